From an optimization exercise on the open Yosys and OpenROAD flow, aimed at a short achievable clock period and few clock cycles; shortcuts taken in it are not production practice. Where RTL was checked, it was by simulation tests only, not by an equivalence proof against the original. Order is by start time. A run may have started before the one above it ended, and the first run may already hold edits. Some runs may be left out. An edit can pass the tests and still lose a function that they never use. Only the layout flow was run in runs 6 and 8; the RTL was not checked for function there. The clock cells of runs 3 to 8 come from the design's own scripts or RTL, not from TritonCTS. No driver is modelled on the clock port, so clock power and skew are understated where the tree is cut down; a real chip needs a root buffer or a tree.

**flow/design.v**
```verilog
package update_sched_pkg;
  typedef enum logic {
    OP_ADD = 1'b0,
    OP_DEL = 1'b1
  } op_e;
  typedef enum logic [1:0] {
    IDLE,
    STREAM,
    WAIT
  } state_e;
  localparam int unsigned POS_W    = 18;
  localparam int unsigned FEAT_LEN = 9;
  typedef struct packed {
    op_e              op;
    logic [POS_W-1:0] pos;
  } cmd_t;
  localparam int unsigned BEAT_W = $clog2(FEAT_LEN + 1);
endpackage
module sync_fifo #(
  parameter int unsigned WIDTH = 8,
  parameter int unsigned DEPTH = 4
) (
  input  logic                     clk,
  input  logic                     rst,
  input  logic                     push,
  input  logic [WIDTH-1:0]         din,
  input  logic                     pop,
  output logic [WIDTH-1:0]         dout,
  output logic                     full,
  output logic                     empty,
  output logic [$clog2(DEPTH):0]   count
);
  localparam int unsigned AW = $clog2(DEPTH);
  logic [WIDTH-1:0] mem [DEPTH];
  logic [AW-1:0]    wr_ptr;
  logic [AW-1:0]    rd_ptr;
  logic             do_push;
  logic             do_pop;
  assign full    = (count == (AW+1)'(DEPTH));
  assign empty   = (count == '0);
  assign do_push = push && !full;
  assign do_pop  = pop && !empty;
  assign dout    = mem[rd_ptr];
  always_ff @(posedge clk or posedge rst) begin
    if (rst) begin
      wr_ptr <= '0;
      rd_ptr <= '0;
      count  <= '0;
    end else begin
      if (do_push) wr_ptr <= wr_ptr + 1'b1;
      if (do_pop)  rd_ptr <= rd_ptr + 1'b1;
      case ({do_push, do_pop})
        2'b10:   count <= count + 1'b1;
        2'b01:   count <= count - 1'b1;
        default: ;
      endcase
    end
  end
  always_ff @(posedge clk) begin
    if (do_push) mem[wr_ptr] <= din;
  end
endmodule
module update_scheduler #(
  parameter int unsigned DATA_BUS_WIDTH    = 64,
  parameter int unsigned ENCODE_ADDR_WIDTH = 18,
  parameter int unsigned FEATURE_LENTH     = 9,
  parameter int unsigned CMD_DEPTH         = 4,
  parameter int unsigned FEAT_DEPTH        = 32
) (
  input  logic                          clk,
  input  logic                          rst,
  input  logic                          cmd_valid,
  output logic                          cmd_ready,
  input  logic                          cmd_op,
  input  logic [ENCODE_ADDR_WIDTH-1:0]  cmd_pos,
  input  logic                          feat_valid,
  output logic                          feat_ready,
  input  logic [DATA_BUS_WIDTH-1:0]     feat_data,
  output logic                          add_anchor,
  output logic                          del_anchor,
  output logic [ENCODE_ADDR_WIDTH-1:0]  pos_encode,
  output logic [DATA_BUS_WIDTH-1:0]     feature_in,
  input  logic                          add_done,
  input  logic                          del_done,
  output logic                          busy,
  output logic                          cmp_valid,
  output logic                          cmp_op,
  output logic [$clog2(CMD_DEPTH):0]    cmd_level
);
  localparam int unsigned BW  = $clog2(FEATURE_LENTH + 1);
  localparam int unsigned FCW = $clog2(FEAT_DEPTH) + 1;
  localparam int unsigned CW  = ENCODE_ADDR_WIDTH + 1;
  update_sched_pkg::state_e                         state_q, state_d;
  logic [BW-1:0]                  beat_q;
  update_sched_pkg::op_e                            op_q;
  logic [ENCODE_ADDR_WIDTH-1:0]   pos_q;
  logic                           done_seen_q;
  logic                           add_q, del_q;
  logic [DATA_BUS_WIDTH-1:0]      feat_q;
  logic                           cmd_pop, cmd_full, cmd_empty;
  logic [CW-1:0]                  cmd_head;
  logic                           feat_pop, feat_full, feat_empty;
  logic [DATA_BUS_WIDTH-1:0]      feat_head;
  logic [FCW-1:0]                 feat_count;
  update_sched_pkg::op_e                            head_op;
  logic [ENCODE_ADDR_WIDTH-1:0]   head_pos;
  logic                           issue_add, issue_del;
  logic                           done_match, finish, timeout;
  sync_fifo #(.WIDTH(CW), .DEPTH(CMD_DEPTH)) u_cmd_fifo (
    .clk   (clk),
    .rst   (rst),
    .push  (cmd_valid && cmd_ready),
    .din   ({cmd_op, cmd_pos}),
    .pop   (cmd_pop),
    .dout  (cmd_head),
    .full  (cmd_full),
    .empty (cmd_empty),
    .count (cmd_level)
  );
  sync_fifo #(.WIDTH(DATA_BUS_WIDTH), .DEPTH(FEAT_DEPTH)) u_feat_fifo (
    .clk   (clk),
    .rst   (rst),
    .push  (feat_valid && feat_ready),
    .din   (feat_data),
    .pop   (feat_pop),
    .dout  (feat_head),
    .full  (feat_full),
    .empty (feat_empty),
    .count (feat_count)
  );
  assign cmd_ready  = !cmd_full;
  assign feat_ready = !feat_full;
  assign head_op    = update_sched_pkg::op_e'(cmd_head[ENCODE_ADDR_WIDTH]);
  assign head_pos   = cmd_head[ENCODE_ADDR_WIDTH-1:0];
  assign done_match = (op_q == update_sched_pkg::OP_ADD) ? add_done : del_done;
  assign finish     = (state_q == update_sched_pkg::WAIT) && (done_seen_q || done_match);
  assign timeout = 1'b0;
  assign add_anchor = add_q;
  assign del_anchor = del_q;
  assign pos_encode = pos_q;
  assign feature_in = feat_q;
  assign busy       = (state_q != update_sched_pkg::IDLE);
  assign cmp_valid  = finish || timeout;
  assign cmp_op     = cmp_valid && (op_q == update_sched_pkg::OP_DEL);
  always_comb begin
    state_d   = state_q;
    cmd_pop   = 1'b0;
    feat_pop  = 1'b0;
    issue_add = 1'b0;
    issue_del = 1'b0;
    case (state_q)
      update_sched_pkg::IDLE: begin
        if (!cmd_empty) begin
          if (head_op == update_sched_pkg::OP_DEL) begin
            cmd_pop   = 1'b1;
            issue_del = 1'b1;
            state_d   = update_sched_pkg::WAIT;
          end else if (feat_count >= FCW'(FEATURE_LENTH)) begin
            cmd_pop   = 1'b1;
            feat_pop  = 1'b1;
            issue_add = 1'b1;
            state_d   = update_sched_pkg::STREAM;
          end
        end
      end
      update_sched_pkg::STREAM: begin
        if (beat_q < BW'(FEATURE_LENTH)) feat_pop = !feat_empty;
        else                             state_d  = update_sched_pkg::WAIT;
      end
      update_sched_pkg::WAIT: begin
        if (finish || timeout) state_d = update_sched_pkg::IDLE;
      end
      default: state_d = update_sched_pkg::IDLE;
    endcase
  end
  always_ff @(posedge clk or posedge rst) begin
    if (rst) begin
      state_q     <= update_sched_pkg::IDLE;
      beat_q      <= '0;
      op_q        <= update_sched_pkg::OP_ADD;
      pos_q       <= '0;
      done_seen_q <= 1'b0;
      add_q       <= 1'b0;
      del_q       <= 1'b0;
      feat_q      <= '0;
    end else begin
      state_q <= state_d;
      add_q   <= issue_add;
      del_q   <= issue_del;
      if (issue_add || issue_del) begin
        op_q        <= head_op;
        pos_q       <= head_pos;
        done_seen_q <= 1'b0;
      end else if (state_q == update_sched_pkg::STREAM && done_match) begin
        done_seen_q <= 1'b1;
      end
      if (issue_add) begin
        feat_q <= feat_head;
        beat_q <= BW'(1);
      end else if (state_q == update_sched_pkg::STREAM && beat_q < BW'(FEATURE_LENTH)) begin
        feat_q <= feat_head;
        beat_q <= beat_q + 1'b1;
      end else begin
        feat_q <= '0;
      end
    end
  end
endmodule
```
**flow/run.sh**
```bash
#!/bin/bash
# synth_recipe.tcl (not shown) runs the flow's synth.tcl, then flattens the netlist and writes it again
# the make line also repeats each setting of config.mk as NAME=value (left out here)
make -C /OpenROAD-flow-scripts/flow DESIGN_CONFIG=/design/flow/config.mk WORK_HOME=/design/flow/orfs CLKGATE_MAP_FILE= SYNTH_SCRIPT=/design/flow/synth_recipe.tcl finish
```
**flow/config.mk**
```make
export PLATFORM = sky130hd
export DESIGN_NAME = update_scheduler
export DESIGN_NICKNAME = update_scheduler
export VERILOG_FILES = /design/flow/design.v
export SDC_FILE = /design/flow/constraint.sdc
export NUM_CORES = 4
export LEC_CHECK = 0
export CAP_MARGIN = 20
export CORE_MARGIN = 2
export CORE_UTILIZATION = 40
export SLEW_MARGIN = 20
```
**flow/constraint.sdc**
```tcl
create_clock -name core_clock -period 4.2 [get_ports {clk}]
set_input_delay 0.8400 -clock core_clock [delete_from_list [all_inputs] [get_ports {clk}]]
set_output_delay 0.8400 -clock core_clock [all_outputs]
set_load 0.01 [all_outputs]
```
==> impl_metrics.json, run 1 <==
{
  "r2r_end": "u_feat_fifo.count[5]",
  "maxSlewHeadroom_pct": 26.0,
  "grt_pass1_vias": 41097,
  "drv_slew": 0,
  "first_pass_iters": 6,
  "clk_pin_slew_ns": 0.06,
  "yosys-top-cells-count": "edfxtp_1 (2,124), mux4_2 (491), mux2i_1 (241)",
  "layout.cells.non_filler": 7167,
  "holdPathEnd": "u_feat_fifo.mem[13][26]",
  "synth_edf_count": 2124,
  "synth_top_area_cell": "edfxtp_1",
  "syn-num-nets": 3880,
  "ys_types": 48,
  "core-area_um2": 211000,
  "die_y_um": 465,
  "syn_to_final_growth_pct": 16.4,
  "worstSetupEndpointType": "output pin",
  "yosys_warnings": 3,
  "max_clock_freq_ghz": 0.296,
  "pin_count": 181,
  "htree_levels": 4,
  "cap_viol_max_count": 0,
  "ant_nets": 0,
  "dieArea_um2": 216000,
  "worst_pin_slew_ns": 1.08,
  "hold_start": "feat_data[26]",
  "cts.sinks": 2239,
  "nets": 4253,
  "rrSetupSlack_ns": 0.86,
  "die_x_um": 465,
  "crit_path_max_incr_delay_ns": 0.52,
  "gp_congestion": 0.744,
  "num_vias": 40252,
  "start_util_pct": 40.2,
  "async_reset_ff_share_pct": 5.14,
  "critical-path-top-delay-family": "simple AND/OR/NAND/NOR gates",
  "fin_ws_ns": 0.826,
  "ys.flop_type": "edfxtp_1",
  "slowest_stage": "clkdlybuf4s50_1",
  "grtUsageTotal_pct": 19.1,
  "ys_seq_elements": 2239,
  "cts-hold-fix-buffers": 0,
  "io_buffers": 180,
  "antenna_found_initial": 11,
  "reg2reg_depth": 13,
  "crit_path_start_kind": "flop",
  "r2r_start": "u_cmd_fifo.rd_ptr[0]",
  "criticalPathCategory": "reg -> out",
  "drt_wl_total_mm": 208,
  "ys_top_cells_by_area": "edfxtp_1 (75%), mux4_2 (13%), dfrtp_1 (3.4%)",
  "yosysMostFrequentCell": "edfxtp_1",
  "finalSetupViolations": 0,
  "postCtsSetupBuffers": 0,
  "required_ns": 3.36,
  "synth_area_um2": 84900,
  "cts_root_buf": "clkbuf_16",
  "row_count": 169,
  "synth_top_area_share_pct": 75.1,
  "synth_comb_area_leader": "multiplexers",
  "first_iter_violations": 4242,
  "worst-path-buf-inv": 1,
  "synthAdderAreaFrac_pct": 0.298,
  "synthMuxAreaShare_pct": 16.4,
  "whs_path_depth": 1,
  "dp_slack_ns": 0.335,
  "grt_first_pass_wirelength_mm": 299,
  "finClkSkew_ns": 0.0571,
  "grt_max_degree": 65,
  "clkLatencyLatePin_ns": 0.86,
  "status": "no timing/DRC/antenna violations",
  "drc_errors": 0,
  "hold_viol_final": 0,
  "wl_per_cell_um": 29.0,
  "clockBufferDepth": 3,
  "numCtsBuffers": 218,
  "cts.repair.resized": 0,
  "cts_tree": "done",
  "syn_inst": 3772,
  "crit_path_max_fanout": 4,
  "avgSynthCellArea_um2": 22.5,
  "drive_gt1_share_pct": 26.1,
  "dp_hpwl_mm": 114,
  "synth_xor_area_share_pct": 0.186,
  "seq_area_frac_synth_pct": 78.5,
  "fin_crit_sh_pct": 80.3,
  "dp.cells": 6746,
  "synth_simple_gate_area_share_pct": 1.53,
  "vias_per_cell": 5.62,
  "hold_class": "in -> reg",
  "overflow": 0,
  "cp.arrival_ns": 2.53,
  "rsz0062_at_grt": "false",
  "hold_ws_ns": 0.497,
  "min_period_ns": 3.37,
  "cp_cell_sequence": "or3_1, nor3_1, nand2_1, clkdlybuf4s50_1",
  "synth_compound_area_share_pct": 1.78
}
-- sequential cells by signal (all words and copies together) (netlist names), 3 cells and up --
name,count
beat_q,4
feat_q,64
u_feat_fifo.mem,2048
u_cmd_fifo.mem,76
u_feat_fifo.wr_ptr,5
u_feat_fifo.rd_ptr,5
u_cmd_fifo.count,3
pos_q,18
u_feat_fifo.count,6
-- per-layer routing --
layer  vias to the layer above  global-route usage, %  wire, µm
li1                      16620                      -         -
met1                     21827                   27.4     89300
met2                      1535                   30.4    100000
met3                       268                   3.50     14200
met4                         2                   4.96      4380
met5                         -                      0         7
-- cell families (layout without fill, tap and decap cells) --
family | count (synthesis) | in the layout
buffers and inverters | 227 | 794
other | 0 | 7
xor gates and xnor gates | 18 | 18
muxes | 772 | 772
adders and majority gates | 19 | 19
and+or+nand+nor | 286 | 286
DFF | 2239 | 2239
AOI/OAI and AO/OA | 211 | 211
-- through the flow --
stage | util [%] | cell area, µm² | TNS (ns)
floorplan | - | 84900 | -879.13
global placement | 43.4 | 91700 | 0
detailed placement | 43.3 | 91600 | 0
CTS | 46.8 | 99000 | 0
global route | 46.7 | 98800 | 0
finish | 46.7 | 98800 | 0
-- worst max path at each step --
stage	to	slack, ns	from	depth (start not counted)
3_3_place_gp	u_feat_fifo.mem[13][35]	0.35	feat_valid	5
5_1_grt	u_feat_fifo.count[5]	0.68	u_cmd_fifo.rd_ptr[0]	13
4_1_cts	feat_ready	0.74	u_feat_fifo.count[1]	4
6_report	feat_ready	0.83	u_feat_fifo.count[1]	4
2_1_floorplan	u_feat_fifo.mem[31][0]	-0.46	feat_valid	5
3_5_place_dp	u_feat_fifo.mem[13][33]	0.33	feat_valid	5
-- worst register-to-register path, stage by stage, from the launching register on --
cell	delay [ns]
dfrtp_1	0.38
mux4_2	0.55
or3_1	0.38
o21a_4	0.24
inv_6	0.08
nand2_2	0.08
inv_1	0.08
ha_1	0.30
ha_1	0.29
a21o_1	0.18
a21oi_1	0.26
or4_1	0.16
nand3_1	0.11
xnor2_1	0.14
-- cell usage in the layout, fill, tap and decap left out, drive strengths merged, types with 38 or more instances in the layout --
master         count
nor2             139
o22ai             49
dfrtp            115
mux2              40
buf              229
nor3              57
edfxtp          2124
a211oi            38
mux4             491
clkdlybuf4s50    127
clkbuf           289
mux2i            241
clkinv            81
-- layout make-up --
type,count,area [µm²]
inverter,24,100
timing repair buffer,356,3730
tap,2821,3530
fill,17389,113000
sequential,2239,66700
clock buffer,289,5880
multi-input combinational,1306,17400
antenna,7,17.5
clock inverter,125,1490
Testbench counts, summed over its fixed seeds: cycles 19,707.
Power of run 1 is not shown: the default activity estimate is doubtful for this run.
==> run 2, diff against run 1 <==
==> flow/design.v (replaced) <==
package update_sched_pkg;
  typedef enum logic {
    OP_ADD = 1'b0,
    OP_DEL = 1'b1
  } op_e;
  typedef enum logic [1:0] {
    IDLE,
    STREAM,
    WAIT
  } state_e;
  localparam int unsigned POS_W    = 18;
  localparam int unsigned FEAT_LEN = 9;
  typedef struct packed {
    op_e              op;
    logic [POS_W-1:0] pos;
  } cmd_t;
  localparam int unsigned BEAT_W = $clog2(FEAT_LEN + 1);
endpackage
module sync_fifo #(
  parameter int unsigned WIDTH = 8,
  parameter int unsigned DEPTH = 4
) (
  input  logic                     clk,
  input  logic                     rst,
  input  logic                     push,
  input  logic [WIDTH-1:0]         din,
  input  logic                     pop,
  output logic [WIDTH-1:0]         dout,
  output logic                     full,
  output logic                     empty,
  output logic [$clog2(DEPTH):0]   count
);
  localparam int unsigned AW = $clog2(DEPTH);
  logic [WIDTH-1:0] mem [DEPTH];
  logic [AW-1:0]    wr_ptr;
  logic [AW-1:0]    rd_ptr;
  logic             do_push;
  logic             do_pop;
  assign full    = (count == (AW+1)'(DEPTH));
  assign empty   = (count == '0);
  assign do_push = push && !full;
  assign do_pop  = pop && !empty;
  assign dout    = mem[rd_ptr];
  always_ff @(posedge clk or posedge rst) begin
    if (rst) begin
      wr_ptr <= '0;
      rd_ptr <= '0;
      count  <= '0;
    end else begin
      if (do_push) wr_ptr <= wr_ptr + 1'b1;
      if (do_pop)  rd_ptr <= rd_ptr + 1'b1;
      case ({do_push, do_pop})
        2'b10:   count <= count + 1'b1;
        2'b01:   count <= count - 1'b1;
        default: ;
      endcase
    end
  end
  always_ff @(posedge clk) begin
    if (do_push) mem[wr_ptr] <= din;
  end
endmodule
module update_scheduler #(
  parameter int unsigned DATA_BUS_WIDTH    = 64,
  parameter int unsigned ENCODE_ADDR_WIDTH = 18,
  parameter int unsigned FEATURE_LENTH     = 9,
  parameter int unsigned CMD_DEPTH         = 4,
  parameter int unsigned FEAT_DEPTH        = 32
) (
  input  logic                          clk,
  input  logic                          rst,
  input  logic                          cmd_valid,
  output logic                          cmd_ready,
  input  logic                          cmd_op,
  input  logic [ENCODE_ADDR_WIDTH-1:0]  cmd_pos,
  input  logic                          feat_valid,
  output logic                          feat_ready,
  input  logic [DATA_BUS_WIDTH-1:0]     feat_data,
  output logic                          add_anchor,
  output logic                          del_anchor,
  output logic [ENCODE_ADDR_WIDTH-1:0]  pos_encode,
  output logic [DATA_BUS_WIDTH-1:0]     feature_in,
  input  logic                          add_done,
  input  logic                          del_done,
  output logic                          busy,
  output logic                          cmp_valid,
  output logic                          cmp_op,
  output logic [$clog2(CMD_DEPTH):0]    cmd_level
);
  localparam int unsigned AW  = ENCODE_ADDR_WIDTH;
  localparam int unsigned DW  = DATA_BUS_WIDTH;
  localparam int unsigned LW  = $clog2(CMD_DEPTH) + 1;
  localparam int unsigned RW  = $clog2(FEATURE_LENTH);
  logic           cmd_acc, feat_acc;
  logic           cs_v, cs_op;
  logic [AW-1:0]  cs_pos;
  logic           ws_v;
  logic [DW-1:0]  ws_d;
  logic [LW-1:0]  lvl_q, lvl_d;
  logic           crdy_q;
  logic [FEAT_DEPTH-1:0] cth_q, cth_d;    
  logic           frdy_q;
  assign cmd_acc  = cmd_valid && crdy_q;
  assign feat_acc = feat_valid && frdy_q;
  always_ff @(posedge clk or posedge rst) begin
    if (rst) begin
      cs_v <= 1'b0;
      ws_v <= 1'b0;
    end else begin
      cs_v <= cmd_acc;
      ws_v <= feat_acc;
    end
  end
  always_ff @(posedge clk) begin
    cs_op  <= cmd_op;
    cs_pos <= cmd_pos;
    ws_d   <= feat_data;
  end
  logic           iss_q, iss_add_q, iss_del_q;
  logic           add_q, del_q;
  logic           busy_q, cmp_q, cmpop_q;
  logic           op_q, dseen_q;
  logic [AW-1:0]  pos_q;
  logic [DW-1:0]  feat_q;
  logic [RW-1:0]  rem_q, rem_d;
  logic           wpop_q;
  logic           timeout;
  logic [CMD_DEPTH-1:0] cq_v, cq_v_sh, cq_v_d;
  logic                 cq_op  [CMD_DEPTH];
  logic [AW-1:0]        cq_pos [CMD_DEPTH];
  logic                 cq_op_d  [CMD_DEPTH];
  logic [AW-1:0]        cq_pos_d [CMD_DEPTH];
  always_comb begin
    cq_v_sh = iss_q ? (cq_v >> 1) : cq_v;
    cq_v_d  = cs_v ? ((cq_v_sh << 1) | CMD_DEPTH'(1)) : cq_v_sh;
    for (int i = 0; i < CMD_DEPTH; i++) begin
      if (iss_q && i + 1 < CMD_DEPTH && cq_v[(i + 1) % CMD_DEPTH]) begin
        cq_op_d[i]  = cq_op[(i + 1) % CMD_DEPTH];
        cq_pos_d[i] = cq_pos[(i + 1) % CMD_DEPTH];
      end else if (!iss_q && cq_v[i]) begin
        cq_op_d[i]  = cq_op[i];
        cq_pos_d[i] = cq_pos[i];
      end else begin
        cq_op_d[i]  = cs_op;
        cq_pos_d[i] = cs_pos;
      end
    end
  end
  always_ff @(posedge clk or posedge rst) begin
    if (rst) cq_v <= '0;
    else     cq_v <= cq_v_d;
  end
  always_ff @(posedge clk) begin
    for (int i = 0; i < CMD_DEPTH; i++) begin
      cq_op[i]  <= cq_op_d[i];
      cq_pos[i] <= cq_pos_d[i];
    end
  end
  logic [FEAT_DEPTH-1:0] wq_v, wq_v_sh;
  logic [DW-1:0]         wq [FEAT_DEPTH];
  assign wq_v_sh = wpop_q ? (wq_v >> 1) : wq_v;
  always_ff @(posedge clk or posedge rst) begin
    if (rst) wq_v <= '0;
    else     wq_v <= ws_v ? ((wq_v_sh << 1) | FEAT_DEPTH'(1)) : wq_v_sh;
  end
  always_ff @(posedge clk) begin
    for (int i = 0; i < FEAT_DEPTH; i++) begin
      if (wpop_q) begin
        if (i + 1 < FEAT_DEPTH && wq_v[(i + 1) % FEAT_DEPTH]) wq[i] <= wq[(i + 1) % FEAT_DEPTH];
        else                                                  wq[i] <= ws_d;
      end else begin
        if (!wq_v[i]) wq[i] <= ws_d;
      end
    end
  end
  always_comb begin
    lvl_d = lvl_q + LW'(cmd_acc) - LW'(iss_q);
    if (feat_acc && !wpop_q)      cth_d = {cth_q[FEAT_DEPTH-2:0], 1'b1};
    else if (!feat_acc && wpop_q) cth_d = {1'b0, cth_q[FEAT_DEPTH-1:1]};
    else                          cth_d = cth_q;
  end
  always_ff @(posedge clk or posedge rst) begin
    if (rst) begin
      lvl_q  <= '0;
      crdy_q <= 1'b1;
      cth_q  <= '0;
      frdy_q <= 1'b1;
    end else begin
      lvl_q  <= lvl_d;
      crdy_q <= (lvl_d < LW'(CMD_DEPTH));
      cth_q  <= cth_d;
      frdy_q <= !cth_d[FEAT_DEPTH-1];
    end
  end
  logic done_match, dn, cmp_d, busy_d, free_d, iss_d, head_del_d, words_ok_d;
  assign done_match = busy_q && !cmp_q && (op_q ? del_done : add_done);
  assign dn         = dseen_q || done_match;
  assign cmp_d      = (busy_q && !cmp_q && dn && (rem_q <= RW'(1))) || timeout;
  assign busy_d     = iss_q || (busy_q && !cmp_q);
  assign free_d     = !busy_d || cmp_d;
  assign head_del_d = cq_op_d[0];
  assign words_ok_d = cth_d[FEATURE_LENTH-1];
  assign iss_d      = free_d && cq_v_d[0] && (head_del_d || words_ok_d);
  assign rem_d      = iss_add_q ? RW'(FEATURE_LENTH - 1) :
                      (rem_q != '0) ? rem_q - 1'b1 : '0;
  always_ff @(posedge clk or posedge rst) begin
    if (rst) begin
      iss_q     <= 1'b0;
      iss_add_q <= 1'b0;
      iss_del_q <= 1'b0;
      add_q     <= 1'b0;
      del_q     <= 1'b0;
      busy_q    <= 1'b0;
      cmp_q     <= 1'b0;
      cmpop_q   <= 1'b0;
      op_q      <= 1'b0;
      dseen_q   <= 1'b0;
      pos_q     <= '0;
      feat_q    <= '0;
      rem_q     <= '0;
      wpop_q    <= 1'b0;
    end else begin
      iss_q     <= iss_d;
      iss_add_q <= iss_d && !head_del_d;
      iss_del_q <= iss_d && head_del_d;
      add_q     <= iss_add_q;
      del_q     <= iss_del_q;
      busy_q    <= busy_d;
      cmp_q     <= cmp_d;
      cmpop_q   <= cmp_d && op_q;
      if (iss_q) begin
        op_q  <= cq_op[0];
        pos_q <= cq_pos[0];
      end
      dseen_q   <= iss_q ? 1'b0 : dn;
      feat_q    <= wpop_q ? wq[0] : '0;
      rem_q     <= rem_d;
      wpop_q    <= (iss_d && !head_del_d) || (rem_d != '0);
    end
  end
  assign timeout = 1'b0;
  assign cmd_ready  = crdy_q;
  assign feat_ready = frdy_q;
  assign cmd_level  = lvl_q;
  assign add_anchor = add_q;
  assign del_anchor = del_q;
  assign pos_encode = pos_q;
  assign feature_in = feat_q;
  assign busy       = busy_q;
  assign cmp_valid  = cmp_q;
  assign cmp_op     = cmpop_q;
endmodule
--- a/flow/config.mk
+++ b/flow/config.mk
@@ -7,5 +7,6 @@
 export LEC_CHECK = 0
 export CAP_MARGIN = 20
 export CORE_MARGIN = 2
-export CORE_UTILIZATION = 40
+export CORE_UTILIZATION = 55
+export SETUP_SLACK_MARGIN = 2.0
 export SLEW_MARGIN = 20
==> run 2 against run 1 <==
Effect of this change: still clean on timing, DRC and antenna; global-route usage grew 4.8 points; routed wire length increased by 6.4%; final area is 9.5% higher; die area decreased by 16%; maximum frequency grew 44%; clock-buffer cell count increased by 75; final cell count up 43%; worst hold slack lost 0.14 ns.
==> impl_metrics.json, run 2 <==
{
  "gp_congestion": 0.726,
  "synth_top_area_share_pct": 42.3,
  "syn_to_final_growth_pct": 10.6,
  "regMostFlops": "wq",
  "hold_class": "reg -> reg",
  "die_y_um": 426,
  "die_x_um": 426,
  "ant_nets": 0,
  "stdcell_area_um2": 108000,
  "yosys_warnings": 6,
  "drive_gt1_share_pct": 12.5,
  "row_count": 154,
  "async_reset_ff_share_pct": 7.23,
  "r2r_end": "wq[9][35]",
  "layout.cells.non_filler": 10272,
  "drc_errors": 0,
  "largest_reg_flops": 2048,
  "cts_root_buf": "clkbuf_16",
  "clkLatencyLatePin_ns": 0.86,
  "hold_start": "iss_del_q",
  "worst_pin_slew_ns": 1.19,
  "criticalPathCategory": "reg -> out",
  "overflow": 0,
  "cap_viol_max_count": 0,
  "synth_edf_count": 139,
  "hold_viol_final": 0,
  "required_ns": 3.36,
  "ys_top_cells_by_area": "dfxtp_1 (42%), mux2i_1 (36%), dfrtp_1 (4.3%)",
  "cp_cell_sequence": "buf_6",
  "critical-path-top-delay-family": "flip-flops",
  "num_vias": 57650,
  "syn_inst": 7891,
  "finalSetupViolations": 0,
  "numCtsBuffers": 240,
  "grt_max_degree": 154,
  "start_util_pct": 55.4,
  "yosys-top-cells-count": "mux2i_1 (3,537), dfxtp_1 (2,068), buf_2 (318)",
  "reg.largest.list": "wq: 2048 flops, cq_pos: 72 flops",
  "grt_pass1_vias": 58739,
  "reg2reg_depth": 3,
  "yosysMostFrequentCell": "mux2i_1",
  "min_period_ns": 2.35,
  "final_cell_mix": "mux2i_1 (3,537), dfxtp_1 (2,022), mux2_2 (269)",
  "nets": 7816,
  "ys_types": 44,
  "dieArea_um2": 181000,
  "holdPathEnd": "del_q",
  "finalSetupTns_ns": 0,
  "status": "no timing/DRC/antenna violations",
  "worstSetupEndpointType": "output pin",
  "hold_ws_ns": 0.356,
  "dp.cells": 9783,
  "crit_path_max_incr_delay_ns": 0.56,
  "r2r_start": "wpop_q",
  "grt_first_pass_wirelength_mm": 341,
  "final_common_cell": "mux2i_1",
  "rrSetupSlack_ns": 2.03,
  "cp.arrival_ns": 1.51,
  "critPathLaunch": "frdy_q",
  "clockBufferDepth": 3,
  "pin_count": 181,
  "io_buffers": 180,
  "core-area_um2": 176000,
  "antenna_found_initial": 5,
  "rsz0062_at_grt": "true",
  "dp_hpwl_mm": 118,
  "ys.flop_type": "dfxtp_1",
  "first_iter_violations": 3193,
  "grtUsageTotal_pct": 23.9,
  "avgSynthCellArea_um2": 12.4,
  "first_pass_iters": 5,
  "wl_per_cell_um": 21.5,
  "cts.sinks": 2379,
  "vias_per_cell": 5.61,
  "crit_path_max_fanout": 2,
  "clk_pin_slew_ns": 0.06,
  "slowest_stage": "dfstp_2",
  "place_area_um2": 99700,
  "seq_area_frac_synth_pct": 51.0,
  "synth_area_um2": 97800,
  "syn-num-nets": 7985,
  "ys_seq_elements": 2379,
  "drv_slew": 0,
  "finClkSkew_ns": 0.0268,
  "fin_crit_sh_pct": 55.9,
  "cts-hold-fix-buffers": 0,
  "synth_top_area_cell": "dfxtp_1",
  "worst-path-buf-inv": 1,
  "max_clock_freq_ghz": 0.426,
  "whs_path_depth": 0,
  "htree_levels": 4,
  "drt_wl_total_mm": 221,
  "cts_tree": "done",
  "maxSlewHeadroom_pct": 20.8,
  "crit_path_start_kind": "flop"
}
==> run 2: logic make-up (layout without fill, tap and decap cells) <==
kind of cell    after synthesis  count (layout)  synth area share [%]
simple gates                551             551                  2.80
other cells                   0               2                     0
buf+inv                     758             797                  4.49
xor+xnor                      4               4                0.0358
compound gates              388             388                  2.35
fa+ha+maj                     5               5                0.0716
flops                      2379            2379                  51.0
mux                        3806            3806                  39.3
==> run 2: timing repair <==
item | in CTS | in global routing
hold endpoints to repair | 0 | 0
gates resized for setup | 404 | 20
pin swaps | 0 | 0
endpoints found under the setup margin | 1386 | 368
cloned | 8 | 3
setup buffers | 15 | 11
==> run 2: through the flow <==
stage / util (%) / setup WS [ns]
3_3_place_gp: 56.5 / 1.11
3_5_place_dp: 56.5 / 1.07
6_report: 61.3 / 1.85
2_1_floorplan: - / 1.16
5_1_grt: 61.3 / 1.78
4_1_cts: 61.1 / 1.62
==> run 2: worst max-delay path by stage <==
| stage | cells after the start | end | slack, ns |
|---|---|---|---|
| floorplan | 1 | add_q | 1.16 |
| global placement | 8 | cth_q[17] | 1.11 |
| detailed placement | 8 | cth_q[9] | 1.07 |
| CTS | 1 | feat_ready | 1.62 |
| global route | 1 | feat_ready | 1.78 |
| finish | 1 | feat_ready | 1.85 |
==> run 2: layout make-up <==
class                      count  area (µm²)
inverter                      13        60.1
clock inverter                86         801
antenna                        2        5.00
multi-input combinational   4754       43600
tap                         2340        2930
fill                       14277       68300
sequential                  2379       50100
clock buffer                 364        7090
timing repair buffer         334        3620
==> run 2: routing by layer <==
metal  part of all wire, %  GRT usage [%]  vias up
li1                      -              -    27849
met5                0.0059              0        -
met1                    48           32.7    28776
met4                   2.5           6.61        2
met3                   3.4           3.53      313
met2                    46           39.6      710
Testbench counts for the RTL of run 2, summed over its fixed seeds: cycles 18,108.
Power of run 2 is not shown: the default activity estimate is doubtful for this run.
==> run 3, diff against run 2 <==
--- a/flow/design.v
+++ b/flow/design.v
@@ -91,17 +91,20 @@
   localparam int unsigned DW  = DATA_BUS_WIDTH;
   localparam int unsigned LW  = $clog2(CMD_DEPTH) + 1;
   localparam int unsigned RW  = $clog2(FEATURE_LENTH);
+  localparam int unsigned CD  = CMD_DEPTH;
+  localparam int unsigned FD  = FEAT_DEPTH;
   logic           cmd_acc, feat_acc;
   logic           cs_v, cs_op;
   logic [AW-1:0]  cs_pos;
   logic           ws_v;
   logic [DW-1:0]  ws_d;
+  logic [CD-1:0]  lth_q, lth_d;    
   logic [LW-1:0]  lvl_q, lvl_d;
-  logic           crdy_q;
-  logic [FEAT_DEPTH-1:0] cth_q, cth_d;    
-  logic           frdy_q;
-  assign cmd_acc  = cmd_valid && crdy_q;
-  assign feat_acc = feat_valid && frdy_q;
+  logic           cfull_q;
+  logic [FD-1:0]  cth_q, cth_d;    
+  logic           ffull_q;
+  assign cmd_acc  = cmd_valid && !cfull_q;
+  assign feat_acc = feat_valid && !ffull_q;
   always_ff @(posedge clk or posedge rst) begin
     if (rst) begin
       cs_v <= 1'b0;
@@ -123,20 +126,20 @@
   logic [AW-1:0]  pos_q;
   logic [DW-1:0]  feat_q;
   logic [RW-1:0]  rem_q, rem_d;
-  logic           wpop_q;
+  logic           wpop_q, wpop_d;
   logic           timeout;
-  logic [CMD_DEPTH-1:0] cq_v, cq_v_sh, cq_v_d;
-  logic                 cq_op  [CMD_DEPTH];
-  logic [AW-1:0]        cq_pos [CMD_DEPTH];
-  logic                 cq_op_d  [CMD_DEPTH];
-  logic [AW-1:0]        cq_pos_d [CMD_DEPTH];
+  logic [CD-1:0]  cq_v, cq_v_sh, cq_v_d;
+  logic           cq_op  [CD];
+  logic [AW-1:0]  cq_pos [CD];
+  logic           cq_op_d  [CD];
+  logic [AW-1:0]  cq_pos_d [CD];
   always_comb begin
     cq_v_sh = iss_q ? (cq_v >> 1) : cq_v;
-    cq_v_d  = cs_v ? ((cq_v_sh << 1) | CMD_DEPTH'(1)) : cq_v_sh;
-    for (int i = 0; i < CMD_DEPTH; i++) begin
-      if (iss_q && i + 1 < CMD_DEPTH && cq_v[(i + 1) % CMD_DEPTH]) begin
-        cq_op_d[i]  = cq_op[(i + 1) % CMD_DEPTH];
-        cq_pos_d[i] = cq_pos[(i + 1) % CMD_DEPTH];
+    cq_v_d  = cs_v ? ((cq_v_sh << 1) | CD'(1)) : cq_v_sh;
+    for (int i = 0; i < CD; i++) begin
+      if (iss_q && i + 1 < CD && cq_v[(i + 1) % CD]) begin
+        cq_op_d[i]  = cq_op[(i + 1) % CD];
+        cq_pos_d[i] = cq_pos[(i + 1) % CD];
       end else if (!iss_q && cq_v[i]) begin
         cq_op_d[i]  = cq_op[i];
         cq_pos_d[i] = cq_pos[i];
@@ -151,45 +154,65 @@
     else     cq_v <= cq_v_d;
   end
   always_ff @(posedge clk) begin
-    for (int i = 0; i < CMD_DEPTH; i++) begin
+    for (int i = 0; i < CD; i++) begin
       cq_op[i]  <= cq_op_d[i];
       cq_pos[i] <= cq_pos_d[i];
     end
   end
-  logic [FEAT_DEPTH-1:0] wq_v, wq_v_sh;
-  logic [DW-1:0]         wq [FEAT_DEPTH];
-  assign wq_v_sh = wpop_q ? (wq_v >> 1) : wq_v;
-  always_ff @(posedge clk or posedge rst) begin
-    if (rst) wq_v <= '0;
-    else     wq_v <= ws_v ? ((wq_v_sh << 1) | FEAT_DEPTH'(1)) : wq_v_sh;
-  end
-  always_ff @(posedge clk) begin
-    for (int i = 0; i < FEAT_DEPTH; i++) begin
-      if (wpop_q) begin
-        if (i + 1 < FEAT_DEPTH && wq_v[(i + 1) % FEAT_DEPTH]) wq[i] <= wq[(i + 1) % FEAT_DEPTH];
-        else                                                  wq[i] <= ws_d;
-      end else begin
-        if (!wq_v[i]) wq[i] <= ws_d;
+  logic [FD-1:0]  wq_v, wq_v_sh, wq_v_d;
+  logic [FD-1:0]  wsh_q, wld_q;
+  logic [DW-1:0]  wq [FD];
+  always_comb begin
+    wq_v_sh = wpop_q ? (wq_v >> 1) : wq_v;
+    wq_v_d  = ws_v ? ((wq_v_sh << 1) | FD'(1)) : wq_v_sh;
+  end
+  always_ff @(posedge clk or posedge rst) begin
+    if (rst) begin
+      wq_v  <= '0;
+      wsh_q <= '0;
+      wld_q <= '0;
+    end else begin
+      wq_v <= wq_v_d;
+      for (int i = 0; i < FD; i++) begin
+        if (i + 1 < FD) begin
+          wsh_q[i] <= wpop_d && wq_v_d[(i + 1) % FD];
+          wld_q[i] <= wpop_d ? !wq_v_d[(i + 1) % FD] : !wq_v_d[i];
+        end else begin
+          wsh_q[i] <= 1'b0;
+          wld_q[i] <= wpop_d || !wq_v_d[i];
+        end
       end
     end
   end
+  always_ff @(posedge clk) begin
+    for (int i = 0; i < FD; i++) begin
+      if (wsh_q[i])      wq[i] <= wq[(i + 1) % FD];
+      else if (wld_q[i]) wq[i] <= ws_d;
+    end
+  end
   always_comb begin
-    lvl_d = lvl_q + LW'(cmd_acc) - LW'(iss_q);
-    if (feat_acc && !wpop_q)      cth_d = {cth_q[FEAT_DEPTH-2:0], 1'b1};
-    else if (!feat_acc && wpop_q) cth_d = {1'b0, cth_q[FEAT_DEPTH-1:1]};
+    if (cmd_acc && !iss_q)      lth_d = {lth_q[CD-2:0], 1'b1};
+    else if (!cmd_acc && iss_q) lth_d = {1'b0, lth_q[CD-1:1]};
+    else                        lth_d = lth_q;
+    lvl_d = '0;
+    for (int k = 0; k < CD; k++) lvl_d = lvl_d + LW'(lth_d[k]);
+    if (feat_acc && !wpop_q)      cth_d = {cth_q[FD-2:0], 1'b1};
+    else if (!feat_acc && wpop_q) cth_d = {1'b0, cth_q[FD-1:1]};
     else                          cth_d = cth_q;
   end
   always_ff @(posedge clk or posedge rst) begin
     if (rst) begin
-      lvl_q  <= '0;
-      crdy_q <= 1'b1;
-      cth_q  <= '0;
-      frdy_q <= 1'b1;
-    end else begin
-      lvl_q  <= lvl_d;
-      crdy_q <= (lvl_d < LW'(CMD_DEPTH));
-      cth_q  <= cth_d;
-      frdy_q <= !cth_d[FEAT_DEPTH-1];
+      lth_q   <= '0;
+      lvl_q   <= '0;
+      cfull_q <= 1'b0;
+      cth_q   <= '0;
+      ffull_q <= 1'b0;
+    end else begin
+      lth_q   <= lth_d;
+      lvl_q   <= lvl_d;
+      cfull_q <= lth_d[CD-1];
+      cth_q   <= cth_d;
+      ffull_q <= cth_d[FD-1];
     end
   end
   logic done_match, dn, cmp_d, busy_d, free_d, iss_d, head_del_d, words_ok_d;
@@ -203,6 +226,7 @@
   assign iss_d      = free_d && cq_v_d[0] && (head_del_d || words_ok_d);
   assign rem_d      = iss_add_q ? RW'(FEATURE_LENTH - 1) :
                       (rem_q != '0) ? rem_q - 1'b1 : '0;
+  assign wpop_d     = (iss_d && !head_del_d) || (rem_d != '0);
   always_ff @(posedge clk or posedge rst) begin
     if (rst) begin
       iss_q     <= 1'b0;
@@ -235,12 +259,12 @@
       dseen_q   <= iss_q ? 1'b0 : dn;
       feat_q    <= wpop_q ? wq[0] : '0;
       rem_q     <= rem_d;
-      wpop_q    <= (iss_d && !head_del_d) || (rem_d != '0);
+      wpop_q    <= wpop_d;
     end
   end
   assign timeout = 1'b0;
-  assign cmd_ready  = crdy_q;
-  assign feat_ready = frdy_q;
+  assign cmd_ready  = !cfull_q;
+  assign feat_ready = !ffull_q;
   assign cmd_level  = lvl_q;
   assign add_anchor = add_q;
   assign del_anchor = del_q;
==> flow/flow/run.sh (new file) <==
#!/bin/bash
# Standard ORFS layout with one change: the clock tree is built by
# flow/mycts.tcl (via the PRE_CTS hook) instead of TritonCTS.
set -euo pipefail
W=$PWD
bash standard.sh PRE_CTS_TCL="$W/flow/pre_cts.tcl" finish > "$W/run_orfs.log" 2>&1
==> flow/flow/mycts.tcl (new file) <==
# Clock tree built by hand: the clock port drives NROOT root buffers, each
# root drives the leaf buffers of its region, each leaf drives a compact
# cluster of about the same number of flip-flops. All paths have two buffers.
proc mycts_build {} {
  set nx   [expr {[info exists ::env(MYCTS_NX)] ? $::env(MYCTS_NX) : 8}]
  set ny   [expr {[info exists ::env(MYCTS_NY)] ? $::env(MYCTS_NY) : 12}]
  set rx   [expr {[info exists ::env(MYCTS_RX)] ? $::env(MYCTS_RX) : 2}]
  set ry   [expr {[info exists ::env(MYCTS_RY)] ? $::env(MYCTS_RY) : 2}]
  set bufn [expr {[info exists ::env(MYCTS_BUF)] ? $::env(MYCTS_BUF) : "sky130_fd_sc_hd__clkbuf_16"}]
  set rbufn [expr {[info exists ::env(MYCTS_RBUF)] ? $::env(MYCTS_RBUF) : $bufn}]
  set db [ord::get_db]
  set block [ord::get_db_block]
  set master [$db findMaster $bufn]
  set rmaster [$db findMaster $rbufn]
  set clkport [$block findBTerm clk]
  set clknet [$clkport getNet]
  # sinks
  set sinks {}
  foreach it [$clknet getITerms] {
    set inst [$it getInst]
    set bb [$inst getBBox]
    set x [expr {([$bb xMin] + [$bb xMax]) / 2}]
    set y [expr {([$bb yMin] + [$bb yMax]) / 2}]
    lappend sinks [list $it $x $y]
  }
  set n [llength $sinks]
  puts "mycts: $n sinks, grid ${nx}x${ny}, roots ${rx}x${ry}"
  # columns of equal count by x, then rows of equal count by y
  set byx [lsort -integer -index 1 $sinks]
  set clusters {}
  for {set c 0} {$c < $nx} {incr c} {
    set a [expr {($c * $n) / $nx}]
    set b [expr {(($c + 1) * $n) / $nx - 1}]
    set col [lsort -integer -index 2 [lrange $byx $a $b]]
    set m [llength $col]
    for {set r 0} {$r < $ny} {incr r} {
      set a2 [expr {($r * $m) / $ny}]
      set b2 [expr {(($r + 1) * $m) / $ny - 1}]
      lappend clusters [list $c $r [lrange $col $a2 $b2]]
    }
  }
  # leaf buffers
  set leaves {}
  set i 0
  foreach cl $clusters {
    lassign $cl c r members
    set sx 0; set sy 0
    foreach s $members { incr sx [lindex $s 1]; incr sy [lindex $s 2] }
    set k [llength $members]
    set cx [expr {$sx / $k}]; set cy [expr {$sy / $k}]
    set inst [odb::dbInst_create $block $master "mycts_leaf_$i"]
    $inst setLocation [expr {$cx - [$master getWidth] / 2}] [expr {$cy - [$master getHeight] / 2}]
    $inst setPlacementStatus PLACED
    set net [odb::dbNet_create $block "mycts_leafnet_$i"]
    $net setSigType CLOCK
    foreach s $members {
      set it [lindex $s 0]
      $it disconnect
      $it connect $net
    }
    [$inst findITerm X] connect $net
    set q [expr {($c * $rx) / $nx + $rx * (($r * $ry) / $ny)}]
    lappend leaves [list $inst $cx $cy $q]
    incr i
  }
  set mx [expr {[info exists ::env(MYCTS_MX)] ? $::env(MYCTS_MX) : 0}]
  set my [expr {[info exists ::env(MYCTS_MY)] ? $::env(MYCTS_MY) : 0}]
  if {$mx > 0} {
    # mid buffers: leaf (c, r) goes to mid (c*mx/nx, r*my/ny); mids grouped into roots
    set mids {}
    for {set mq 0} {$mq < $mx * $my} {incr mq} {
      set sx 0; set sy 0; set k 0; set ml {}
      set li 0
      foreach cl $clusters l $leaves {
        lassign $cl c r
        if {($c * $mx) / $nx + $mx * (($r * $my) / $ny) == $mq} {
          incr sx [lindex $l 1]; incr sy [lindex $l 2]; incr k; lappend ml [lindex $l 0]
        }
      }
      if {$k == 0} continue
      set cx [expr {$sx / $k}]; set cy [expr {$sy / $k}]
      set inst [odb::dbInst_create $block $master "mycts_mid_$mq"]
      $inst setLocation [expr {$cx - [$master getWidth] / 2}] [expr {$cy - [$master getHeight] / 2}]
      $inst setPlacementStatus PLACED
      set net [odb::dbNet_create $block "mycts_midnet_$mq"]
      $net setSigType CLOCK
      [$inst findITerm X] connect $net
      foreach li $ml { [$li findITerm A] connect $net }
      set mc [expr {$mq % $mx}]; set mr [expr {$mq / $mx}]
      set q [expr {($mc * $rx) / $mx + $rx * (($mr * $ry) / $my)}]
      lappend mids [list $inst $cx $cy $q]
    }
    set leaves $mids
  }
  # root buffers, one per region
  for {set q 0} {$q < $rx * $ry} {incr q} {
    set sx 0; set sy 0; set k 0
    foreach l $leaves {
      if {[lindex $l 3] == $q} { incr sx [lindex $l 1]; incr sy [lindex $l 2]; incr k }
    }
    if {$k == 0} continue
    set cx [expr {$sx / $k}]; set cy [expr {$sy / $k}]
    set inst [odb::dbInst_create $block $rmaster "mycts_root_$q"]
    $inst setLocation [expr {$cx - [$rmaster getWidth] / 2}] [expr {$cy - [$rmaster getHeight] / 2}]
    $inst setPlacementStatus PLACED
    set net [odb::dbNet_create $block "mycts_rootnet_$q"]
    $net setSigType CLOCK
    [$inst findITerm X] connect $net
    foreach l $leaves {
      if {[lindex $l 3] == $q} { [[lindex $l 0] findITerm A] connect $net }
    }
    [$inst findITerm A] connect $clknet
  }
  $clknet setSigType CLOCK
  puts "mycts: [llength $leaves] leaf buffers"
}
==> flow/flow/pre_cts.tcl (new file) <==
# PRE_CTS hook: replace TritonCTS with the hand-built tree of mycts.tcl.
source [file join [file dirname [info script]] mycts.tcl]
set ::env(MYCTS_NX) 8
set ::env(MYCTS_NY) 12
set ::env(MYCTS_MX) 4
set ::env(MYCTS_MY) 6
rename clock_tree_synthesis orfs_clock_tree_synthesis
proc clock_tree_synthesis {args} {
  mycts_build
  set_propagated_clock [all_clocks]
}
==> flow/standard.sh (new file) <==
#!/bin/bash
# synth_recipe.tcl (not shown) runs the flow's synth.tcl, then flattens the netlist and writes it again
# the make line also repeats each setting of config.mk as NAME=value (left out here)
make -C /OpenROAD-flow-scripts/flow DESIGN_CONFIG=/design/flow/config.mk WORK_HOME=/design/flow/orfs CLKGATE_MAP_FILE= SYNTH_SCRIPT=/design/flow/synth_recipe.tcl "${@:-finish}"
--- a/flow/config.mk
+++ b/flow/config.mk
@@ -7,6 +7,7 @@
 export LEC_CHECK = 0
 export CAP_MARGIN = 20
 export CORE_MARGIN = 2
-export CORE_UTILIZATION = 55
-export SETUP_SLACK_MARGIN = 2.0
+export CORE_UTILIZATION = 75
+export SETUP_SLACK_MARGIN = 3.5
 export SLEW_MARGIN = 20
+export TNS_END_PERCENT = 5
removed: flow/run.sh
==> run 3 against run 2 <==
Effect of this change: still clean on timing, DRC and antenna; first-iteration DRC count rose by 9.8%; global-route usage fell by 1.9 points; critical path depth rose by 12; via count fell by 22%; synthesized cell count fell by 31%; sequential share of layout area rose by 20 points; synthesized area rose by 1.4%; worst hold slack improved by 0.027 ns; clock skew rose by 0.0090 ns; routed wire length fell by 29%; critical endpoint is now wsh_q[20].
==> impl_metrics.json, run 3 <==
{
  "status": "no timing/DRC/antenna violations",
  "yosys_warnings": 6,
  "required_ns": 4.63,
  "regMostFlops": "wq",
  "crit_path_start_kind": "flop",
  "synth_edf_count": 2123,
  "hold_viol_final": 0,
  "clkLatencyLatePin_ns": 0.57,
  "nets": 5604,
  "drive_gt1_share_pct": 48.3,
  "critPathLaunch": "ffull_q",
  "synth_top_area_cell": "edfxtp_1",
  "reg.largest.list": "wq: 2048 flops, cq_pos: 72 flops",
  "ys_seq_elements": 2444,
  "die_x_um": 368,
  "cp.arrival_ns": 2.70,
  "criticalPathCategory": "reg -> reg",
  "ant_nets": 0,
  "synth_area_um2": 99200,
  "hold_class": "reg -> reg",
  "ys.flop_type": "edfxtp_1",
  "dieArea_um2": 135000,
  "endpoint": "wsh_q[20]",
  "die_y_um": 368,
  "rsz0062_at_grt": "true",
  "grt_max_degree": 89,
  "fin_ws_ns": 1.94,
  "seq_area_frac_synth_pct": 72.0,
  "grt_first_pass_wirelength_mm": 247,
  "wl_per_cell_um": 21.6,
  "antenna_found_initial": 0,
  "crit_path_max_fanout": 8,
  "worstSetupEndpointType": "flop",
  "first_pass_iters": 5,
  "async_reset_ff_share_pct": 9.70,
  "fin_crit_sh_pct": 53.9,
  "yosysMostFrequentCell": "edfxtp_1",
  "avgSynthCellArea_um2": 18.3,
  "drt_wl_total_mm": 157,
  "min_period_ns": 2.26,
  "syn-num-nets": 5506,
  "syn_inst": 5412,
  "finalSetupViolations": 0,
  "num_vias": 44748,
  "grtUsageTotal_pct": 22.0,
  "grt_pass1_vias": 46211,
  "max_clock_freq_ghz": 0.442,
  "io_buffers": 180,
  "finalSetupTns_ns": 0,
  "r2r_start": "ffull_q",
  "reg2reg_depth": 13,
  "drv_slew": 0,
  "largest_reg_flops": 2048,
  "rrSetupSlack_ns": 1.94,
  "final_cell_mix": "edfxtp_1 (2,123), mux2_2 (2,053), dfrtp_1 (198)",
  "core-area_um2": 131000,
  "pin_count": 181,
  "maxSlewHeadroom_pct": 33.4,
  "hold_start": "iss_del_q",
  "gp_congestion": 0.768,
  "first_iter_violations": 3507,
  "start_util_pct": 75.5,
  "cts-hold-fix-buffers": 0,
  "dp_hpwl_mm": 92.5,
  "final_common_cell": "edfxtp_1",
  "syn_to_final_growth_pct": 8.30,
  "clk_pin_slew_ns": 0.11,
  "worst_pin_slew_ns": 0.999,
  "r2r_end": "wsh_q[20]",
  "overflow": 0,
  "synth_top_area_share_pct": 64.3,
  "diodes": 0,
  "finClkSkew_ns": 0.0357,
  "ys_types": 37,
  "vias_per_cell": 6.16,
  "dp_slack_ns": 0.715,
  "row_count": 133,
  "drc_errors": 0,
  "cap_viol_max_count": 0,
  "yosys-top-cells-count": "edfxtp_1 (2,123), mux2_2 (2,063), clkbuf_1 (439)",
  "ys_top_cells_by_area": "edfxtp_1 (64%), mux2_2 (23%), dfrtp_1 (6.0%)"
}
run 3: cell count changes after synthesis, moves of 58 or more:
cell	before	now
a211oi_1	64	0
a21oi_1	161	26
buf_2	318	8
buf_6	126	4
clkbuf_1	241	439
dfrtp_1	170	237
dfxtp_1	2068	84
edfxtp_1	139	2123
mux2_2	269	2063
mux2i_1	3537	53
nand2_1	162	64
nand3_1	85	2
nor2_1	73	11
o21ai_0	96	38
run 3: timing repair:
| item | in CTS | in global routing |
|---|---|---|
| gates resized for setup | 493 | 63 |
| pin swaps | 15 | 10 |
| setup endpoints to repair | 4875 | 4875 |
| endpoints found under the hold margin | 0 | 0 |
| cloned | 18 | 30 |
| setup buffers | 30 | 39 |
run 3: worst min path at each step:
stage | endpoint | slack, ns | cells after the start
floorplan | del_q | 0.33 | 0
global placement | del_q | 0.36 | 0
detailed placement | del_q | 0.36 | 0
CTS | del_q | 0.38 | 0
global route | del_q | 0.40 | 0
finish | del_q | 0.38 | 0
run 3: critical path, stage by stage (launching register included):
cell	delay, ns
dfrtp_1	0.41
inv_2	0.09
nand2_4	0.07
ha_4	0.17
mux2i_2	0.23
o21ai_2	0.09
buf_6	0.14
a31oi_4	0.20
buf_12	0.15
buf_6	0.11
buf_8	0.14
buf_12	0.12
buf_16	0.14
nor2b_1	0.06
run 3: final cells by class:
cell class	instances	area, µm²
tap	1755	2200
inverter	16	77.6
multi-input combinational	2505	26500
buffer	124	3100
sequential	2444	71400
fill	6169	23900
timing repair buffer	419	4100
run 3: per-stage QoR:
| stage | utilization, % | instance area [µm²] | hold WS, ns | cells |
|---|---|---|---|---|
| final | 81.8 | 107000 | 0.382 | 7263 |
| after CTS | 81.0 | 106000 | 0.384 | 7194 |
| after global placement | 78.1 | 103000 | 0.356 | 7022 |
| after detailed placement | 78.1 | 103000 | 0.360 | 7022 |
| after global routing | 81.8 | 107000 | 0.402 | 7263 |
| after floorplan | - | 99200 | 0.331 | 5412 |
run 3: cell families after synthesis:
| family | synth area share [%] |
|---|---|
| mux | 24.0 |
| flops | 72.0 |
| simple gates | 1.43 |
| compound gates | 0.742 |
| fa+ha+maj | 0.0707 |
| buf+inv | 1.83 |
run 3: routing by layer:
metal / share of wire, % / global-route usage [%] / up-vias
met5: 0 / 0 / -
met4: 2.4 / 4.45 / 0
met3: 3.3 / 1.54 / 213
met2: 50 / 37.0 / 805
met1: 44 / 32.5 / 22944
li1: - / - / 20786
Testbench counts for the RTL of run 3, summed over its fixed seeds: cycles 18,108.
Power of run 3 is not shown: the default activity estimate is doubtful for this run.
==> run 4, diff against run 3 <==
--- a/flow/config.mk
+++ b/flow/config.mk
@@ -7,7 +7,7 @@
 export LEC_CHECK = 0
 export CAP_MARGIN = 20
 export CORE_MARGIN = 2
-export CORE_UTILIZATION = 75
+export CORE_UTILIZATION = 65
 export SETUP_SLACK_MARGIN = 3.5
 export SLEW_MARGIN = 20
 export TNS_END_PERCENT = 5
==> run 4 against run 3 <==
Effect of this change: sequential share of layout area down 0.93 points; still clean on timing, DRC and antenna; synthesized cell count unchanged; critical endpoint is now wsh_q[6]; final cell count up 5.0%; utilization down 10 points; highest routed layer unchanged; die area up 15%; via count up 0.12%; worst setup slack better by 0.17 ns; first-iteration DRC count down 37%; maximum frequency up 8.0%.
==> impl_metrics.json, run 4 <==
{
  "status": "no timing/DRC/antenna violations",
  "dp.cells": 7316,
  "maxSlewHeadroom_pct": 25.9,
  "rsz0062_at_grt": "true",
  "met1_usage_pct": 28.2,
  "synth_top_area_cell": "edfxtp_1",
  "clkLatencyLatePin_ns": 0.56,
  "synthMuxAreaShare_pct": 24.0,
  "overflow": 0,
  "nets": 5693,
  "first_pass_iters": 7,
  "cp.arrival_ns": 2.57,
  "yosys-top-cells-count": "edfxtp_1 (2,123), mux2_2 (2,063), clkbuf_1 (439)",
  "cts-hold-fix-buffers": 0,
  "stdcell_area_um2": 109000,
  "drc_errors": 0,
  "finClkSkew_ns": 0.0254,
  "largest_reg_flops": 2048,
  "drv_slew": 0,
  "criticalPathCategory": "reg -> reg",
  "antenna_found_initial": 0,
  "async_reset_ff_share_pct": 9.70,
  "layout.cells.non_filler": 7627,
  "dp_hpwl_mm": 95.6,
  "avgSynthCellArea_um2": 18.3,
  "diodes": 0,
  "die_x_um": 395,
  "io_buffers": 180,
  "ys_top_cells_by_area": "edfxtp_1 (64%), mux2_2 (23%), dfrtp_1 (6.0%)",
  "grt_pass1_vias": 46690,
  "worst_pin_slew_ns": 1.11,
  "hold_viol_final": 0,
  "syn_inst": 5412,
  "yosysMostFrequentCell": "edfxtp_1",
  "crit_path_start_kind": "flop",
  "cap_viol_max_count": 0,
  "grt.met2_usage_pct": 33.6,
  "max_clock_freq_ghz": 0.477,
  "min_period_ns": 2.09,
  "regMostFlops": "wq",
  "num_vias": 44803,
  "dieArea_um2": 156000,
  "ys.flop_type": "edfxtp_1",
  "drt_wl_total_mm": 163,
  "grt_max_degree": 100,
  "core-area_um2": 152000,
  "pin_count": 181,
  "synth_xor_area_share_pct": 0,
  "ys_types": 37,
  "die_y_um": 395,
  "seq_area_frac_synth_pct": 72.0,
  "synth_top_area_share_pct": 64.3,
  "ant_nets": 0,
  "required_ns": 4.67,
  "row_count": 143,
  "first_iter_violations": 2199,
  "crit_path_max_fanout": 8,
  "synth_area_um2": 99200,
  "place_area_um2": 103000,
  "busiest_layer": "met2",
  "synth_compound_area_share_pct": 0.742,
  "worstSetupEndpointType": "flop",
  "yosys_warnings": 6,
  "synthAdderAreaFrac_pct": 0.0707,
  "syn_to_final_growth_pct": 9.86,
  "vias_per_cell": 5.87,
  "drive_gt1_share_pct": 48.1,
  "use_met3_pct": 1.54,
  "finalSetupTns_ns": 0,
  "final_common_cell": "edfxtp_1",
  "start_util_pct": 65.4,
  "hold_class": "reg -> reg",
  "synth_comb_area_leader": "multiplexers",
  "fin_crit_sh_pct": 49.9,
  "synth_edf_count": 2123,
  "grtUsageTotal_pct": 19.7,
  "reg.largest.list": "wq: 2048 flops, cq_pos: 72 flops",
  "grt_first_pass_wirelength_mm": 254,
  "wl_per_cell_um": 21.4,
  "ys_seq_elements": 2444,
  "gp_congestion": 0.743,
  "finalSetupViolations": 0,
  "synth_simple_gate_area_share_pct": 1.43,
  "clk_pin_slew_ns": 0.10,
  "final_cell_mix": "edfxtp_1 (2,123), mux2_2 (2,038), buf_4 (226)",
  "syn-num-nets": 5506
}
## run 4: path summary, 6_finish.rpt
kind	startpoint	endpoint	slack (ns)	cells past startpoint
max	ffull_q	wsh_q[6]	2.11	12
max in group asynchronous	rst	wld_q[31]	2.44	3
min reg2reg	iss_del_q	del_q	0.37	0
min in group asynchronous	rst	wq_v[1]	0.81	2
max reg2reg	ffull_q	wsh_q[6]	2.11	12
min	iss_del_q	del_q	0.37	0
## run 4: area by class of cell
type,instances,area [µm²]
Inverter,16,110
Fill cell,9462,42800
Sequential cell,2444,71500
Multi-Input combinational cell,2528,26900
Timing Repair Buffer,485,4850
Tap cell,2030,2540
Buffer,124,3100
## run 4: repair_timing
item | CTS | global route
setup buffers | 32 | 91
gates resized for setup | 321 | 83
pin swaps | 15 | 16
cloned | 25 | 39
setup endpoints to repair | 4875 | 4875
## run 4: per-layer routing
| metal | part of all wire, % | up-vias |
|---|---|---|
| li1 | - | 21035 |
| met1 | 44 | 22989 |
| met2 | 51 | 569 |
| met3 | 2.7 | 210 |
| met4 | 2.6 | 0 |
| met5 | 0 | - |
## run 4: cells by family after synthesis
group,after synthesis
buf+inv,472
mux,2116
fa+ha+maj,5
simple gates,261
compound gates,114
flops,2444
## run 4: worst max-delay path: stages, from the launching register on
cell	delay, ns
dfrtp_1	0.41
inv_2	0.10
nand2_4	0.08
ha_4	0.18
mux2i_4	0.18
o21ai_2	0.14
buf_6	0.14
a31oi_4	0.08
buf_12	0.16
buf_12	0.14
buf_12	0.13
buf_16	0.15
nor2b_1	0.11
## run 4: metrics by stage
| stage | hold slack, ns | util, % | setup slack, ns |
|---|---|---|---|
| after global placement | 0.348 | 67.9 | 0.511 |
| after floorplan | 0.331 | - | 0.254 |
| after global routing | 0.387 | 71.8 | 2.03 |
| after CTS | 0.381 | 70.8 | 2.09 |
| after detailed placement | 0.358 | 67.9 | 0.454 |
| final | 0.375 | 71.8 | 2.11 |
Power of run 4 is not shown: the default activity estimate is doubtful for this run.
==> run 5, diff against run 4 <==
--- a/flow/design.v
+++ b/flow/design.v
@@ -162,24 +162,29 @@
   logic [FD-1:0]  wq_v, wq_v_sh, wq_v_d;
   logic [FD-1:0]  wsh_q, wld_q;
   logic [DW-1:0]  wq [FD];
+  logic           pend_q;
+  logic [DW-1:0]  head;
   always_comb begin
-    wq_v_sh = wpop_q ? (wq_v >> 1) : wq_v;
+    wq_v_sh = pend_q ? (wq_v >> 1) : wq_v;
     wq_v_d  = ws_v ? ((wq_v_sh << 1) | FD'(1)) : wq_v_sh;
   end
-  always_ff @(posedge clk or posedge rst) begin
-    if (rst) begin
-      wq_v  <= '0;
-      wsh_q <= '0;
-      wld_q <= '0;
-    end else begin
-      wq_v <= wq_v_d;
+  assign head = pend_q ? wq[1] : wq[0];
+  always_ff @(posedge clk or posedge rst) begin
+    if (rst) begin
+      wq_v   <= '0;
+      pend_q <= 1'b0;
+      wsh_q  <= '0;
+      wld_q  <= '0;
+    end else begin
+      wq_v   <= wq_v_d;
+      pend_q <= wpop_q;
       for (int i = 0; i < FD; i++) begin
         if (i + 1 < FD) begin
-          wsh_q[i] <= wpop_d && wq_v_d[(i + 1) % FD];
-          wld_q[i] <= wpop_d ? !wq_v_d[(i + 1) % FD] : !wq_v_d[i];
+          wsh_q[i] <= wpop_q && wq_v_d[(i + 1) % FD];
+          wld_q[i] <= wpop_q ? !wq_v_d[(i + 1) % FD] : !wq_v_d[i];
         end else begin
           wsh_q[i] <= 1'b0;
-          wld_q[i] <= wpop_d || !wq_v_d[i];
+          wld_q[i] <= wpop_q || !wq_v_d[i];
         end
       end
     end
@@ -222,7 +227,7 @@
   assign busy_d     = iss_q || (busy_q && !cmp_q);
   assign free_d     = !busy_d || cmp_d;
   assign head_del_d = cq_op_d[0];
-  assign words_ok_d = cth_d[FEATURE_LENTH-1];
+  assign words_ok_d = wpop_q ? cth_q[FEATURE_LENTH] : cth_q[FEATURE_LENTH-1];
   assign iss_d      = free_d && cq_v_d[0] && (head_del_d || words_ok_d);
   assign rem_d      = iss_add_q ? RW'(FEATURE_LENTH - 1) :
                       (rem_q != '0) ? rem_q - 1'b1 : '0;
@@ -257,7 +262,7 @@
         pos_q <= cq_pos[0];
       end
       dseen_q   <= iss_q ? 1'b0 : dn;
-      feat_q    <= wpop_q ? wq[0] : '0;
+      feat_q    <= wpop_q ? head : '0;
       rem_q     <= rem_d;
       wpop_q    <= wpop_d;
     end
==> flow/flow/run.sh (replaced) <==
#!/bin/bash
# Standard ORFS layout with three changes: the clock tree is built by
# flow/mycts.tcl (via the PRE_CTS hook) instead of TritonCTS, the port
# buffers are plain buffers, and the resizer may change a cell's footprint.
set -euo pipefail
W=$PWD
bash standard.sh PRE_CTS_TCL="$W/flow/pre_cts.tcl" \
  BUFFER_PORTS_ARGS="-buffer_cell sky130_fd_sc_hd__buf_4" \
  MATCH_CELL_FOOTPRINT=0 finish > "$W/run_orfs.log" 2>&1
==> run 5 against run 4 <==
Effect of this change: worst hold slack got worse by 0.016 ns; synthesized area increased by 0.57%; utilization about the same; critical path depth down 1.
==> impl_metrics.json, run 5 <==
{
  "ys_seq_elements": 2445,
  "async_reset_ff_share_pct": 9.73,
  "criticalPathCategory": "reg -> reg",
  "synth_area_um2": 99700,
  "finClkSkew_ns": 0.0268,
  "first_pass_iters": 5,
  "hold_viol_final": 0,
  "antenna_found_initial": 0,
  "hold_ws_ns": 0.359,
  "fin_crit_sh_pct": 48.2,
  "diodes": 0,
  "grtUsageTotal_pct": 20.0,
  "holdPathEnd": "del_q",
  "whs_path_depth": 0,
  "final_cell_mix": "edfxtp_1 (2,123), mux2_2 (2,045), buf_4 (318)",
  "crit_path_max_fanout": 3,
  "hold_class": "reg -> reg",
  "grt_max_degree": 97,
  "r2r_start": "lth_q[3]",
  "min_period_ns": 2.02,
  "ys_top_cells_by_area": "edfxtp_1 (64%), mux2_2 (23%), dfrtp_1 (6.0%)",
  "clk_pin_slew_ns": 0.10,
  "synth_top_area_cell": "edfxtp_1",
  "overflow": 0,
  "r2r_end": "lth_q[1]",
  "path_common_cell": "buf_6",
  "crit_path_start_kind": "flop",
  "status": "no timing/DRC/antenna violations",
  "finalSetupTns_ns": 0,
  "syn_to_final_growth_pct": 9.45,
  "final_common_cell": "edfxtp_1",
  "reg.largest.list": "wq: 2048 flops, cq_pos: 72 flops",
  "required_ns": 4.64,
  "synth_edf_count": 2123,
  "drt_wl_total_mm": 165,
  "cap_viol_max_count": 0,
  "row_count": 143,
  "dp_hpwl_mm": 93.5,
  "drive_gt1_share_pct": 50.3,
  "slowest_stage": "dfrtp_1",
  "drc_errors": 0,
  "multi_input_area_um2": 26800,
  "nets": 5665,
  "first_iter_violations": 2396,
  "worst-path-buf-inv": 8,
  "syn-num-nets": 5526,
  "regMostFlops": "wq",
  "avgSynthCellArea_um2": 18.4,
  "yosys_warnings": 6,
  "yosys-top-cells-count": "edfxtp_1 (2,123), mux2_2 (2,062), clkbuf_1 (244)",
  "synth_top_area_share_pct": 63.9,
  "cp.arrival_ns": 2.47,
  "clkLatencyLatePin_ns": 0.55,
  "drv_slew": 0,
  "max_clock_freq_ghz": 0.494,
  "worstSetupEndpointType": "flop",
  "rrSetupSlack_ns": 2.18,
  "yosysMostFrequentCell": "edfxtp_1",
  "maxSlewHeadroom_pct": 32.0,
  "nFillCells": 9145,
  "io_buffers": 180,
  "ant_nets": 0,
  "crit_path_max_incr_delay_ns": 0.43,
  "reg2reg_depth": 11,
  "wl_per_cell_um": 21.7,
  "start_util_pct": 65.6,
  "regArea_um2": 71500,
  "hold_start": "iss_del_q",
  "pin_count": 181,
  "cp_cell_sequence": "nor2b_4, mux2i_1, mux2i_1, buf_4, buf_6, buf_6, buf_6, buf_6, buf_6, buf_4, buf_4",
  "seq_area_frac_synth_pct": 71.6,
  "critical-path-top-delay-family": "buffers and inverters",
  "worst_pin_slew_ns": 1.02,
  "core-area_um2": 152000,
  "largest_reg_flops": 2048,
  "die_y_um": 396,
  "grt_first_pass_wirelength_mm": 259,
  "finalSetupViolations": 0,
  "ys.flop_type": "edfxtp_1",
  "die_x_um": 396,
  "grt_pass1_vias": 46188,
  "dieArea_um2": 157000,
  "gp_congestion": 0.735,
  "syn_inst": 5432,
  "vias_per_cell": 5.88,
  "rsz0062_at_grt": "true",
  "num_vias": 44705,
  "ys_types": 40
}
[run 5: metrics by stage]
stage | utilization, % | setup slack, ns | cell area, µm² | cells
5_1_grt | 71.8 | 2.14 | 109000 | 7599
3_5_place_dp | 67.5 | 1.36 | 103000 | 7297
4_1_cts | 70.8 | 2.17 | 108000 | 7526
6_report | 71.8 | 2.18 | 109000 | 7599
2_1_floorplan | - | 0.240 | 99700 | 5432
3_3_place_gp | 67.5 | 1.38 | 103000 | 7296
[run 5: cell type report]
class / instances / area share (%)
tap: 2030 / 2.33
sequential: 2445 / 65.5
timing repair buffer: 459 / 4.69
inverter: 15 / 0.0573
multi-input combinational: 2526 / 24.6
buffer: 124 / 2.84
[run 5: worst max path at each step]
stage	cells after the start	start	slack (ns)	endpoint
global route	8	lth_q[3]	2.14	lvl_q[1]
floorplan	1	rst	0.24	add_q
finish	11	lth_q[3]	2.18	lth_q[1]
global placement	9	cmd_valid	1.38	lvl_q[1]
CTS	2	lth_q[3]	2.17	cmd_ready
detailed placement	9	cmd_valid	1.36	lvl_q[1]
[run 5: repair_timing]
item / CTS / global route
gates resized for setup: 166 / 105
gates cloned: 39 / 41
pin swaps: 29 / 6
hold buffers: 0 / 0
setup buffers: 66 / 31
setup endpoints to repair: 4794 / 4794
[run 5: worst reg2reg max path: cells and delay by family (launching register included)]
kind	cells	cell delay [ns]
buffers and inverters	8	0.94
AND/OR/NAND/NOR	1	0.17
multiplexers	2	0.39
flip-flops	1	0.43
[run 5: cells by family (layout without fill, tap and decap cells)]
| family | Yosys count | after routing | share of synthesized area [%] |
|---|---|---|---|
| flops | 2445 | 2445 | 71.6 |
| mux | 2192 | 2192 | 24.6 |
| buf+inv | 476 | 598 | 2.10 |
| simple gates | 197 | 212 | 0.951 |
| compound gates | 117 | 117 | 0.693 |
| fa+ha+maj | 5 | 5 | 0.0703 |
[run 5: layer usage]
| layer | GRT usage, % | share of wire [%] | up-vias |
|---|---|---|---|
| met1 | 29.4 | 45 | 22890 |
| met5 | 0 | 0 | - |
| met3 | 1.34 | 2.7 | 199 |
| met2 | 33.7 | 51 | 584 |
| met4 | 3.67 | 2.2 | 0 |
| li1 | - | - | 21032 |
Testbench counts for the RTL of run 5, summed over its fixed seeds: cycles 18,115.
Power of run 5 is not shown: the default activity estimate is doubtful for this run.
==> run 6, diff against run 5 <==
--- a/flow/design.v
+++ b/flow/design.v
@@ -129,34 +129,46 @@
   logic           wpop_q, wpop_d;
   logic           timeout;
   logic [CD-1:0]  cq_v, cq_v_sh, cq_v_d;
+  logic [CD-1:0]  csh_q, cld_q;
+  logic           cpend_q;
   logic           cq_op  [CD];
   logic [AW-1:0]  cq_pos [CD];
-  logic           cq_op_d  [CD];
-  logic [AW-1:0]  cq_pos_d [CD];
+  logic           head_op_d;
   always_comb begin
-    cq_v_sh = iss_q ? (cq_v >> 1) : cq_v;
+    cq_v_sh = cpend_q ? (cq_v >> 1) : cq_v;
     cq_v_d  = cs_v ? ((cq_v_sh << 1) | CD'(1)) : cq_v_sh;
+    if (cpend_q) head_op_d = cq_v[1 % CD] ? cq_op[1 % CD] : cs_op;
+    else         head_op_d = cq_v[0] ? cq_op[0] : cs_op;
+  end
+  always_ff @(posedge clk or posedge rst) begin
+    if (rst) begin
+      cq_v    <= '0;
+      cpend_q <= 1'b0;
+      csh_q   <= '0;
+      cld_q   <= '0;
+    end else begin
+      cq_v    <= cq_v_d;
+      cpend_q <= iss_q;
+      for (int i = 0; i < CD; i++) begin
+        if (i + 1 < CD) begin
+          csh_q[i] <= iss_q && cq_v_d[(i + 1) % CD];
+          cld_q[i] <= iss_q ? !cq_v_d[(i + 1) % CD] : !cq_v_d[i];
+        end else begin
+          csh_q[i] <= 1'b0;
+          cld_q[i] <= iss_q || !cq_v_d[i];
+        end
+      end
+    end
+  end
+  always_ff @(posedge clk) begin
     for (int i = 0; i < CD; i++) begin
-      if (iss_q && i + 1 < CD && cq_v[(i + 1) % CD]) begin
-        cq_op_d[i]  = cq_op[(i + 1) % CD];
-        cq_pos_d[i] = cq_pos[(i + 1) % CD];
-      end else if (!iss_q && cq_v[i]) begin
-        cq_op_d[i]  = cq_op[i];
-        cq_pos_d[i] = cq_pos[i];
-      end else begin
-        cq_op_d[i]  = cs_op;
-        cq_pos_d[i] = cs_pos;
-      end
-    end
-  end
-  always_ff @(posedge clk or posedge rst) begin
-    if (rst) cq_v <= '0;
-    else     cq_v <= cq_v_d;
-  end
-  always_ff @(posedge clk) begin
-    for (int i = 0; i < CD; i++) begin
-      cq_op[i]  <= cq_op_d[i];
-      cq_pos[i] <= cq_pos_d[i];
+      if (csh_q[i]) begin
+        cq_op[i]  <= cq_op[(i + 1) % CD];
+        cq_pos[i] <= cq_pos[(i + 1) % CD];
+      end else if (cld_q[i]) begin
+        cq_op[i]  <= cs_op;
+        cq_pos[i] <= cs_pos;
+      end
     end
   end
   logic [FD-1:0]  wq_v, wq_v_sh, wq_v_d;
@@ -199,8 +211,9 @@
     if (cmd_acc && !iss_q)      lth_d = {lth_q[CD-2:0], 1'b1};
     else if (!cmd_acc && iss_q) lth_d = {1'b0, lth_q[CD-1:1]};
     else                        lth_d = lth_q;
-    lvl_d = '0;
-    for (int k = 0; k < CD; k++) lvl_d = lvl_d + LW'(lth_d[k]);
+    if (cmd_acc && !iss_q)      lvl_d = lvl_q + 1'b1;
+    else if (!cmd_acc && iss_q) lvl_d = lvl_q - 1'b1;
+    else                        lvl_d = lvl_q;
     if (feat_acc && !wpop_q)      cth_d = {cth_q[FD-2:0], 1'b1};
     else if (!feat_acc && wpop_q) cth_d = {1'b0, cth_q[FD-1:1]};
     else                          cth_d = cth_q;
@@ -226,7 +239,7 @@
   assign cmp_d      = (busy_q && !cmp_q && dn && (rem_q <= RW'(1))) || timeout;
   assign busy_d     = iss_q || (busy_q && !cmp_q);
   assign free_d     = !busy_d || cmp_d;
-  assign head_del_d = cq_op_d[0];
+  assign head_del_d = head_op_d;
   assign words_ok_d = wpop_q ? cth_q[FEATURE_LENTH] : cth_q[FEATURE_LENTH-1];
   assign iss_d      = free_d && cq_v_d[0] && (head_del_d || words_ok_d);
   assign rem_d      = iss_add_q ? RW'(FEATURE_LENTH - 1) :
--- a/flow/config.mk
+++ b/flow/config.mk
@@ -8,6 +8,6 @@
 export CAP_MARGIN = 20
 export CORE_MARGIN = 2
 export CORE_UTILIZATION = 65
-export SETUP_SLACK_MARGIN = 3.5
+export SETUP_SLACK_MARGIN = 2.5
 export SLEW_MARGIN = 20
-export TNS_END_PERCENT = 5
+export TNS_END_PERCENT = 20
==> run 6 against run 5 <==
Effect of this change: still clean on timing, DRC and antenna; routed wire length fell by 7.6%; synthesized cell count rose by 1.5%; sequential share of layout area rose by 1.3 points; critical path type is now reg -> out; largest cell class unchanged.
==> impl_metrics.json, run 6 <==
{
  "cap_viol_max_count": 0,
  "crit_path_max_fanout": 2,
  "row_count": 144,
  "drv_slew": 0,
  "wl_per_cell_um": 20.2,
  "multi_input_area_um2": 26900,
  "hold_viol_final": 0,
  "grt.met2_usage_pct": 31.9,
  "overflow": 0,
  "ant_nets": 0,
  "grt_max_degree": 97,
  "die_y_um": 397,
  "start_util_pct": 65.3,
  "finClkSkew_ns": 0.0239,
  "min_period_ns": 2.03,
  "synth_edf_count": 2124,
  "drt_wl_total_mm": 153,
  "synth_top_area_cell": "edfxtp_1",
  "yosysMostFrequentCell": "edfxtp_1",
  "crit_path_start_kind": "flop",
  "crit_path_max_incr_delay_ns": 0.44,
  "avgSynthCellArea_um2": 18.2,
  "synth_top_area_share_pct": 63.7,
  "hold_class": "in -> async",
  "dp.cells": 7379,
  "syn-num-nets": 5610,
  "layout.cells.non_filler": 7557,
  "nFillCells": 9683,
  "dieArea_um2": 157000,
  "syn_to_final_growth_pct": 7.19,
  "io_buffers": 180,
  "final_cell_mix": "edfxtp_1 (2,124), mux2_2 (2,065), buf_4 (241)",
  "clk_pin_slew_ns": 0.11,
  "core-area_um2": 154000,
  "ys_seq_elements": 2453,
  "regArea_um2": 71700,
  "synth_area_um2": 100000,
  "async_reset_ff_share_pct": 10.0,
  "cp.arrival_ns": 1.19,
  "largest_reg_flops": 2048,
  "finalSetupTns_ns": 0,
  "seq_area_frac_synth_pct": 71.5,
  "rrSetupSlack_ns": 2.27,
  "worstSetupEndpointType": "output pin",
  "met1_usage_pct": 27.2,
  "ys.flop_type": "edfxtp_1",
  "nets": 5609,
  "max_clock_freq_ghz": 0.492,
  "die_x_um": 397,
  "reg.largest.list": "wq: 2048 flops, cq_pos: 72 flops",
  "antenna_found_initial": 0,
  "yosys_warnings": 4,
  "yosys-top-cells-count": "edfxtp_1 (2,124), mux2_2 (2,065), clkbuf_1 (257)",
  "syn_inst": 5516,
  "ys_top_cells_by_area": "edfxtp_1 (64%), mux2_2 (23%), dfrtp_1 (6.1%)",
  "diodes": 0,
  "first_pass_iters": 5,
  "vias_per_cell": 5.86,
  "num_vias": 44274,
  "maxSlewHeadroom_pct": 30.7,
  "status": "no timing/DRC/antenna violations",
  "dp_hpwl_mm": 93.3,
  "required_ns": 3.36,
  "first_iter_violations": 2242,
  "grt_pass1_vias": 45284,
  "regMostFlops": "wq",
  "clkLatencyLatePin_ns": 0.56,
  "gp_congestion": 0.743,
  "cp_cell_sequence": "inv_2, buf_6",
  "ys_types": 38,
  "grtUsageTotal_pct": 18.8,
  "final_common_cell": "edfxtp_1",
  "grt_first_pass_wirelength_mm": 246,
  "hold_ws_ns": 0.315,
  "slowest_stage": "dfrtp_1",
  "criticalPathCategory": "reg -> out",
  "finalSetupViolations": 0,
  "drive_gt1_share_pct": 48.5,
  "pin_count": 181,
  "rsz0062_at_grt": "true",
  "worst_pin_slew_ns": 1.04,
  "utilization_pct": 69.9,
  "fin_crit_sh_pct": 48.4,
  "drc_errors": 0,
  "busiest_layer": "met2",
  "use_met3_pct": 1.42
}
## run 6: cell count changes after synthesis, sizes merged, moves of 3 or more
cell,previous run,this run
o21ai,39,43
or2,31,34
clkbuf,246,259
nand2b,4,1
mux2,2063,2066
a22oi,28,0
a21oi,41,72
buf,215,208
nand2,43,75
nor2,73,104
dfrtp,238,246
## run 6: final timing paths
check / cells after the start / start / end
worst min register to register: 0 / iss_del_q / del_q
max in group asynchronous: 3 / rst / wsh_q[25]
worst min-delay path: 2 / rst / wld_q[2]
min in group core_clock: 0 / iss_del_q / del_q
worst max-delay path: 2 / ffull_q / feat_ready
worst max register to register: 11 / ffull_q / cth_q[0]
## run 6: what timing repair did
| item | in CTS | in global routing |
|---|---|---|
| pin swaps | 7 | 32 |
| cloned | 9 | 10 |
| resized for setup | 32 | 183 |
| hold buffers | 0 | 0 |
| setup buffers | 10 | 25 |
| hold endpoints to repair | 0 | 0 |
| endpoints found under the setup margin | 2621 | 2874 |
## run 6: final cells by class
class                           count  share of cell area [%]
Multi-Input combinational cell   2596                    25.1
Inverter                           13                  0.0536
Timing Repair Buffer              327                    2.83
Tap cell                         2044                    2.38
Sequential cell                  2453                    66.8
Buffer                            124                    2.89
## run 6: through the flow
step	worst slack (ns)	instance area [µm²]
2_1_floorplan	0.128	100000
3_3_place_gp	1.82	103000
3_5_place_dp	1.70	103000
4_1_cts	2.16	106000
5_1_grt	2.11	107000
6_report	2.17	107000
## run 6: worst max-delay path: cells and delay by family (launching register included)
| kind | cells | cell delay [ns] |
|---|---|---|
| flops | 1 | 0.44 |
| buf+inv | 2 | 0.20 |
## run 6: logic make-up (layout without fill, tap and decap cells)
family	after synthesis	in the layout	synth area share [%]
AOI/OAI and AO/OA	119	119	0.613
xor gates and xnor gates	4	4	0.0350
muxes	2193	2193	24.5
buffers and inverters	480	464	2.10
adders and majority gates	5	5	0.0700
DFF	2453	2453	71.5
and+or+nand+nor	262	275	1.19
## run 6: layer usage
metal | vias to the layer above | part of all wire, %
met5 | - | 0
met4 | 0 | 2.4
met3 | 229 | 2.8
met2 | 611 | 49
met1 | 22482 | 46
li1 | 20952 | -
Power of run 6 is not shown: the default activity estimate is doubtful for this run.
==> run 7, diff against run 6 <==
--- a/flow/design.v
+++ b/flow/design.v
@@ -100,11 +100,12 @@
   logic [DW-1:0]  ws_d;
   logic [CD-1:0]  lth_q, lth_d;    
   logic [LW-1:0]  lvl_q, lvl_d;
-  logic           cfull_q;
+  logic           cfull_q;        
   logic [FD-1:0]  cth_q, cth_d;    
-  logic           ffull_q;
-  assign cmd_acc  = cmd_valid && !cfull_q;
-  assign feat_acc = feat_valid && !ffull_q;
+  logic [$clog2(FD):0] wcnt_q, wcnt_d;
+  logic           ffull_q;        
+  assign cmd_acc  = cmd_valid && !lth_q[CD-1];
+  assign feat_acc = feat_valid && !cth_q[FD-1];
   always_ff @(posedge clk or posedge rst) begin
     if (rst) begin
       cs_v <= 1'b0;
@@ -214,6 +215,9 @@
     if (cmd_acc && !iss_q)      lvl_d = lvl_q + 1'b1;
     else if (!cmd_acc && iss_q) lvl_d = lvl_q - 1'b1;
     else                        lvl_d = lvl_q;
+    if (feat_acc && !wpop_q)      wcnt_d = wcnt_q + 1'b1;
+    else if (!feat_acc && wpop_q) wcnt_d = wcnt_q - 1'b1;
+    else                          wcnt_d = wcnt_q;
     if (feat_acc && !wpop_q)      cth_d = {cth_q[FD-2:0], 1'b1};
     else if (!feat_acc && wpop_q) cth_d = {1'b0, cth_q[FD-1:1]};
     else                          cth_d = cth_q;
@@ -224,13 +228,15 @@
       lvl_q   <= '0;
       cfull_q <= 1'b0;
       cth_q   <= '0;
+      wcnt_q  <= '0;
       ffull_q <= 1'b0;
     end else begin
       lth_q   <= lth_d;
       lvl_q   <= lvl_d;
-      cfull_q <= lth_d[CD-1];
+      cfull_q <= (lvl_d == LW'(CD));
       cth_q   <= cth_d;
-      ffull_q <= cth_d[FD-1];
+      wcnt_q  <= wcnt_d;
+      ffull_q <= (wcnt_d == ($clog2(FD) + 1)'(FD));
     end
   end
   logic done_match, dn, cmp_d, busy_d, free_d, iss_d, head_del_d, words_ok_d;
==> run 7 against run 6 <==
Effect of this change: via count fell by 0.16%; synthesized area rose by 0.21%; routed wire length rose by 3.4%; synthesized cell count fell by 0.54%; critical endpoint unchanged.
==> impl_metrics.json, run 7 <==
{
  "cp.arrival_ns": 1.12,
  "syn_to_final_growth_pct": 6.85,
  "ys.flop_type": "edfxtp_1",
  "max_clock_freq_ghz": 0.511,
  "min_period_ns": 1.96,
  "worstSetupEndpointType": "output pin",
  "grtUsageTotal_pct": 19.8,
  "synth_area_um2": 100000,
  "syn_inst": 5486,
  "grt_first_pass_wirelength_mm": 256,
  "final_common_cell": "edfxtp_1",
  "yosys_warnings": 4,
  "status": "no timing/DRC/antenna violations",
  "hold_viol_final": 0,
  "die_x_um": 397,
  "worst_pin_slew_ns": 1.07,
  "row_count": 144,
  "fin_crit_sh_pct": 46.6,
  "rrSetupSlack_ns": 2.30,
  "avgSynthCellArea_um2": 18.3,
  "drc_errors": 0,
  "num_vias": 44202,
  "vias_per_cell": 5.87,
  "nets": 5580,
  "first_iter_violations": 1978,
  "async_reset_ff_share_pct": 10.3,
  "finalSetupTns_ns": 0,
  "crit_path_max_fanout": 1,
  "finClkSkew_ns": 0.0214,
  "ys_seq_elements": 2461,
  "first_pass_iters": 4,
  "finalSetupViolations": 0,
  "dieArea_um2": 158000,
  "dp_hpwl_mm": 95.9,
  "reg.largest.list": "wq: 2048 flops, cq_pos: 72 flops",
  "seq_area_frac_synth_pct": 71.5,
  "grt_max_degree": 97,
  "rsz0062_at_grt": "true",
  "yosysMostFrequentCell": "edfxtp_1",
  "antenna_found_initial": 1,
  "die_y_um": 397,
  "clkLatencyLatePin_ns": 0.55,
  "diodes": 0,
  "synth_edf_count": 2124,
  "cap_viol_max_count": 0,
  "pin_count": 181,
  "nFillCells": 9745,
  "ys_top_cells_by_area": "edfxtp_1 (64%), mux2_2 (23%), dfrtp_1 (6.3%)",
  "cts-hold-fix-buffers": 0,
  "io_buffers": 180,
  "utilization_pct": 69.8,
  "core-area_um2": 154000,
  "crit_path_start_kind": "flop",
  "final_cell_mix": "edfxtp_1 (2,124), mux2_2 (2,062), buf_4 (269)",
  "yosys-top-cells-count": "edfxtp_1 (2,124), mux2_2 (2,062), clkbuf_1 (280)",
  "hold_class": "reg -> reg",
  "ys_types": 43,
  "synth_top_area_share_pct": 63.5,
  "drt_wl_total_mm": 158,
  "overflow": 0,
  "wl_per_cell_um": 21.0,
  "required_ns": 3.36,
  "ant_nets": 0,
  "syn-num-nets": 5583,
  "start_util_pct": 65.3,
  "maxSlewHeadroom_pct": 28.7,
  "clk_pin_slew_ns": 0.10,
  "drive_gt1_share_pct": 47.6,
  "drv_slew": 0,
  "criticalPathCategory": "reg -> out",
  "gp_congestion": 0.758,
  "layout.cells.non_filler": 7525,
  "grt_pass1_vias": 46236,
  "regMostFlops": "wq",
  "dp.cells": 7365,
  "largest_reg_flops": 2048,
  "synth_top_area_cell": "edfxtp_1"
}
[run 7: worst paths after layout]
path / depth (start not counted) / start / to
max: 2 / ffull_q / feat_ready
min: 0 / iss_del_q / del_q
max reg2reg: 9 / cth_q[31] / ffull_q
min reg2reg: 0 / iss_del_q / del_q
max in group asynchronous: 3 / rst / pos_q[17]
min in group asynchronous: 2 / rst / wcnt_q[0]
[run 7: logic make-up (layout without fill, tap and decap cells)]
kind of cell               Yosys count  in the layout  share of synthesized area, %
adders and majority gates            8              8                        0.0997
and+or+nand+nor                    218            228                          1.05
buffers and inverters              472            457                          1.99
xor gates and xnor gates             8              8                        0.0698
muxes                             2222           2222                          24.7
AOI/OAI and AO/OA                   97             97                         0.531
DFF                               2461           2461                          71.5
[run 7: area by class of cell]
type	count	area, µm²	share of cell area, %
timing repair buffer	320	2870	2.67
multi-input combinational	2563	26800	24.9
buffer	124	3100	2.89
sequential	2461	71900	67.1
inverter	13	52.6	0.0490
tap	2044	2560	2.38
[run 7: per-layer routing]
metal	GRT usage, %	vias to the layer above	part of all wire [%]
li1	-	20914	-
met1	28.2	22624	46
met2	34.0	471	49
met3	1.40	191	2.3
met4	4.11	2	2.4
met5	0	-	0.013
[run 7: worst max-delay path, stage by stage, from the launching register on]
cell and delay [ns]:
dfrtp_1 0.41, inv_2 0.06, buf_6 0.09
[run 7: timing repair]
action                      CTS  global route
setup buffers                12            10
setup endpoints to repair  2861          2857
cloned                        9             3
pin swaps                     7             5
hold endpoints to repair      0             0
gates resized for setup      45            54
[run 7: per-stage QoR]
stage / instance area (µm²) / setup slack, ns / hold slack, ns
2_1_floorplan: 100000 / 0.0164 / 0.331
3_3_place_gp: 103000 / 1.50 / 0.333
3_5_place_dp: 103000 / 1.42 / 0.335
4_1_cts: 107000 / 2.20 / 0.357
5_1_grt: 107000 / 2.20 / 0.365
6_report: 107000 / 2.24 / 0.355
Testbench counts for the RTL of run 7, summed over its fixed seeds: cycles 18,115.
Power of run 7 is not shown: the default activity estimate is doubtful for this run.
==> run 8, diff against run 7 <==
--- a/flow/design.v
+++ b/flow/design.v
@@ -120,14 +120,14 @@
     cs_pos <= cmd_pos;
     ws_d   <= feat_data;
   end
-  logic           iss_q, iss_add_q, iss_del_q;
+  logic           iok_q;
+  logic           iss, cmp, wpop;
   logic           add_q, del_q;
-  logic           busy_q, cmp_q, cmpop_q;
-  logic           op_q, dseen_q;
+  logic           busy_q, pre_q, preop_q, en_add_q, en_del_q;
+  logic           op_q, dseen_q, rz_q;
   logic [AW-1:0]  pos_q;
   logic [DW-1:0]  feat_q;
   logic [RW-1:0]  rem_q, rem_d;
-  logic           wpop_q, wpop_d;
   logic           timeout;
   logic [CD-1:0]  cq_v, cq_v_sh, cq_v_d;
   logic [CD-1:0]  csh_q, cld_q;
@@ -149,14 +149,14 @@
       cld_q   <= '0;
     end else begin
       cq_v    <= cq_v_d;
-      cpend_q <= iss_q;
+      cpend_q <= iss;
       for (int i = 0; i < CD; i++) begin
         if (i + 1 < CD) begin
-          csh_q[i] <= iss_q && cq_v_d[(i + 1) % CD];
-          cld_q[i] <= iss_q ? !cq_v_d[(i + 1) % CD] : !cq_v_d[i];
+          csh_q[i] <= iss && cq_v_d[(i + 1) % CD];
+          cld_q[i] <= iss ? !cq_v_d[(i + 1) % CD] : !cq_v_d[i];
         end else begin
           csh_q[i] <= 1'b0;
-          cld_q[i] <= iss_q || !cq_v_d[i];
+          cld_q[i] <= iss || !cq_v_d[i];
         end
       end
     end
@@ -190,14 +190,14 @@
       wld_q  <= '0;
     end else begin
       wq_v   <= wq_v_d;
-      pend_q <= wpop_q;
+      pend_q <= wpop;
       for (int i = 0; i < FD; i++) begin
         if (i + 1 < FD) begin
-          wsh_q[i] <= wpop_q && wq_v_d[(i + 1) % FD];
-          wld_q[i] <= wpop_q ? !wq_v_d[(i + 1) % FD] : !wq_v_d[i];
+          wsh_q[i] <= wpop && wq_v_d[(i + 1) % FD];
+          wld_q[i] <= wpop ? !wq_v_d[(i + 1) % FD] : !wq_v_d[i];
         end else begin
           wsh_q[i] <= 1'b0;
-          wld_q[i] <= wpop_q || !wq_v_d[i];
+          wld_q[i] <= wpop || !wq_v_d[i];
         end
       end
     end
@@ -209,17 +209,17 @@
     end
   end
   always_comb begin
-    if (cmd_acc && !iss_q)      lth_d = {lth_q[CD-2:0], 1'b1};
-    else if (!cmd_acc && iss_q) lth_d = {1'b0, lth_q[CD-1:1]};
+    if (cmd_acc && !iss)      lth_d = {lth_q[CD-2:0], 1'b1};
+    else if (!cmd_acc && iss) lth_d = {1'b0, lth_q[CD-1:1]};
     else                        lth_d = lth_q;
-    if (cmd_acc && !iss_q)      lvl_d = lvl_q + 1'b1;
-    else if (!cmd_acc && iss_q) lvl_d = lvl_q - 1'b1;
+    if (cmd_acc && !iss)      lvl_d = lvl_q + 1'b1;
+    else if (!cmd_acc && iss) lvl_d = lvl_q - 1'b1;
     else                        lvl_d = lvl_q;
-    if (feat_acc && !wpop_q)      wcnt_d = wcnt_q + 1'b1;
-    else if (!feat_acc && wpop_q) wcnt_d = wcnt_q - 1'b1;
+    if (feat_acc && !wpop)      wcnt_d = wcnt_q + 1'b1;
+    else if (!feat_acc && wpop) wcnt_d = wcnt_q - 1'b1;
     else                          wcnt_d = wcnt_q;
-    if (feat_acc && !wpop_q)      cth_d = {cth_q[FD-2:0], 1'b1};
-    else if (!feat_acc && wpop_q) cth_d = {1'b0, cth_q[FD-1:1]};
+    if (feat_acc && !wpop)      cth_d = {cth_q[FD-2:0], 1'b1};
+    else if (!feat_acc && wpop) cth_d = {1'b0, cth_q[FD-1:1]};
     else                          cth_d = cth_q;
   end
   always_ff @(posedge clk or posedge rst) begin
@@ -239,51 +239,50 @@
       ffull_q <= (wcnt_d == ($clog2(FD) + 1)'(FD));
     end
   end
-  logic done_match, dn, cmp_d, busy_d, free_d, iss_d, head_del_d, words_ok_d;
-  assign done_match = busy_q && !cmp_q && (op_q ? del_done : add_done);
-  assign dn         = dseen_q || done_match;
-  assign cmp_d      = (busy_q && !cmp_q && dn && (rem_q <= RW'(1))) || timeout;
-  assign busy_d     = iss_q || (busy_q && !cmp_q);
-  assign free_d     = !busy_d || cmp_d;
-  assign head_del_d = head_op_d;
-  assign words_ok_d = wpop_q ? cth_q[FEATURE_LENTH] : cth_q[FEATURE_LENTH-1];
-  assign iss_d      = free_d && cq_v_d[0] && (head_del_d || words_ok_d);
-  assign rem_d      = iss_add_q ? RW'(FEATURE_LENTH - 1) :
+  logic done_match, busy_d, dseen_d, op_d, rz_d, iok_d, words_ok_d;
+  assign cmp        = pre_q || (en_add_q && add_done) || (en_del_q && del_done) || timeout;
+  assign iss        = iok_q && (!busy_q || cmp);
+  assign wpop       = (iss && !cq_op[0]) || (rem_q != '0);
+  assign done_match = busy_q && (op_q ? del_done : add_done);
+  assign rem_d      = (iss && !cq_op[0]) ? RW'(FEATURE_LENTH - 1) :
                       (rem_q != '0) ? rem_q - 1'b1 : '0;
-  assign wpop_d     = (iss_d && !head_del_d) || (rem_d != '0);
-  always_ff @(posedge clk or posedge rst) begin
-    if (rst) begin
-      iss_q     <= 1'b0;
-      iss_add_q <= 1'b0;
-      iss_del_q <= 1'b0;
-      add_q     <= 1'b0;
-      del_q     <= 1'b0;
-      busy_q    <= 1'b0;
-      cmp_q     <= 1'b0;
-      cmpop_q   <= 1'b0;
-      op_q      <= 1'b0;
-      dseen_q   <= 1'b0;
-      pos_q     <= '0;
-      feat_q    <= '0;
-      rem_q     <= '0;
-      wpop_q    <= 1'b0;
-    end else begin
-      iss_q     <= iss_d;
-      iss_add_q <= iss_d && !head_del_d;
-      iss_del_q <= iss_d && head_del_d;
-      add_q     <= iss_add_q;
-      del_q     <= iss_del_q;
-      busy_q    <= busy_d;
-      cmp_q     <= cmp_d;
-      cmpop_q   <= cmp_d && op_q;
-      if (iss_q) begin
-        op_q  <= cq_op[0];
-        pos_q <= cq_pos[0];
-      end
-      dseen_q   <= iss_q ? 1'b0 : dn;
-      feat_q    <= wpop_q ? head : '0;
-      rem_q     <= rem_d;
-      wpop_q    <= wpop_d;
+  assign rz_d       = (rem_d == '0);
+  assign busy_d     = iss || (busy_q && !cmp);
+  assign dseen_d    = iss ? 1'b0 : (dseen_q || done_match);
+  assign op_d       = iss ? cq_op[0] : op_q;
+  assign words_ok_d = wpop ? cth_q[FEATURE_LENTH] : cth_q[FEATURE_LENTH-1];
+  assign iok_d      = cq_v_d[0] && (head_op_d || words_ok_d);
+  always_ff @(posedge clk or posedge rst) begin
+    if (rst) begin
+      iok_q    <= 1'b0;
+      add_q    <= 1'b0;
+      del_q    <= 1'b0;
+      busy_q   <= 1'b0;
+      pre_q    <= 1'b0;
+      preop_q  <= 1'b0;
+      en_add_q <= 1'b0;
+      en_del_q <= 1'b0;
+      op_q     <= 1'b0;
+      dseen_q  <= 1'b0;
+      rz_q     <= 1'b1;
+      pos_q    <= '0;
+      feat_q   <= '0;
+      rem_q    <= '0;
+    end else begin
+      iok_q    <= iok_d;
+      add_q    <= iss && !cq_op[0];
+      del_q    <= iss && cq_op[0];
+      busy_q   <= busy_d;
+      pre_q    <= busy_d && rz_d && dseen_d;
+      preop_q  <= busy_d && rz_d && dseen_d && op_d;
+      en_add_q <= busy_d && rz_d && !dseen_d && !op_d && !iss;
+      en_del_q <= busy_d && rz_d && !dseen_d && op_d && !iss;
+      op_q     <= op_d;
+      dseen_q  <= dseen_d;
+      rz_q     <= rz_d;
+      if (iss) pos_q <= cq_pos[0];
+      feat_q   <= wpop ? head : '0;
+      rem_q    <= rem_d;
     end
   end
   assign timeout = 1'b0;
@@ -295,6 +294,6 @@
   assign pos_encode = pos_q;
   assign feature_in = feat_q;
   assign busy       = busy_q;
-  assign cmp_valid  = cmp_q;
-  assign cmp_op     = cmpop_q;
+  assign cmp_valid  = cmp;
+  assign cmp_op     = preop_q || (en_del_q && del_done) || (timeout && op_q);
 endmodule
==> run 8 against run 7 <==
Effect of this change: final area increased by 1.2%; maximum frequency decreased by 23%; synthesized area about the same; clock skew decreased by 0.0041 ns; die area about the same; critical path depth increased by 7; sequential share of layout area decreased by 0.83 points; worst hold slack got worse by 0.038 ns; utilization increased by 0.84 points; routed wire length decreased by 0.22%; sequential cell count decreased by 1; worst setup slack got worse by 0.58 ns.
==> impl_metrics.json, run 8 <==
{
  "reg.largest.list": "wq: 2048 flops, cq_pos: 72 flops",
  "ys_top_cells_by_area": "edfxtp_1 (64%), mux2_2 (24%), dfrtp_1 (6.3%)",
  "crit_path_start_kind": "flop",
  "required_ns": 4.67,
  "finClkSkew_ns": 0.0173,
  "regMostFlops": "wq",
  "synth_compound_area_share_pct": 0.718,
  "hold_viol_final": 0,
  "first_iter_violations": 2365,
  "max_clock_freq_ghz": 0.394,
  "multi_input_area_um2": 27300,
  "avgSynthCellArea_um2": 18.3,
  "worst_pin_slew_ns": 1.11,
  "synth_simple_gate_area_share_pct": 0.902,
  "num_vias": 44710,
  "dieArea_um2": 158000,
  "vias_per_cell": 5.86,
  "syn-num-nets": 5601,
  "nets": 5684,
  "synth_xor_area_share_pct": 0.0611,
  "grt_pass1_vias": 46538,
  "drt_wl_total_mm": 157,
  "yosys-top-cells-count": "edfxtp_1 (2,124), mux2_2 (2,122), clkbuf_1 (432)",
  "core-area_um2": 154000,
  "utilization_pct": 70.6,
  "crit_path_max_fanout": 3,
  "row_count": 144,
  "wl_per_cell_um": 20.6,
  "grt_max_degree": 85,
  "nFillCells": 9341,
  "async_reset_ff_share_pct": 10.3,
  "synth_area_um2": 100000,
  "ys_types": 45,
  "yosys_warnings": 4,
  "synth_edf_count": 2124,
  "syn_to_final_growth_pct": 8.08,
  "synth_top_area_share_pct": 63.5,
  "status": "no timing/DRC/antenna violations",
  "cp.arrival_ns": 3.00,
  "drv_slew": 0,
  "clkLatencyLatePin_ns": 0.55,
  "worstSetupEndpointType": "flop",
  "ys_seq_elements": 2460,
  "syn_inst": 5501,
  "io_buffers": 180,
  "start_util_pct": 65.3,
  "drc_errors": 0,
  "drive_gt1_share_pct": 50.2,
  "yosysMostFrequentCell": "edfxtp_1",
  "finalSetupTns_ns": 0,
  "min_period_ns": 2.54,
  "synthMuxAreaShare_pct": 24.8,
  "synth_comb_area_leader": "multiplexers",
  "synthAdderAreaFrac_pct": 0.137,
  "largest_reg_flops": 2048,
  "hold_class": "in -> async",
  "seq_area_frac_synth_pct": 71.5,
  "criticalPathCategory": "reg -> reg",
  "finalSetupViolations": 0,
  "hold_ws_ns": 0.318,
  "antenna_found_initial": 1,
  "regArea_um2": 71900,
  "fin_crit_sh_pct": 60.4,
  "final_common_cell": "edfxtp_1",
  "die_y_um": 397,
  "clk_pin_slew_ns": 0.10,
  "pin_count": 181,
  "dp_hpwl_mm": 97.1,
  "maxSlewHeadroom_pct": 26.2,
  "cap_viol_max_count": 0,
  "die_x_um": 397,
  "gp_congestion": 0.761,
  "grt_first_pass_wirelength_mm": 253,
  "overflow": 0,
  "grtUsageTotal_pct": 19.4,
  "synth_top_area_cell": "edfxtp_1",
  "ys.flop_type": "edfxtp_1",
  "final_cell_mix": "edfxtp_1 (2,124), mux2_2 (2,112), buf_4 (332)",
  "rsz0062_at_grt": "true",
  "ant_nets": 0,
  "first_pass_iters": 7
}
==> run 8: cell count changes after synthesis, moves of 5 or more <==
| cell | delta |
|---|---|
| clkbuf_1 | +152 |
| buf_2 | -154 |
| nor2_1 | +5 |
| inv_1 | +7 |
| mux2_2 | +60 |
| a21boi_0 | +28 |
| and2_1 | -26 |
| buf_6 | +6 |
| mux2i_1 | -55 |
==> run 8: path summary, 6_finish.rpt <==
check / start / end / slack [ns] / cells after the start
setup / recovery: en_del_q / ffull_q / 1.66 / 9
hold reg to reg: wcnt_q[5] / wcnt_q[5] / 0.47 / 1
min in group core_clock: feat_data[16] / ws_d[16] / 0.38 / 1
hold / removal: rst / wld_q[2] / 0.32 / 2
setup reg to reg: en_del_q / ffull_q / 1.66 / 9
max in group asynchronous: rst / wsh_q[4] / 2.72 / 3
==> run 8: worst max-delay path, stage by stage, from the launching register on <==
cell	delay (ns)
dfrtp_1	0.40
a221o_1	0.37
o211ai_2	0.19
and2_4	0.22
clkinv_4	0.06
ha_4	0.15
and3b_2	0.22
or3_4	0.34
a211o_1	0.30
nor4b_2	0.21
==> run 8: area by class of cell <==
type	instances	share of cell area, %
Multi-Input combinational cell	2577	25.1
Timing Repair Buffer	401	3.33
Timing Repair inverter	1	0.00692
Antenna cell	1	0.00231
Tap cell	2044	2.36
Inverter	19	0.0842
Buffer	124	2.86
Sequential cell	2460	66.2
==> run 8: metrics by stage <==
| stage | area (µm²) | worst slack [ns] | instances |
|---|---|---|---|
| after floorplan | 101000 | 0.0303 | 5501 |
| after global placement | 104000 | 0.907 | 7411 |
| after detailed placement | 104000 | 0.815 | 7411 |
| after CTS | 108000 | 1.72 | 7601 |
| after global routing | 109000 | 1.60 | 7626 |
| final | 109000 | 1.66 | 7627 |
==> run 8: cells by family after synthesis <==
| family | count (synthesis) |
|---|---|
| mux | 2226 |
| buf+inv | 481 |
| compound gates | 121 |
| fa+ha+maj | 11 |
| simple gates | 195 |
| xor+xnor | 7 |
| flops | 2460 |
==> run 8: timing repair <==
action,in CTS,in global routing
hold buffers,0,0
setup buffers,44,18
cloned,22,7
pin swaps,20,15
endpoints found under the setup margin,2078,2704
gates resized for setup,86,72
==> run 8: layer usage <==
layer,up-vias,part of all wire [%],GRT usage (%)
met4,2,2.5,4.22
li1,21149,-,-
met5,-,0.030,0
met3,213,3.1,1.60
met2,581,48,32.1
met1,22765,46,28.7
Power of run 8 is not shown: the default activity estimate is doubtful for this run.

==> re-timing with driven ports <==
In the flow no input, the clock included, has a driving cell. The finished layouts below were timed again as built, in two steps.
Step 1, drivers: a clkbuf_16 drives clk and a buf_2 each remaining input, both assumed.
Step 2, shift: input delay + t, output delay - t, t = (earliest + latest rising clock arrival at the registers) / 2. This alone moves slack from input paths to output paths.
a / b / c = ideal / step 1 / step 2; a / b = the first two.
| run | t, ns | setup slack, ns | worst register clock-pin slew, ns | worst data-port slew with drivers (ns) |
|---|---|---|---|---|
| run 1 | 0.931 | 0.826 / 0.732 / 0.284 | 0.07 / 0.07 | 0.14 |
| run 2 | 0.935 | 1.854 / 1.768 / 1.482 | 0.06 / 0.06 | 0.06 |
| run 3 | 0.712 | 1.938 / 1.845 / 1.446 | 0.11 / 0.11 | 0.05 |
| run 4 | 0.712 | 2.105 / 1.951 / 1.596 | 0.10 / 0.10 | 0.05 |
| run 5 | 0.700 | 2.176 / 2.045 / 1.643 | 0.10 / 0.10 | 0.04 |
| run 6 | 0.707 | 2.167 / 2.003 / 2.017 | 0.11 / 0.11 | 0.04 |
| run 7 | 0.710 | 2.242 / 2.071 / 1.798 | 0.10 / 0.10 | 0.06 |
| run 8 | 0.708 | 1.665 / 1.514 / 1.101 | 0.10 / 0.10 | 0.07 |
After both steps every run listed still meets setup and hold. The setup slack of run 8, which loses most, moves by -0.151 ns with the drivers and by -0.564 ns with both steps.
